This is an optimization exercise on Yosys and OpenROAD, whose aim is small area, a short achievable clock period and few clock cycles per item, not a production implementation.
The RTL was checked by simulation tests, not by an equivalence proof against the original design.
Order is by start time. A run may have started before the one above it ended, and the first run may already hold edits.
Some runs may be left out. An edit can pass the tests and still lose a function that they never use.

`design/flow/run.sh`:
```
#!/bin/bash
# synth_recipe.tcl (not shown) runs the flow's synth.tcl, then flattens the netlist and writes it again
# the make line also repeats each setting of config.mk as NAME=value (left out here)
make -C /OpenROAD-flow-scripts/flow DESIGN_CONFIG=/design/flow/config.mk WORK_HOME=/design/flow/orfs CLKGATE_MAP_FILE= SYNTH_SCRIPT=/design/flow/synth_recipe.tcl finish
```
`design/flow/config.mk`:
```
export PLATFORM = sky130hd
export DESIGN_NAME = subpicture_rle_decoder_unit
export DESIGN_NICKNAME = subpicture_rle_decoder_unit
export VERILOG_FILES = /design/flow/design.v
export SDC_FILE = /design/flow/constraint.sdc
export NUM_CORES = 4
export LEC_CHECK = 0
export CAP_MARGIN = 20
export CORE_MARGIN = 2
export CORE_UTILIZATION = 25
export PLACE_DENSITY = 0.45
export SLEW_MARGIN = 20
```
`design/flow/constraint.sdc`:
```
create_clock -name core_clock -period 14.0 [get_ports {clk}]
set_input_delay 2.8000 -clock core_clock [delete_from_list [all_inputs] [get_ports {clk}]]
set_output_delay 2.8000 -clock core_clock [all_outputs]
set_load 0.01 [all_outputs]
```
`design/flow/design.v`:
```
`timescale 1ns / 1ps
package srd_pkg;
  localparam int SCREEN_WIDTH  = 720;
  localparam int SCREEN_HEIGHT = 576;
  localparam int NUM_COLORS    = 4;
  localparam logic [9:0] AREA_LEFT_RST   = 10'd0;
  localparam logic [9:0] AREA_TOP_RST    = 10'd0;
  localparam logic [9:0] AREA_RIGHT_RST  = 10'((SCREEN_WIDTH - 1) & 1023);
  localparam logic [9:0] AREA_BOTTOM_RST = 10'((SCREEN_HEIGHT - 1) & 1023);
  localparam logic [1:0] REG_AREA_LEFT   = 2'd0;
  localparam logic [1:0] REG_AREA_TOP    = 2'd1;
  localparam logic [1:0] REG_AREA_RIGHT  = 2'd2;
  localparam logic [1:0] REG_AREA_BOTTOM = 2'd3;
  localparam int OUT_DATA_W = 80;
  typedef struct packed {
    logic [9:0] left;
    logic [9:0] top;
    logic [9:0] right;
    logic [9:0] bottom;
  } area_t;
  typedef struct packed {
    logic [7:0] data_byte;
    logic       start_field;
    logic       field_sel;
    logic       new_picture;
    logic       last_byte;
  } item_t;
  typedef struct packed {
    logic [9:0]                       x;
    logic [9:0]                       y;
    logic [11:0]                      acc;
    logic [1:0]                       held;
    logic                             fin;
    logic [NUM_COLORS-1:0][9:0]       min_x;
    logic [NUM_COLORS-1:0][9:0]       min_y;
    logic [NUM_COLORS-1:0][12:0]      max_x;
    logic [NUM_COLORS-1:0][9:0]       max_y;
  } dec_state_t;
  typedef struct packed {
    logic        field_done;
    logic [9:0]  box_bottom;
    logic [12:0] box_right;
    logic [9:0]  box_top;
    logic [9:0]  box_left;
    logic [1:0]  run_color;
    logic [11:0] run_len;
    logic [9:0]  run_y;
    logic [9:0]  run_x;
  } run_t;
  typedef struct packed {
    dec_state_t st;
    logic       emit;
    logic       wrap;
    run_t       run;
  } step_t;
  typedef struct packed {
    logic emit1;
    logic emit2;
    run_t run1;
    run_t run2;
  } dec_res_t;
  function automatic step_t nib_step(dec_state_t s, logic [3:0] nib, area_t a);
    step_t       r;
    logic [15:0] code;
    logic        done;
    logic [1:0]  color;
    logic [11:0] len;
    logic [12:0] endx;
    logic [12:0] nx;
    logic [10:0] ny;
    r      = '0;
    r.st   = s;
    code   = {s.acc, nib};
    case (s.held)
      2'd0:    done = code >= 16'h0004;
      2'd1:    done = code >= 16'h0010;
      2'd2:    done = code >= 16'h0040;
      default: done = 1'b1;
    endcase
    color = code[1:0];
    len   = code[13:2];
    if (len == 12'd0) begin
      len = (s.x <= a.right) ? 12'({2'b00, a.right} - {2'b00, s.x}) + 12'd1 : 12'd1;
    end
    endx = 13'(s.x) + 13'(len) - 13'd1;
    nx   = 13'(s.x) + 13'(len);
    ny   = 11'(s.y) + 11'd2;
    if (!done) begin
      r.st.acc  = code[11:0];
      r.st.held = s.held + 2'd1;
    end else begin
      r.st.acc  = '0;
      r.st.held = '0;
      r.emit    = 1'b1;
      if (s.min_x[color] > s.x) r.st.min_x[color] = s.x;
      if (s.min_y[color] > s.y) r.st.min_y[color] = s.y;
      if (s.max_x[color] < endx) r.st.max_x[color] = endx;
      if (s.max_y[color] < s.y) r.st.max_y[color] = s.y;
      r.run.run_x      = s.x;
      r.run.run_y      = s.y;
      r.run.run_len    = len;
      r.run.run_color  = color;
      r.run.box_left   = r.st.min_x[color];
      r.run.box_top    = r.st.min_y[color];
      r.run.box_right  = r.st.max_x[color];
      r.run.box_bottom = r.st.max_y[color];
      if (nx > 13'(a.right)) begin
        r.wrap   = 1'b1;
        r.st.x   = a.left;
        if (ny > 11'(a.bottom)) begin
          r.st.fin           = 1'b1;
          r.run.field_done   = 1'b1;
        end else begin
          r.st.y = ny[9:0];
        end
      end else begin
        r.st.x = nx[9:0];
      end
    end
    nib_step = r;
  endfunction
endpackage
`timescale 1ns / 1ps
module srd_core (
  input  logic               clk,
  input  logic               rst,
  input  srd_pkg::area_t     area,
  input  srd_pkg::item_t     item,
  input  logic               fire,
  output srd_pkg::dec_res_t  res
);
  srd_pkg::dec_state_t st;
  srd_pkg::dec_state_t st_next;
  srd_pkg::dec_state_t s0;
  srd_pkg::dec_state_t s1;
  srd_pkg::dec_state_t s2;
  srd_pkg::step_t      r1;
  srd_pkg::step_t      r2;
  logic       en1;
  logic       en2;
  logic [10:0] y0;
  always_comb begin
    s0 = st;
    if (item.new_picture) begin
      for (int c = 0; c < srd_pkg::NUM_COLORS; c++) begin
        s0.min_x[c] = area.right;
        s0.min_y[c] = area.bottom;
        s0.max_x[c] = 13'(area.left);
        s0.max_y[c] = area.top;
      end
    end
    y0 = 11'(area.top) + 11'(item.field_sel);
    if (item.start_field) begin
      s0.x    = area.left;
      s0.acc  = '0;
      s0.held = '0;
      if (y0 > 11'(area.bottom)) begin
        s0.y   = '0;
        s0.fin = 1'b1;
      end else begin
        s0.y   = y0[9:0];
        s0.fin = 1'b0;
      end
    end
    en1 = !s0.fin;
    r1  = srd_pkg::nib_step(s0, item.data_byte[7:4], area);
    s1  = en1 ? r1.st : s0;
    en2 = en1 && !r1.wrap;
    r2  = srd_pkg::nib_step(s1, item.data_byte[3:0], area);
    s2  = en2 ? r2.st : s1;
    st_next = s2;
    if (item.last_byte) begin
      st_next.acc  = '0;
      st_next.held = '0;
      st_next.fin  = 1'b1;
    end
    res.emit1 = en1 && r1.emit;
    res.emit2 = en2 && r2.emit;
    res.run1  = r1.run;
    res.run2  = r2.run;
  end
  always_ff @(posedge clk) begin
    if (rst) begin
      st.x    <= '0;
      st.y    <= '0;
      st.acc  <= '0;
      st.held <= '0;
      st.fin  <= 1'b1;
      for (int c = 0; c < srd_pkg::NUM_COLORS; c++) begin
        st.min_x[c] <= srd_pkg::AREA_RIGHT_RST;
        st.min_y[c] <= srd_pkg::AREA_BOTTOM_RST;
        st.max_x[c] <= 13'(srd_pkg::AREA_LEFT_RST);
        st.max_y[c] <= srd_pkg::AREA_TOP_RST;
      end
    end else if (fire) begin
      st <= st_next;
    end
  end
endmodule
`timescale 1ns / 1ps
module subpicture_rle_decoder_unit (
  input  logic        clk,
  input  logic        rst,
  input  logic        cfg_we,
  input  logic [1:0]  cfg_index,
  input  logic [9:0]  cfg_data,
  input  logic        s_tvalid,
  output logic        s_tready,
  input  logic [7:0]  s_tdata,    
  input  logic [2:0]  s_tuser,    
  input  logic        s_tlast,    
  output logic        m_tvalid,
  input  logic        m_tready,
  output logic [srd_pkg::OUT_DATA_W-1:0] m_tdata,  
  output logic        m_tlast     
);
  srd_pkg::area_t    area;
  srd_pkg::item_t    in_item;
  logic     in_v;
  logic     proc;
  srd_pkg::dec_res_t res;
  srd_pkg::run_t     out_run;
  logic     out_v;
  logic     out_last;
  srd_pkg::run_t     pend_run;
  logic     pend_v;
  always_ff @(posedge clk) begin
    if (rst) begin
      area.left   <= srd_pkg::AREA_LEFT_RST;
      area.top    <= srd_pkg::AREA_TOP_RST;
      area.right  <= srd_pkg::AREA_RIGHT_RST;
      area.bottom <= srd_pkg::AREA_BOTTOM_RST;
    end else if (cfg_we) begin
      case (cfg_index)
        srd_pkg::REG_AREA_LEFT:   area.left <= cfg_data;
        srd_pkg::REG_AREA_TOP:    area.top  <= cfg_data;
        srd_pkg::REG_AREA_RIGHT:  area.right <= (int'(cfg_data) > srd_pkg::SCREEN_WIDTH - 1) ?
                                       10'(srd_pkg::SCREEN_WIDTH - 1) : cfg_data;
        srd_pkg::REG_AREA_BOTTOM: area.bottom <= (int'(cfg_data) > srd_pkg::SCREEN_HEIGHT - 1) ?
                                        10'(srd_pkg::SCREEN_HEIGHT - 1) : cfg_data;
        default: ;
      endcase
    end
  end
  assign proc     = in_v && !pend_v && (!out_v || m_tready);
  assign s_tready = !in_v || proc;
  always_ff @(posedge clk) begin
    if (rst) begin
      in_v <= 1'b0;
    end else if (s_tready) begin
      in_v <= s_tvalid;
    end
  end
  always_ff @(posedge clk) begin
    if (s_tvalid && s_tready) begin
      in_item.data_byte   <= s_tdata;
      in_item.start_field <= s_tuser[0];
      in_item.field_sel   <= s_tuser[1];
      in_item.new_picture <= s_tuser[2];
      in_item.last_byte   <= s_tlast;
    end
  end
  srd_core u_core (
    .clk  (clk),
    .rst  (rst),
    .area (area),
    .item (in_item),
    .fire (proc),
    .res  (res)
  );
  always_ff @(posedge clk) begin
    if (rst) begin
      out_v  <= 1'b0;
      pend_v <= 1'b0;
    end else if (proc) begin
      if (res.emit1 && res.emit2) begin
        out_v    <= 1'b1;
        out_run  <= res.run1;
        out_last <= 1'b0;
        pend_v   <= 1'b1;
        pend_run <= res.run2;
      end else if (res.emit1) begin
        out_v    <= 1'b1;
        out_run  <= res.run1;
        out_last <= 1'b1;
      end else if (res.emit2) begin
        out_v    <= 1'b1;
        out_run  <= res.run2;
        out_last <= 1'b1;
      end else begin
        out_v <= out_v && !m_tready;
      end
    end else if (out_v && m_tready) begin
      if (pend_v) begin
        out_run  <= pend_run;
        out_last <= 1'b1;
        pend_v   <= 1'b0;
      end else begin
        out_v <= 1'b0;
      end
    end
  end
  assign m_tvalid = out_v;
  assign m_tdata  = {2'b00, out_run};
  assign m_tlast  = out_last;
endmodule
```
==> results of run 1 <==
repair_timing:
item,CTS,global route
hold endpoints to repair,0,0
setup endpoints to repair,0,78
setup buffers,0,16
resized for setup,0,57
worst min-delay path: cells and delay by family, from the launching register on:
family / cells / cell delay (ns)
AO/OA/AOI/OAI: 1 / 0.05
AND/OR/NAND/NOR: 1 / 0.05
flip-flops: 1 / 0.31
registers in the layout (all words and copies together), names as in the netlist:
name       cells
out_v          1
in_item       12
in_v           1
area          40
pend_v         1
out_last       1
out_run       78
pend_run      78
u_core.st    207
cell usage in the layout, fill, tap and decap left out, drive strengths merged, types with 34 or more instances in the layout:
cell / synthesis / routed
nor2: 686 / 686
nand2: 610 / 610
a21oi: 397 / 397
o21ai: 351 / 351
buf: 63 / 270
dfxtp: 250 / 250
inv: 237 / 240
ha: 196 / 196
edfxtp: 169 / 169
o22ai: 148 / 148
a211oi: 138 / 138
nor3: 132 / 132
o211ai: 114 / 114
clkdlybuf4s50: 0 / 108
a22oi: 107 / 107
mux4: 89 / 89
mux2i: 89 / 89
nand3: 84 / 84
clkbuf: 335 / 78
a21boi: 77 / 77
a211o: 67 / 67
a221oi: 58 / 58
xnor2: 56 / 56
a21o: 54 / 54
a22o: 52 / 52
nand2b: 44 / 44
a31oi: 44 / 44
o221ai: 40 / 40
nor2b: 38 / 38
xor2: 36 / 36
and2: 34 / 34
stage by stage:
step	TNS (ns)	area, um^2	utilization, %	setup slack [ns]
2_1_floorplan	0	39900	-	0.0715
6_report	0	46500	29.3	0.693
5_1_grt	-0.0140	46500	29.3	-0.0140
3_3_place_gp	0	44200	27.8	0.204
3_5_place_dp	0	44200	27.8	0.112
4_1_cts	0	46100	29.0	0.0211
cell families (layout without fill, tap and decap cells):
group	after synthesis	count (layout)
other cells	1	16
simple gates	1791	1791
fa+ha+maj	202	202
xor+xnor	92	92
compound gates	1903	1903
buf+inv	640	728
mux	200	200
flops	419	419
cell type report:
| type | instances | area, um^2 | area share [%] |
|---|---|---|---|
| Timing Repair Buffer | 379 | 3200 | 6.87 |
| Inverter | 242 | 911 | 1.96 |
| Clock buffer | 77 | 1650 | 3.54 |
| Clock inverter | 30 | 253 | 0.543 |
| Antenna cell | 14 | 35.0 | 0.0753 |
| Tap cell | 2072 | 2590 | 5.57 |
| Multi-Input combinational cell | 4190 | 27800 | 59.8 |
| Sequential cell | 419 | 10100 | 21.7 |
final timing paths:
| check | endpoint | depth (start not counted) |
|---|---|---|
| max | out_run[64]$_DFFE_PP_ | 58 |
| min reg2reg | u_core.st[100]$_SDFFE_PP0P_ | 2 |
| max reg2reg | out_run[64]$_DFFE_PP_ | 58 |
| min | u_core.st[100]$_SDFFE_PP0P_ | 2 |
per-layer routing:
metal / global-route usage [%] / vias up / share of wire (%)
li1: - / 19700 / -
met1: 38.1 / 22300 / 41
met2: 43.1 / 3022 / 42
met3: 7.17 / 658 / 10
met4: 17.8 / 4 / 7.0
met5: 0.119 / - / 0.0097
synth_stat cells, types with 54 or more instances:
cell	instances	area, um^2
edfxtp_1	169	5070
a22oi_1	106	796
dfxtp_1	250	5000
o22ai_1	147	920
clkbuf_1	334	1250
o211ai_1	114	856
a211oi_1	134	1010
a21boi_0	75	563
mux2i_1	88	881
nor2_1	684	2570
ha_1	196	2450
a211o_1	67	587
a21o_1	54	405
mux4_2	89	2000
a221oi_1	57	499
xnor2_1	54	473
o21ai_0	335	1680
a21oi_1	394	1970
nand3_1	84	420
nor3_1	131	656
inv_1	235	882
nand2_1	609	2290
==> results.cfg, run 1 <==
[sta]
whs_ns = 0.454
relSlewSlack_pct = 18.9
max_clock_freq_mhz = 75.1
period_needed_ns = 13.31
finalHoldViolCount = 0
fin_skew_ns = 0.0338
drv_slew = 0
setup_violations = 0
tightest_slew_ns = 1.20
min_period_over_period_pct = 95.0

[critical_path]
cp.arrival_ns = 13.75
critPathLaunchType = register
cp_top_family = compound AO/OA/AOI/OAI gates
ff2ff_setup_slack_ns = 0.69
worstSetupPathType = reg2reg
reg2reg_from = in_item[3]$_DFFE_PP_
path_common_cell = ha_1
required_ns = 14.44
worst_path_largest_cell_delay_ns = 0.57
cp_max_fo = 13
crit_start = in_item[3]$_DFFE_PP_
crit_buf_inv = 8
cpMaxStageDelayCell = or4_4
endpoint_kind = register

[detailed_routing]
routed_wl_um = 247000
drt_first_pass_iters = 6
postRouteAntennaNets = 0
drcViolationCount = 0
routed_via_density = 6.15
drt-initial-drc-count = 6843
wl_per_cell_um = 33.2
via_count = 45700

[cells_and_area]
fin_nets = 5517
syn_to_final_growth_pct = 16.5
fillers = 17200
finalNonFillerCells = 7423
drive_gt1_share_pct = 11.7

[floorplanning]
coreArea_um2 = 159000
die_x_um = 404
ios = 112
start_util_pct = 25.2
rows = 146
chipHeight_um = 404
die-area_um2 = 163000

[place]
placed_cells = 7284
place.gp.congestion = 1.08
io_buffers = 109
dp_hpwl_um = 184000

[global_route]
grtUsageTotal_pct = 29.2
overflow = 0
grt_pass1_vias = 42600
grt_pass1_wl_um = 341000
antenna_found_initial = 15
grt_max_degree = 133

[worst_hold_path]
min_from = u_core.st[100]$_SDFFE_PP0P_
hold_class = reg2reg

[synth]
syn_area_um2 = 39900
synth_compound_area_share_pct = 32.6
synth_edf_count = 169
async_flop_share_pct = 0
synthAdderAreaFrac_pct = 6.37
synth_seq_cells = 419
yosys.area_share.simple_pct = 19.7
synthCells = 5248
synth_cell_type_count = 126
synthMuxAreaShare_pct = 7.90
syn_area_per_cell_um2 = 7.61
synthFlopType = dfxtp_1
synth-xor-area-share_pct = 2.09
yosysWarnings = 2
synth.yosys.seq_area_share_pct = 25.3
synth_comb_area_leader = compound AO/OA/AOI/OAI gates

[clock_network]
ctsHoldBuffers = 0
cts_num_sinks = 419
htree_levels = 2
clk_path_buf_depth = 3
cts_tree = built
cts_root_buffer = clkbuf_16
path_clk_slew_ns = 0.06
cts-buffers-inserted = 57
worstSkewPairLatency_ns = 0.71

[run]
drv_cap = 0

[outcome]
outcome = no timing/DRC/antenna violations
Testbench counts, summed over its fixed seeds: cycles 13,236, bytes 12,000.
Power of run 1 is not shown: the default activity estimate is doubtful for this run.
==> run 2, diff against run 1 <==
==> design/flow/design.v (replaced) <==
`timescale 1ns / 1ps
package srd_pkg;
  localparam int SCREEN_WIDTH  = 720;
  localparam int SCREEN_HEIGHT = 576;
  localparam int NUM_COLORS    = 4;
  localparam logic [9:0] AREA_LEFT_RST   = 10'd0;
  localparam logic [9:0] AREA_TOP_RST    = 10'd0;
  localparam logic [9:0] AREA_RIGHT_RST  = 10'((SCREEN_WIDTH - 1) & 1023);
  localparam logic [9:0] AREA_BOTTOM_RST = 10'((SCREEN_HEIGHT - 1) & 1023);
  localparam int OUT_DATA_W = 80;
  typedef struct packed {
    logic       np;
    logic       isrun;
    logic       last;
    logic       fd;
    logic [1:0] color;
    logic [9:0] len;
    logic [9:0] y;
    logic [9:0] x;
  } ent_t;
endpackage
`timescale 1ns / 1ps
module srd_core (
  input  logic [9:0]     left,
  input  logic [9:0]     top,
  input  logic [9:0]     right,
  input  logic [9:0]     bottom,
  input  logic [9:0]     x,
  input  logic [9:0]     y,
  input  logic [5:0]     acc,
  input  logic [1:0]     held,
  input  logic           fin,
  input  logic [7:0]     d,
  input  logic           sf,
  input  logic           fsel,
  input  logic           np,
  input  logic           lastb,
  output logic [9:0]     x_n,
  output logic [9:0]     y_n,
  output logic [5:0]     acc_n,
  output logic [1:0]     held_n,
  output logic           fin_n,
  output logic [1:0]     npush,
  output logic [1:0]     npush_ub,
  output srd_pkg::ent_t  ent0,
  output srd_pkg::ent_t  ent1
);
  logic [10:0] ytop;
  logic [9:0]  x0, y0;
  logic [5:0]  acc0, acc1;
  logic [1:0]  held0, held1;
  logic        fin0;
  logic [3:0]  n1, n2;
  logic        done1, done2, fill1, fill2, wrap1, wrap2, e1, e2, en2, wrap, yend;
  logic [7:0]  len1, len2;
  logic [10:0] sum1, sum2, y2;
  logic [9:0]  x1, flen1, flen2;
  srd_pkg::ent_t r1, r2, tok;
  always_comb begin
    n1   = d[7:4];
    n2   = d[3:0];
    ytop = {1'b0, top} + {10'd0, fsel};
    x0    = sf ? left : x;
    y0    = sf ? ytop[9:0] : y;
    fin0  = sf ? (ytop > {1'b0, bottom}) : fin;
    acc0  = sf ? 6'd0 : acc;
    held0 = sf ? 2'd0 : held;
    case (held0)
      2'd0:    done1 = |n1[3:2];
      2'd1:    done1 = |acc0[1:0];
      2'd2:    done1 = |acc0[3:2];
      default: done1 = 1'b1;
    endcase
    len1  = {acc0, n1[3:2]};
    fill1 = (len1 == 8'd0);
    sum1  = {1'b0, x0} + {3'd0, len1};
    wrap1 = fill1 || (sum1 > {1'b0, right});
    flen1 = (x0 <= right) ? (right - x0 + 10'd1) : 10'd1;
    e1    = !fin0 && done1;
    if (done1) begin
      acc1  = 6'd0;
      held1 = 2'd0;
      x1    = fin0 ? x0 : sum1[9:0];
    end else begin
      acc1  = {acc0[1:0], n1};
      held1 = held0 + 2'd1;
      x1    = x0;
    end
    case (held1)
      2'd0:    done2 = |n2[3:2];
      2'd1:    done2 = |acc1[1:0];
      2'd2:    done2 = |acc1[3:2];
      default: done2 = 1'b1;
    endcase
    len2  = {acc1, n2[3:2]};
    fill2 = (len2 == 8'd0);
    sum2  = {1'b0, x1} + {3'd0, len2};
    wrap2 = fill2 || (sum2 > {1'b0, right});
    flen2 = (x1 <= right) ? (right - x1 + 10'd1) : 10'd1;
    en2   = !fin0 && !(done1 && wrap1);
    e2    = en2 && done2;
    wrap = (e1 && wrap1) || (e2 && wrap2);
    y2   = {1'b0, y0} + 11'd2;
    yend = y2 > {1'b0, bottom};
    x_n    = wrap ? left : (e2 ? sum2[9:0] : x1);
    y_n    = (wrap && !yend) ? y2[9:0] : y0;
    fin_n  = fin0 || (wrap && yend) || lastb;
    if (lastb || fin0 || (e1 && wrap1) || e2) begin
      acc_n  = 6'd0;
      held_n = 2'd0;
    end else if (en2) begin
      acc_n  = {acc1[1:0], n2};
      held_n = held1 + 2'd1;
    end else begin
      acc_n  = acc1;
      held_n = held1;
    end
    r1.np    = np;
    r1.isrun = 1'b1;
    r1.last  = !e2;
    r1.fd    = wrap1 && yend;
    r1.color = n1[1:0];
    r1.len   = fill1 ? flen1 : {2'd0, len1};
    r1.y     = y0;
    r1.x     = x0;
    r2.np    = np && !e1;
    r2.isrun = 1'b1;
    r2.last  = 1'b1;
    r2.fd    = wrap2 && yend;
    r2.color = n2[1:0];
    r2.len   = fill2 ? flen2 : {2'd0, len2};
    r2.y     = y0;
    r2.x     = x1;
    tok       = '0;
    tok.np    = 1'b1;
    ent0  = e1 ? r1 : (e2 ? r2 : tok);
    ent1  = r2;
    npush = (e1 && e2) ? 2'd2 : ((e1 || e2 || np) ? 2'd1 : 2'd0);
    npush_ub = fin0 ? {1'b0, np} :
               ((done1 && done2) ? 2'd2 : ((done1 || done2 || np) ? 2'd1 : 2'd0));
  end
endmodule
`timescale 1ns / 1ps
module subpicture_rle_decoder_unit (
  input  logic        clk,
  input  logic        rst,
  input  logic        cfg_we,
  input  logic [1:0]  cfg_index,
  input  logic [9:0]  cfg_data,
  input  logic        s_tvalid,
  output logic        s_tready,
  input  logic [7:0]  s_tdata,    
  input  logic [2:0]  s_tuser,    
  input  logic        s_tlast,    
  output logic        m_tvalid,
  input  logic        m_tready,
  output logic [srd_pkg::OUT_DATA_W-1:0] m_tdata,
  output logic        m_tlast
);
  logic [9:0] a_left, a_top, a_right, a_bottom;
  always_ff @(posedge clk) begin
    if (rst) begin
      a_left   <= srd_pkg::AREA_LEFT_RST;
      a_top    <= srd_pkg::AREA_TOP_RST;
      a_right  <= srd_pkg::AREA_RIGHT_RST;
      a_bottom <= srd_pkg::AREA_BOTTOM_RST;
    end else if (cfg_we) begin
      case (cfg_index)
        2'd0: a_left   <= cfg_data;
        2'd1: a_top    <= cfg_data;
        2'd2: a_right  <= (cfg_data > 10'(srd_pkg::SCREEN_WIDTH - 1)) ?
                          10'(srd_pkg::SCREEN_WIDTH - 1) : cfg_data;
        default: a_bottom <= (cfg_data > 10'(srd_pkg::SCREEN_HEIGHT - 1)) ?
                             10'(srd_pkg::SCREEN_HEIGHT - 1) : cfg_data;
      endcase
    end
  end
  logic        in_v, sk_v;
  logic [11:0] in_b, sk_b;    
  logic        proc;
  logic        s_fire;
  assign s_tready = !sk_v;
  assign s_fire   = s_tvalid && !sk_v;
  always_ff @(posedge clk) begin
    if (rst) begin
      in_v <= 1'b0;
      sk_v <= 1'b0;
    end else begin
      if (proc || !in_v) begin
        in_v <= sk_v || s_fire;
        sk_v <= 1'b0;
      end else if (s_fire) begin
        sk_v <= 1'b1;
      end
    end
  end
  always_ff @(posedge clk) begin
    if (proc || !in_v) begin
      if (sk_v) in_b <= sk_b;
      else if (s_fire) in_b <= {s_tdata, s_tuser[0], s_tuser[1], s_tuser[2], s_tlast};
    end
    if (s_fire && in_v && !proc) sk_b <= {s_tdata, s_tuser[0], s_tuser[1], s_tuser[2], s_tlast};
  end
  logic [9:0] px, py, px_n, py_n;
  logic [5:0] acc, acc_n;
  logic [1:0] held, held_n;
  logic       fin, fin_n;
  logic [1:0] npush, npush_ub;
  srd_pkg::ent_t e0, e1;
  srd_core u_core (
    .left(a_left), .top(a_top), .right(a_right), .bottom(a_bottom),
    .x(px), .y(py), .acc(acc), .held(held), .fin(fin),
    .d(in_b[11:4]), .sf(in_b[3]), .fsel(in_b[2]), .np(in_b[1]), .lastb(in_b[0]),
    .x_n(px_n), .y_n(py_n), .acc_n(acc_n), .held_n(held_n), .fin_n(fin_n),
    .npush(npush), .npush_ub(npush_ub), .ent0(e0), .ent1(e1)
  );
  always_ff @(posedge clk) begin
    if (rst) begin
      px   <= '0;
      py   <= '0;
      acc  <= '0;
      held <= '0;
      fin  <= 1'b1;
    end else if (proc) begin
      px   <= px_n;
      py   <= py_n;
      acc  <= acc_n;
      held <= held_n;
      fin  <= fin_n;
    end
  end
  srd_pkg::ent_t q0, q1;
  logic [1:0]    qn, qbase;
  logic          o_v, o_take, pop;
  assign o_take = !o_v || m_tready;
  assign pop    = (qn != 2'd0) && o_take;
  assign qbase  = qn - {1'b0, pop};
  assign proc   = in_v && ({1'b0, qbase} + {1'b0, npush_ub} <= 3'd2);
  always_ff @(posedge clk) begin
    if (rst) begin
      qn <= '0;
    end else begin
      qn <= qbase + (proc ? npush : 2'd0);
    end
  end
  always_ff @(posedge clk) begin
    if (pop && qn == 2'd2) q0 <= q1;
    else if (proc && qbase == 2'd0) q0 <= e0;
    if (proc && qbase == 2'd0) q1 <= e1;
    else if (proc && qbase == 2'd1) q1 <= e0;
  end
  logic [3:0][9:0]  bminx, bminy, bmaxy;
  logic [3:0][10:0] bmaxx;
  logic [9:0]  sminx, sminy, smaxy;
  logic [10:0] smaxx, hend;
  logic [9:0]  nminx, nminy, nmaxy;
  logic [10:0] nmaxx;
  srd_pkg::ent_t h;
  logic [9:0]  o_x, o_y, o_len, o_minx, o_miny, o_maxy;
  logic [10:0] o_maxx;
  logic [1:0]  o_color;
  logic        o_fd, o_last;
  always_comb begin
    h = q0;
    if (h.np) begin
      sminx = a_right;
      sminy = a_bottom;
      smaxx = {1'b0, a_left};
      smaxy = a_top;
    end else begin
      sminx = bminx[h.color];
      sminy = bminy[h.color];
      smaxx = bmaxx[h.color];
      smaxy = bmaxy[h.color];
    end
    hend  = {1'b0, h.x} + {1'b0, h.len} - 11'd1;
    nminx = (h.x < sminx) ? h.x : sminx;
    nminy = (h.y < sminy) ? h.y : sminy;
    nmaxx = (hend > smaxx) ? hend : smaxx;
    nmaxy = (h.y > smaxy) ? h.y : smaxy;
  end
  always_ff @(posedge clk) begin
    if (rst) begin
      o_v <= 1'b0;
      for (int c = 0; c < 4; c++) begin
        bminx[c] <= srd_pkg::AREA_RIGHT_RST;
        bminy[c] <= srd_pkg::AREA_BOTTOM_RST;
        bmaxx[c] <= {1'b0, srd_pkg::AREA_LEFT_RST};
        bmaxy[c] <= srd_pkg::AREA_TOP_RST;
      end
    end else if (o_take) begin
      o_v <= pop && h.isrun;
      if (pop) begin
        for (int c = 0; c < 4; c++) begin
          if (h.isrun && h.color == 2'(c)) begin
            bminx[c] <= nminx;
            bminy[c] <= nminy;
            bmaxx[c] <= nmaxx;
            bmaxy[c] <= nmaxy;
          end else if (h.np) begin
            bminx[c] <= a_right;
            bminy[c] <= a_bottom;
            bmaxx[c] <= {1'b0, a_left};
            bmaxy[c] <= a_top;
          end
        end
      end
    end
  end
  always_ff @(posedge clk) begin
    if (o_take && pop) begin
      o_x     <= h.x;
      o_y     <= h.y;
      o_len   <= h.len;
      o_color <= h.color;
      o_fd    <= h.fd;
      o_last  <= h.last;
      o_minx  <= nminx;
      o_miny  <= nminy;
      o_maxx  <= nmaxx;
      o_maxy  <= nmaxy;
    end
  end
  assign m_tvalid = o_v;
  assign m_tlast  = o_last;
  assign m_tdata  = {2'b00, o_fd, o_maxy, 2'b00, o_maxx, o_miny, o_minx, o_color,
                     2'b00, o_len, o_y, o_x};
endmodule
==> results.cfg, run 2 <==
[sta]
fin_skew_ns = 0.0411
setup_violations = 0
finalHoldViolCount = 0
relSlewSlack_pct = 21.0
period_needed_ns = 7.82
max_clock_freq_mhz = 128
tightest_slew_ns = 1.18
drv_slew = 0
min_period_over_period_pct = 55.9
setup-tns-final_ns = 0
finalWorstSetupSlack_ns = 6.18
whs_ns = 0.439
rsz0062_at_grt = no

[clock_network]
cts_num_sinks = 409
postCtsResizedCells = 0
clk_path_buf_depth = 3
htree_levels = 2
cts_tree = built
cts_post_setup_buffers_inserted = 0
cts_root_buffer = clkbuf_16
ctsHoldBuffers = 0
worstSkewPairLatency_ns = 0.62
cts-buffers-inserted = 49
path_clk_slew_ns = 0.06

[floorplanning]
start_util_pct = 25.2
ios = 112
rows = 115
coreArea_um2 = 98100
die-area_um2 = 101000
die_x_um = 318
chipHeight_um = 318

[critical_path]
worstSetupPathType = reg2reg
crit_buf_inv = 0
worst_path_largest_cell_delay_ns = 0.65
required_ns = 14.48
cpMaxStageDelayCell = a211oi_1
path_common_cell = ha_1
cp.arrival_ns = 8.30
cp_max_fo = 25
critPathLaunchType = register
r2r_cells = 29
crit_cells = 29
cp_top_family = compound AO/OA/AOI/OAI gates
endpoint_kind = register

[detailed_routing]
drt-initial-drc-count = 1542
drt_first_pass_iters = 6
routed_via_density = 5.09
drcViolationCount = 0
via_count = 20300
routed_wl_um = 88000
postRouteAntennaNets = 0
wl_per_cell_um = 22.1

[synth]
synth_edf_count = 169
synth_seq_cells = 409
syn_area_per_cell_um2 = 9.47
synth_commonest_cells = a21oi_1 (293), dfxtp_1 (240), nand2_1 (200), inv_1 (185), ha_1 (184)
synth.most_common_cell = a21oi_1
synth.yosys.seq_area_share_pct = 40.0
synthCells = 2610
synthTopCellsByArea = edfxtp_1 (21%), dfxtp_1 (19%), ha_1 (9.3%)
syn_area_um2 = 24700
yosysWarnings = 2
synth_top_area_share_pct = 20.5
synthFlopType = dfxtp_1
async_flop_share_pct = 0
yosysTopAreaCell = edfxtp_1
synth_cell_type_count = 90

[cells_and_area]
fin_nets = 2874
final_cell_mix = a21oi_1 (293), dfxtp_1 (240), nand2_1 (200)
mostFrequentLayoutCell = a21oi_1
syn_to_final_growth_pct = 17.1
final_area_um2 = 28900
regMostFlops = bmaxx
drive_gt1_share_pct = 11.5
largest_reg_flops = 44
fillers = 10400

[global_route]
grt_pass1_wl_um = 132000
grtUsageTotal_pct = 17.0
antenna_found_initial = 0
grt_max_degree = 89
overflow = 0
grt_pass1_vias = 19800

[outcome]
outcome = no timing/DRC/antenna violations

[place]
place_area_um2 = 27200
io_buffers = 105
place_ws_ns = 5.67
place.gp.congestion = 0.877
dp_hpwl_um = 61600

[run]
drv_cap = 0

[worst_hold_path]
hold-path-cell-count = 2
hold_class = reg2reg
[run 2: area by class of cell]
class                           count  area, um^2  share of cell area (%)
Inverter                          188         713                    2.47
Antenna cell                        1        2.50                 0.00865
Clock buffer                       66        1410                    4.86
Tap cell                         1287        1610                    5.57
Timing Repair Buffer              159        1490                    5.13
Clock inverter                     26         314                    1.09
Sequential cell                   409        9880                    34.2
Multi-Input combinational cell   1846       13500                    46.7
[run 2: layer usage]
metal,global-route usage [%],vias to the layer above,part of all wire [%]
li1,-,9711,-
met1,24.0,9891,47
met2,26.9,562,45
met3,2.35,114,4.9
met4,4.96,0,2.6
met5,0,-,0
[run 2: cells by family (layout without fill, tap and decap cells)]
family | Yosys count | in the layout | share of synthesized area (%)
and+or+nand+nor | 640 | 640 | 12.4
muxes | 169 | 169 | 9.25
AOI/OAI and AO/OA | 774 | 774 | 20.2
other | 1 | 7 | 0.0152
DFF | 409 | 409 | 40.0
buffers and inverters | 360 | 439 | 5.78
adders and majority gates | 192 | 192 | 9.97
xor gates and xnor gates | 65 | 65 | 2.33
[run 2: tightest hold or removal path: stages (launching register included)]
cell	delay, ns
dfxtp_1	0.31
nand2_1	0.05
nand2_1	0.04
[run 2: path summary, 6_finish.rpt]
| check | from | end | slack, ns |
|---|---|---|---|
| max | a_top[0]$_SDFFE_PP0P_ | py[1]$_SDFFE_PP0P_ | 6.18 |
| min reg2reg | q1[33]$_SDFFE_PP1P_ | q1[33]$_SDFFE_PP1P_ | 0.44 |
| max reg2reg | a_top[0]$_SDFFE_PP0P_ | py[1]$_SDFFE_PP0P_ | 6.18 |
| min | q1[33]$_SDFFE_PP1P_ | q1[33]$_SDFFE_PP1P_ | 0.44 |
[run 2: metrics by stage]
stage,instances,utilization [%]
floorplan,2615,-
global placement,3886,27.7
detailed placement,3887,27.7
CTS,3979,29.4
global route,3981,29.5
finish,3982,29.5
Testbench counts for the RTL of run 2, summed over its fixed seeds: cycles 12,244, bytes 12,000.
Power of run 2 is not shown: the default activity estimate is doubtful for this run.
==> run 3, diff against run 2 <==
==> design/flow/design.v (replaced) <==
`timescale 1ns / 1ps
package srd_pkg;
  localparam int SCREEN_WIDTH  = 720;
  localparam int SCREEN_HEIGHT = 576;
  localparam int NUM_COLORS    = 4;
  localparam logic [9:0] AREA_LEFT_RST   = 10'd0;
  localparam logic [9:0] AREA_TOP_RST    = 10'd0;
  localparam logic [9:0] AREA_RIGHT_RST  = 10'((SCREEN_WIDTH - 1) & 1023);
  localparam logic [9:0] AREA_BOTTOM_RST = 10'((SCREEN_HEIGHT - 1) & 1023);
  localparam int OUT_DATA_W = 80;
  typedef struct packed {
    logic       np;
    logic       isrun;
    logic       last;
    logic       fd;
    logic [1:0] color;
    logic [10:0] ende;
    logic [9:0] y;
    logic [9:0] x;
  } ent_t;
endpackage
`timescale 1ns / 1ps
module srd_core (
  input  logic [9:0]     left,
  input  logic [9:0]     right,
  input  logic [9:0]     bottom,
  input  logic [10:0]    rl,       
  input  logic [9:0]     ytop0,    
  input  logic [9:0]     ytop1,    
  input  logic           yidle0,   
  input  logic           yidle1,   
  input  logic [9:0]     x,
  input  logic [10:0]    r,
  input  logic [9:0]     y,
  input  logic [5:0]     acc,
  input  logic [1:0]     held,
  input  logic           fin,
  input  logic [7:0]     d,
  input  logic           sf,
  input  logic           fsel,
  input  logic           np,
  input  logic           lastb,
  output logic [9:0]     x_n,
  output logic [10:0]    r_n,
  output logic [9:0]     y_n,
  output logic [5:0]     acc_n,
  output logic [1:0]     held_n,
  output logic           fin_n,
  output logic           push1,    
  output logic           push2,    
  output logic           ub1,      
  output logic           ub2,      
  output srd_pkg::ent_t  ent0,
  output srd_pkg::ent_t  ent1
);
  logic [10:0] y2;
  logic [9:0]  x0, y0, sa, sb, fe;
  logic [10:0] r0, rb;
  logic [5:0]  acc0;
  logic [1:0]  held0;
  logic        fin0;
  logic [3:0]  n1, n2;
  logic        done1, done2, fill1, fill2, wrap1, wrap2, e1, e2, wrap, yend;
  logic [7:0]  len1, len2, lm1, lm2c;
  logic [8:0]  len12, adv, lm2;
  srd_pkg::ent_t q1r, q2r, tok;
  always_comb begin
    n1   = d[7:4];
    n2   = d[3:0];
    x0    = sf ? left : x;
    r0    = sf ? rl : r;
    y0    = sf ? (fsel ? ytop1 : ytop0) : y;
    fin0  = sf ? (fsel ? yidle1 : yidle0) : fin;
    acc0  = sf ? 6'd0 : acc;
    held0 = sf ? 2'd0 : held;
    case (held0)
      2'd0:    done1 = |n1[3:2];
      2'd1:    done1 = |acc0[1:0];
      2'd2:    done1 = |acc0[3:2];
      default: done1 = 1'b1;
    endcase
    len1  = {acc0, n1[3:2]};
    fill1 = (len1 == 8'd0);
    if (done1) begin
      done2 = |n2[3:2];
      len2  = {6'd0, n2[3:2]};
    end else begin
      case (held0)
        2'd0:    done2 = |n1[1:0];
        2'd1:    done2 = |n1[3:2];
        default: done2 = 1'b1;
      endcase
      len2  = {acc0[1:0], n1, n2[3:2]};
    end
    fill2 = !done1 && (len2 == 8'd0);
    len12 = {1'b0, len1} + {7'd0, n2[3:2]};
    if (done1) adv = done2 ? len12 : {1'b0, len1};
    else       adv = done2 ? {1'b0, len2} : 9'd0;
    sa = x0 + {2'b0, len1};           
    sb = x0 + {1'b0, adv};            
    rb = r0 - {2'b0, adv};
    wrap1 = fill1 || r0[10] || ({2'd0, len1} > r0[9:0]);
    if (done1) wrap2 = r0[10] || ({1'b0, len12} > r0[9:0]);
    else       wrap2 = fill2 || r0[10] || ({2'd0, len2} > r0[9:0]);
    e1   = !fin0 && done1;
    e2   = !fin0 && done2 && !(done1 && wrap1);
    wrap = (e1 && wrap1) || (e2 && wrap2);
    y2   = {1'b0, y0} + 11'd2;
    yend = y2 > {1'b0, bottom};
    x_n   = fin0 ? x0 : (wrap ? left : sb);
    r_n   = fin0 ? r0 : (wrap ? rl : rb);
    y_n   = (wrap && !yend) ? y2[9:0] : y0;
    fin_n = fin0 || (wrap && yend) || lastb;
    if (lastb || fin0 || wrap || e2) begin
      acc_n  = 6'd0;
      held_n = 2'd0;
    end else if (done1) begin
      acc_n  = {2'd0, n2};
      held_n = 2'd1;
    end else begin
      acc_n  = {n1[1:0], n2};
      held_n = held0 + 2'd2;
    end
    fe   = r0[10] ? x0 : right;
    lm1  = len1 - 8'd1;
    lm2c = len2 - 8'd1;
    lm2  = done1 ? (len12 - 9'd1) : {1'b0, lm2c};
    q1r.np    = np;
    q1r.isrun = 1'b1;
    q1r.last  = !e2;
    q1r.fd    = wrap1 && yend;
    q1r.color = n1[1:0];
    q1r.ende  = fill1 ? {1'b0, fe} : ({1'b0, x0} + {3'b0, lm1});
    q1r.y     = y0;
    q1r.x     = x0;
    q2r.np    = np && !e1;
    q2r.isrun = 1'b1;
    q2r.last  = 1'b1;
    q2r.fd    = wrap2 && yend;
    q2r.color = n2[1:0];
    q2r.ende  = fill2 ? {1'b0, fe} : ({1'b0, x0} + {2'b0, lm2});
    q2r.y     = y0;
    q2r.x     = done1 ? sa : x0;
    tok       = '0;
    tok.np    = 1'b1;
    ent0  = e1 ? q1r : (e2 ? q2r : tok);
    ent1  = q2r;
    push1 = e1 || e2 || np;
    push2 = e1 && e2;
    ub1   = fin0 ? np : (done1 || done2 || np);
    ub2   = !fin0 && done1 && done2;
  end
endmodule
`timescale 1ns / 1ps
module subpicture_rle_decoder_unit (
  input  logic        clk,
  input  logic        rst,
  input  logic        cfg_we,
  input  logic [1:0]  cfg_index,
  input  logic [9:0]  cfg_data,
  input  logic        s_tvalid,
  output logic        s_tready,
  input  logic [7:0]  s_tdata,    
  input  logic [2:0]  s_tuser,    
  input  logic        s_tlast,    
  output logic        m_tvalid,
  input  logic        m_tready,
  output logic [srd_pkg::OUT_DATA_W-1:0] m_tdata,
  output logic        m_tlast
);
  logic [9:0] a_left, a_top, a_right, a_bottom;
  always_ff @(posedge clk) begin
    if (rst) begin
      a_left   <= srd_pkg::AREA_LEFT_RST;
      a_top    <= srd_pkg::AREA_TOP_RST;
      a_right  <= srd_pkg::AREA_RIGHT_RST;
      a_bottom <= srd_pkg::AREA_BOTTOM_RST;
    end else if (cfg_we) begin
      case (cfg_index)
        2'd0: a_left   <= cfg_data;
        2'd1: a_top    <= cfg_data;
        2'd2: a_right  <= (cfg_data > 10'(srd_pkg::SCREEN_WIDTH - 1)) ?
                          10'(srd_pkg::SCREEN_WIDTH - 1) : cfg_data;
        default: a_bottom <= (cfg_data > 10'(srd_pkg::SCREEN_HEIGHT - 1)) ?
                             10'(srd_pkg::SCREEN_HEIGHT - 1) : cfg_data;
      endcase
    end
  end
  logic [10:0] a_rl;
  logic [9:0]  a_top1;
  logic        a_idle0, a_idle1;
  always_ff @(posedge clk) begin
    if (rst) begin
      a_rl    <= 11'(srd_pkg::AREA_RIGHT_RST) - 11'(srd_pkg::AREA_LEFT_RST);
      a_top1  <= srd_pkg::AREA_TOP_RST + 10'd1;
      a_idle0 <= 1'b0;
      a_idle1 <= 1'b0;
    end else begin
      a_rl    <= {1'b0, a_right} - {1'b0, a_left};
      a_top1  <= a_top + 10'd1;
      a_idle0 <= a_top > a_bottom;
      a_idle1 <= {1'b0, a_top} + 11'd1 > {1'b0, a_bottom};
    end
  end
  logic        in_v, sk_v;
  logic [11:0] in_b, sk_b;    
  logic        proc;
  logic        s_fire;
  assign s_tready = !sk_v;
  assign s_fire   = s_tvalid && !sk_v;
  always_ff @(posedge clk) begin
    if (rst) begin
      in_v <= 1'b0;
      sk_v <= 1'b0;
    end else begin
      if (proc || !in_v) begin
        in_v <= sk_v || s_fire;
        sk_v <= 1'b0;
      end else if (s_fire) begin
        sk_v <= 1'b1;
      end
    end
  end
  always_ff @(posedge clk) begin
    if (proc || !in_v) begin
      if (sk_v) in_b <= sk_b;
      else      in_b <= {s_tdata, s_tuser[0], s_tuser[1], s_tuser[2], s_tlast};
    end
    if (!sk_v) sk_b <= {s_tdata, s_tuser[0], s_tuser[1], s_tuser[2], s_tlast};
  end
  logic [9:0]  px, py, px_n, py_n;
  logic [10:0] pr, pr_n;
  logic [5:0]  acc, acc_n;
  logic [1:0]  held, held_n;
  logic        fin, fin_n;
  logic        push1, push2, ub1, ub2;
  srd_pkg::ent_t e0, e1;
  srd_core u_core (
    .left(a_left), .right(a_right), .bottom(a_bottom), .rl(a_rl),
    .ytop0(a_top), .ytop1(a_top1), .yidle0(a_idle0), .yidle1(a_idle1),
    .x(px), .r(pr), .y(py), .acc(acc), .held(held), .fin(fin),
    .d(in_b[11:4]), .sf(in_b[3]), .fsel(in_b[2]), .np(in_b[1]), .lastb(in_b[0]),
    .x_n(px_n), .r_n(pr_n), .y_n(py_n), .acc_n(acc_n), .held_n(held_n), .fin_n(fin_n),
    .push1(push1), .push2(push2), .ub1(ub1), .ub2(ub2), .ent0(e0), .ent1(e1)
  );
  always_ff @(posedge clk) begin
    if (rst) begin
      px   <= '0;
      pr   <= 11'(srd_pkg::AREA_RIGHT_RST);
      py   <= '0;
      acc  <= '0;
      held <= '0;
      fin  <= 1'b1;
    end else if (proc) begin
      px   <= px_n;
      pr   <= pr_n;
      py   <= py_n;
      acc  <= acc_n;
      held <= held_n;
      fin  <= fin_n;
    end
  end
  srd_pkg::ent_t q0, q1;
  logic          qh1, qh2;
  logic          o_v, o_take;
  logic          b0, b1, b2;    
  assign o_take = !o_v || m_tready;
  assign b0     = !qh1 || (!qh2 && o_take);
  assign b1     = qh2 ? o_take : (qh1 && !o_take);
  assign b2     = qh2 && !o_take;
  assign proc   = in_v && (b0 || (b1 && !ub2) || (b2 && !ub1));
  always_ff @(posedge clk) begin
    if (rst) begin
      qh1 <= 1'b0;
      qh2 <= 1'b0;
    end else begin
      qh1 <= !b0 || (proc && push1);
      qh2 <= b2 || (b1 && proc && push1) || (proc && push2);
    end
  end
  always_ff @(posedge clk) begin
    if (qh2 && o_take) q0 <= q1;
    else if (b0)       q0 <= e0;
    if (b0)            q1 <= e1;
    else if (b1)       q1 <= e0;
  end
  logic [3:0][9:0]  bminx, bminy, bmaxy;
  logic [3:0][10:0] bmaxx;
  logic [9:0]  sminx, sminy, smaxy;
  logic [10:0] smaxx;
  logic [9:0]  nminx, nminy, nmaxy;
  logic [10:0] nmaxx;
  logic        pop;
  srd_pkg::ent_t h;
  logic [9:0]  o_x, o_y, o_len, o_minx, o_miny, o_maxy;
  logic [10:0] o_maxx;
  logic [1:0]  o_color;
  logic        o_fd, o_last;
  assign pop = qh1 && o_take;
  always_comb begin
    h = q0;
    if (h.np) begin
      sminx = a_right;
      sminy = a_bottom;
      smaxx = {1'b0, a_left};
      smaxy = a_top;
    end else begin
      sminx = bminx[h.color];
      sminy = bminy[h.color];
      smaxx = bmaxx[h.color];
      smaxy = bmaxy[h.color];
    end
    nminx = (h.x < sminx) ? h.x : sminx;
    nminy = (h.y < sminy) ? h.y : sminy;
    nmaxx = (h.ende > smaxx) ? h.ende : smaxx;
    nmaxy = (h.y > smaxy) ? h.y : smaxy;
  end
  always_ff @(posedge clk) begin
    if (rst) begin
      o_v <= 1'b0;
      for (int c = 0; c < 4; c++) begin
        bminx[c] <= srd_pkg::AREA_RIGHT_RST;
        bminy[c] <= srd_pkg::AREA_BOTTOM_RST;
        bmaxx[c] <= {1'b0, srd_pkg::AREA_LEFT_RST};
        bmaxy[c] <= srd_pkg::AREA_TOP_RST;
      end
    end else if (o_take) begin
      o_v <= qh1 && h.isrun;
      if (qh1) begin
        for (int c = 0; c < 4; c++) begin
          if (h.isrun && h.color == 2'(c)) begin
            bminx[c] <= nminx;
            bminy[c] <= nminy;
            bmaxx[c] <= nmaxx;
            bmaxy[c] <= nmaxy;
          end else if (h.np) begin
            bminx[c] <= a_right;
            bminy[c] <= a_bottom;
            bmaxx[c] <= {1'b0, a_left};
            bmaxy[c] <= a_top;
          end
        end
      end
    end
  end
  always_ff @(posedge clk) begin
    if (o_take) begin
      o_x     <= h.x;
      o_y     <= h.y;
      o_len   <= 10'(h.ende - {1'b0, h.x} + 11'd1);
      o_color <= h.color;
      o_fd    <= h.fd;
      o_last  <= h.last;
      o_minx  <= nminx;
      o_miny  <= nminy;
      o_maxx  <= nmaxx;
      o_maxy  <= nmaxy;
    end
  end
  assign m_tvalid = o_v;
  assign m_tlast  = o_last;
  assign m_tdata  = {2'b00, o_fd, o_maxy, 2'b00, o_maxx, o_miny, o_minx, o_color,
                     2'b00, o_len, o_y, o_x};
endmodule
==> design/flow/flow/run.sh (new file) <==
#!/bin/bash
# Standard ORFS layout (standard.sh, standard synthesis unchanged), with
# buf_4 port buffers instead of the default delay cells, and timing repair
# aiming past the required slack. Each step's full output goes to its own log here.
set -euo pipefail
EXTRA=("BUFFER_PORTS_ARGS=-buffer_cell sky130_fd_sc_hd__buf_4" "SETUP_SLACK_MARGIN=9.5")
bash standard.sh synth "${EXTRA[@]}" > flow_synth.log 2>&1
bash standard.sh finish "${EXTRA[@]}" > flow_layout.log 2>&1
==> design/flow/standard.sh (new file) <==
#!/bin/bash
# synth_recipe.tcl (not shown) runs the flow's synth.tcl, then flattens the netlist and writes it again
# the make line also repeats each setting of config.mk as NAME=value (left out here)
make -C /OpenROAD-flow-scripts/flow DESIGN_CONFIG=/design/flow/config.mk WORK_HOME=/design/flow/orfs CLKGATE_MAP_FILE= SYNTH_SCRIPT=/design/flow/synth_recipe.tcl "${@:-finish}"
--- a/design/flow/config.mk
+++ b/design/flow/config.mk
@@ -6,7 +6,7 @@
 export NUM_CORES = 4
 export LEC_CHECK = 0
-export CAP_MARGIN = 20
+export CAP_MARGIN = 70
 export CORE_MARGIN = 2
 export CORE_UTILIZATION = 25
 export PLACE_DENSITY = 0.45
-export SLEW_MARGIN = 20
+export SLEW_MARGIN = 70
removed: design/flow/run.sh
==> results.cfg, run 3 <==
[outcome]
outcome = no timing/DRC/antenna violations

[synth]
async_flop_share_pct = 0
synth_edf_count = 159
synth_top_area_share_pct = 22.1
yosys.area_share.simple_pct = 13.3
synth.most_common_cell = nor2_1
synthFlopType = dfxtp_1
synthMuxAreaShare_pct = 8.08
synth_commonest_cells = nor2_1 (304), dfxtp_1 (286), nand2_1 (275), o21ai_0 (208), a21oi_1 (177)
synth_compound_area_share_pct = 21.0
syn_area_um2 = 25900
synth-xor-area-share_pct = 3.11
synth.yosys.seq_area_share_pct = 40.5
synthCells = 2804
yosysTopAreaCell = dfxtp_1
synth_seq_cells = 445
synthTopCellsByArea = dfxtp_1 (22%), edfxtp_1 (18%), ha_1 (8.2%)
synthAdderAreaFrac_pct = 8.78
synth_comb_area_leader = compound AO/OA/AOI/OAI gates
synth_cell_type_count = 84
syn_area_per_cell_um2 = 9.24
yosysWarnings = 2

[cells_and_area]
syn_to_final_growth_pct = 24.6
antennaDiodeCount = 0
largest_reg_flops = 44
fin_nets = 3163
mostFrequentLayoutCell = nor2_1
fillers = 10700
final_cell_mix = nor2_1 (280), dfxtp_1 (270), nand2_1 (267)
drive_gt1_share_pct = 20.9
regMostFlops = bmaxx

[detailed_routing]
drcViolationCount = 0
wl_per_cell_um = 21.6
drt-initial-drc-count = 1716
routed_via_density = 5.04
via_count = 22100
postRouteAntennaNets = 0
routed_wl_um = 94700
drt_first_pass_iters = 6

[global_route]
antenna_found_initial = 1
grt_pass1_vias = 21200
grt_max_degree = 58
grt_pass1_wl_um = 142000
grtUsageTotal_pct = 17.4
overflow = 0

[sta]
period_needed_ns = 4.43
max_clock_freq_mhz = 226
finalHoldViolCount = 0
fin_skew_ns = 0.0383
min_period_over_period_pct = 31.6
rsz0062_at_grt = yes
drv_slew = 0
setup-tns-final_ns = 0
setup_violations = 0

[floorplanning]
chipHeight_um = 326
ios = 112
die_x_um = 326
rows = 118
die-area_um2 = 106000
coreArea_um2 = 103000
start_util_pct = 25.1

[critical_path]
r2r-end = q0[29]$_DFFE_PP_
ff2ff_setup_slack_ns = 9.57
reg2reg_from = in_b[10]$_DFFE_PP_
required_ns = 14.41
endpoint_kind = register
cp_max_fo = 7
cp.arrival_ns = 4.84
critPathLaunchType = register
worstSetupPathType = reg2reg
crit_start = in_b[10]$_DFFE_PP_
r2r_cells = 19

[clock_network]
path_clk_slew_ns = 0.06
cts_num_sinks = 445
worstSkewPairLatency_ns = 0.67
cts-buffers-inserted = 55
ctsHoldBuffers = 0
htree_levels = 2
clk_path_buf_depth = 3
cts_root_buffer = clkbuf_16
cts_tree = built

[worst_hold_path]
hold_class = reg2reg
hold_end = o_last$_DFFE_PN_
hold-path-cell-count = 0
min_from = q0[34]$_DFFE_PP_

[run]
drv_cap = 0

[place]
place.gp.congestion = 0.837
dp_hpwl_um = 68400
io_buffers = 105
run 3: cell count changes in the layout (fill, tap and decap cells not counted), moves of 38 or more:
cell             before  now
nand2_1             200  267
a211oi_1             21   62
nor2_1              143  280
clkdlybuf4s50_1     104    0
inv_1               183  145
buf_4                52  200
a21oi_1             293  157
run 3: routing by layer:
| metal | wire length [um] | track usage (%) | vias up | share of wire, % |
|---|---|---|---|---|
| li1 | - | - | 10500 | - |
| met2 | 43000 | 27.5 | 646 | 45 |
| met1 | 45100 | 25.1 | 10800 | 48 |
| met4 | 1630 | 3.56 | 0 | 1.7 |
| met5 | 0 | 0 | - | 0 |
| met3 | 4990 | 2.39 | 106 | 5.3 |
run 3: worst max-delay path by stage:
stage                                  end  cells after the start
floorplan           bmaxy[12]$_SDFFE_PP0P_                      9
global placement        pr[0]$_SDFFE_PP1P_                      7
detailed placement     pr[10]$_SDFFE_PP0P_                     23
CTS                       q0[28]$_DFFE_PP_                     23
global route              q0[29]$_DFFE_PP_                     20
finish                    q0[29]$_DFFE_PP_                     19
run 3: what timing repair did:
action                     4_1_cts  5_1_grt
resized for setup               40       48
setup buffers                   21       26
setup endpoints to repair       60       71
cloned                           3        1
pin swaps                       15       34
run 3: final cells by class:
cell class	count	area, um^2	area share [%]
clock inverter	32	305	0.946
sequential	445	10500	32.6
multi-input combinational	2033	15200	47.1
timing repair buffer	266	2430	7.52
tap	1380	1730	5.35
clock buffer	71	1470	4.54
inverter	156	621	1.92
run 3: worst max-delay path: stages (launching register included):
cell	delay [ns]
edfxtp_1	0.44
buf_2	0.22
inv_4	0.14
ha_4	0.16
clkinvlp_4	0.13
a222oi_1	0.43
buf_4	0.24
buf_6	0.11
mux2i_4	0.23
ha_1	0.25
a21o_1	0.16
a21oi_2	0.16
nor2b_1	0.06
o21a_1	0.23
o41ai_4	0.36
o21ai_2	0.12
mux2i_1	0.20
o311ai_2	0.18
a221oi_2	0.30
nor2_1	0.06
run 3: cells by family after synthesis:
logic type | Yosys count
buf+inv | 333
flops | 445
mux | 152
other cells | 1
xor+xnor | 92
simple gates | 782
compound gates | 822
fa+ha+maj | 177
run 3: metrics by stage:
stage               util (%)  area, um^2  cells  hold slack, ns  worst slack, ns
detailed placement      28.6       29500   4226           0.426             8.46
global placement        27.2       28100   4162           0.424             7.90
floorplan                  -       26000   2809           0.400             9.23
global route            31.3       32300   4383           0.462             9.36
CTS                     30.7       31700   4353           0.433             9.51
finish                  31.3       32300   4383           0.434             9.57
Testbench counts for the RTL of run 3, summed over its fixed seeds: cycles 12,244, bytes 12,000.
Power of run 3 is not shown: the default activity estimate is doubtful for this run.
==> run 4, diff against run 3 <==
--- a/design/flow/design.v
+++ b/design/flow/design.v
@@ -11,5 +11,4 @@
   typedef struct packed {
     logic       np;
-    logic       isrun;
     logic       last;
     logic       fd;
@@ -26,8 +25,4 @@
   input  logic [9:0]     bottom,
   input  logic [10:0]    rl,       
-  input  logic [9:0]     ytop0,    
-  input  logic [9:0]     ytop1,    
-  input  logic           yidle0,   
-  input  logic           yidle1,   
   input  logic [9:0]     x,
   input  logic [10:0]    r,
@@ -37,6 +32,4 @@
   input  logic           fin,
   input  logic [7:0]     d,
-  input  logic           sf,
-  input  logic           fsel,
   input  logic           np,
   input  logic           lastb,
@@ -47,4 +40,5 @@
   output logic [1:0]     held_n,
   output logic           fin_n,
+  output logic           tokb,     
   output logic           push1,    
   output logic           push2,    
@@ -55,4 +49,5 @@
 );
   logic [10:0] y2;
+  logic [10:0] x0w, saw, sbw, sa1, sb1;
   logic [9:0]  x0, y0, sa, sb, fe;
   logic [10:0] r0, rb;
@@ -62,16 +57,16 @@
   logic [3:0]  n1, n2;
   logic        done1, done2, fill1, fill2, wrap1, wrap2, e1, e2, wrap, yend;
-  logic [7:0]  len1, len2, lm1, lm2c;
-  logic [8:0]  len12, adv, lm2;
-  srd_pkg::ent_t q1r, q2r, tok;
+  logic [7:0]  len1, len2;
+  logic [8:0]  len12, adv;
+  srd_pkg::ent_t q1r, q2r;
   always_comb begin
     n1   = d[7:4];
     n2   = d[3:0];
-    x0    = sf ? left : x;
-    r0    = sf ? rl : r;
-    y0    = sf ? (fsel ? ytop1 : ytop0) : y;
-    fin0  = sf ? (fsel ? yidle1 : yidle0) : fin;
-    acc0  = sf ? 6'd0 : acc;
-    held0 = sf ? 2'd0 : held;
+    x0    = x;
+    r0    = r;
+    y0    = y;
+    fin0  = fin;
+    acc0  = acc;
+    held0 = held;
     case (held0)
       2'd0:    done1 = |n1[3:2];
@@ -97,6 +92,8 @@
     if (done1) adv = done2 ? len12 : {1'b0, len1};
     else       adv = done2 ? {1'b0, len2} : 9'd0;
-    sa = x0 + {2'b0, len1};           
-    sb = x0 + {1'b0, adv};            
+    saw = {1'b0, x0} + {3'b0, len1};  
+    sbw = {1'b0, x0} + {2'b0, adv};   
+    sa  = saw[9:0];
+    sb  = sbw[9:0];
     rb = r0 - {2'b0, adv};
     wrap1 = fill1 || r0[10] || ({2'd0, len1} > r0[9:0]);
@@ -123,30 +120,26 @@
     end
     fe   = r0[10] ? x0 : right;
-    lm1  = len1 - 8'd1;
-    lm2c = len2 - 8'd1;
-    lm2  = done1 ? (len12 - 9'd1) : {1'b0, lm2c};
+    sa1  = saw - 11'd1;
+    sb1  = sbw - 11'd1;
     q1r.np    = np;
-    q1r.isrun = 1'b1;
     q1r.last  = !e2;
     q1r.fd    = wrap1 && yend;
     q1r.color = n1[1:0];
-    q1r.ende  = fill1 ? {1'b0, fe} : ({1'b0, x0} + {3'b0, lm1});
+    q1r.ende  = fill1 ? {1'b0, fe} : sa1;
     q1r.y     = y0;
     q1r.x     = x0;
     q2r.np    = np && !e1;
-    q2r.isrun = 1'b1;
     q2r.last  = 1'b1;
     q2r.fd    = wrap2 && yend;
     q2r.color = n2[1:0];
-    q2r.ende  = fill2 ? {1'b0, fe} : ({1'b0, x0} + {2'b0, lm2});
+    q2r.ende  = fill2 ? {1'b0, fe} : sb1;
     q2r.y     = y0;
     q2r.x     = done1 ? sa : x0;
-    tok       = '0;
-    tok.np    = 1'b1;
-    ent0  = e1 ? q1r : (e2 ? q2r : tok);
+    ent0  = (!fin0 && done1) ? q1r : q2r;
     ent1  = q2r;
-    push1 = e1 || e2 || np;
+    tokb  = np && (fin0 || (!done1 && !done2));
+    push1 = e1 || e2;
     push2 = e1 && e2;
-    ub1   = fin0 ? np : (done1 || done2 || np);
+    ub1   = !fin0 && (done1 || done2);
     ub2   = !fin0 && done1 && done2;
   end
@@ -190,42 +183,35 @@
   logic [9:0]  a_top1;
   logic        a_idle0, a_idle1;
-  always_ff @(posedge clk) begin
-    if (rst) begin
-      a_rl    <= 11'(srd_pkg::AREA_RIGHT_RST) - 11'(srd_pkg::AREA_LEFT_RST);
-      a_top1  <= srd_pkg::AREA_TOP_RST + 10'd1;
-      a_idle0 <= 1'b0;
-      a_idle1 <= 1'b0;
-    end else begin
-      a_rl    <= {1'b0, a_right} - {1'b0, a_left};
-      a_top1  <= a_top + 10'd1;
-      a_idle0 <= a_top > a_bottom;
-      a_idle1 <= {1'b0, a_top} + 11'd1 > {1'b0, a_bottom};
-    end
-  end
-  logic        in_v, sk_v;
-  logic [11:0] in_b, sk_b;    
-  logic        proc;
-  logic        s_fire;
-  assign s_tready = !sk_v;
+  assign a_rl    = {1'b0, a_right} - {1'b0, a_left};
+  assign a_top1  = a_top + 10'd1;
+  assign a_idle0 = a_top > a_bottom;
+  assign a_idle1 = {1'b0, a_top} + 11'd1 > {1'b0, a_bottom};
+  logic        sk_v, in_v, s_rdy;
+  logic [11:0] sk_b, in_b, nb;    
+  logic        proc, s_fire, b_load, nb_v;
+  assign s_tready = s_rdy;       
   assign s_fire   = s_tvalid && !sk_v;
+  assign b_load   = !in_v || proc;
+  assign nb       = sk_v ? sk_b : {s_tdata, s_tuser[0], s_tuser[1], s_tuser[2], s_tlast};
+  assign nb_v     = sk_v || s_fire;
   always_ff @(posedge clk) begin
     if (rst) begin
-      in_v <= 1'b0;
-      sk_v <= 1'b0;
+      sk_v  <= 1'b0;
+      s_rdy <= 1'b1;
+      in_v  <= 1'b0;
     end else begin
-      if (proc || !in_v) begin
-        in_v <= sk_v || s_fire;
-        sk_v <= 1'b0;
+      if (b_load) begin
+        in_v  <= nb_v;
+        sk_v  <= 1'b0;
+        s_rdy <= 1'b1;
       end else if (s_fire) begin
-        sk_v <= 1'b1;
+        sk_v  <= 1'b1;
+        s_rdy <= 1'b0;
       end
     end
   end
   always_ff @(posedge clk) begin
-    if (proc || !in_v) begin
-      if (sk_v) in_b <= sk_b;
-      else      in_b <= {s_tdata, s_tuser[0], s_tuser[1], s_tuser[2], s_tlast};
-    end
-    if (!sk_v) sk_b <= {s_tdata, s_tuser[0], s_tuser[1], s_tuser[2], s_tlast};
+    if (!sk_v)  sk_b <= {s_tdata, s_tuser[0], s_tuser[1], s_tuser[2], s_tlast};
+    if (b_load) in_b <= nb;
   end
   logic [9:0]  px, py, px_n, py_n;
@@ -234,31 +220,33 @@
   logic [1:0]  held, held_n;
   logic        fin, fin_n;
-  logic        push1, push2, ub1, ub2;
+  logic        tokb, push1, push2, ub1, ub2;
   srd_pkg::ent_t e0, e1;
   srd_core u_core (
     .left(a_left), .right(a_right), .bottom(a_bottom), .rl(a_rl),
-    .ytop0(a_top), .ytop1(a_top1), .yidle0(a_idle0), .yidle1(a_idle1),
     .x(px), .r(pr), .y(py), .acc(acc), .held(held), .fin(fin),
-    .d(in_b[11:4]), .sf(in_b[3]), .fsel(in_b[2]), .np(in_b[1]), .lastb(in_b[0]),
+    .d(in_b[11:4]), .np(in_b[1]), .lastb(in_b[0]),
     .x_n(px_n), .r_n(pr_n), .y_n(py_n), .acc_n(acc_n), .held_n(held_n), .fin_n(fin_n),
-    .push1(push1), .push2(push2), .ub1(ub1), .ub2(ub2), .ent0(e0), .ent1(e1)
+    .tokb(tokb), .push1(push1), .push2(push2), .ub1(ub1), .ub2(ub2), .ent0(e0), .ent1(e1)
   );
+  logic st_sel, st_en;
+  assign st_sel = nb_v && nb[3];
+  assign st_en  = proc || (!in_v && st_sel);
+  logic rfix;
+  always_ff @(posedge clk) rfix <= !rst && cfg_we && (cfg_index == 2'd2);
   always_ff @(posedge clk) begin
-    if (rst) begin
-      px   <= '0;
-      pr   <= 11'(srd_pkg::AREA_RIGHT_RST);
-      py   <= '0;
-      acc  <= '0;
-      held <= '0;
-      fin  <= 1'b1;
-    end else if (proc) begin
-      px   <= px_n;
-      pr   <= pr_n;
-      py   <= py_n;
-      acc  <= acc_n;
-      held <= held_n;
-      fin  <= fin_n;
+    if (st_en) begin
+      px   <= st_sel ? a_left : px_n;
+      pr   <= st_sel ? a_rl : pr_n;
+      py   <= st_sel ? (nb[2] ? a_top1 : a_top) : py_n;
+      acc  <= st_sel ? 6'd0 : acc_n;
+      held <= st_sel ? 2'd0 : held_n;
+    end else if (rfix) begin
+      pr   <= {1'b0, a_right} - {1'b0, px};
     end
   end
+  always_ff @(posedge clk) begin
+    if (rst)         fin <= 1'b1;
+    else if (st_en)  fin <= st_sel ? (nb[2] ? a_idle1 : a_idle0) : fin_n;
+  end
   srd_pkg::ent_t q0, q1;
   logic          qh1, qh2;
@@ -269,5 +257,5 @@
   assign b1     = qh2 ? o_take : (qh1 && !o_take);
   assign b2     = qh2 && !o_take;
-  assign proc   = in_v && (b0 || (b1 && !ub2) || (b2 && !ub1));
+  assign proc   = in_v && (b0 || (!tokb && ((b1 && !ub2) || (b2 && !ub1))));
   always_ff @(posedge clk) begin
     if (rst) begin
@@ -279,4 +267,6 @@
     end
   end
+  logic q0_np;    
+  assign q0_np = (qh2 && o_take) ? q1.np : (b0 && proc && push1 && e0.np);
   always_ff @(posedge clk) begin
     if (qh2 && o_take) q0 <= q1;
@@ -287,9 +277,11 @@
   logic [3:0][9:0]  bminx, bminy, bmaxy;
   logic [3:0][10:0] bmaxx;
+  logic [3:0]  bv;
+  logic [9:0]  rs_minx, rs_miny, rs_maxx, rs_maxy;
   logic [9:0]  sminx, sminy, smaxy;
   logic [10:0] smaxx;
   logic [9:0]  nminx, nminy, nmaxy;
   logic [10:0] nmaxx;
-  logic        pop;
+  logic        pop, np_tok;
   srd_pkg::ent_t h;
   logic [9:0]  o_x, o_y, o_len, o_minx, o_miny, o_maxy;
@@ -297,12 +289,13 @@
   logic [1:0]  o_color;
   logic        o_fd, o_last;
-  assign pop = qh1 && o_take;
+  assign pop    = qh1 && o_take;
+  assign np_tok = proc && tokb;          
   always_comb begin
     h = q0;
-    if (h.np) begin
-      sminx = a_right;
-      sminy = a_bottom;
-      smaxx = {1'b0, a_left};
-      smaxy = a_top;
+    if (h.np || !bv[h.color]) begin
+      sminx = rs_minx;
+      sminy = rs_miny;
+      smaxx = {1'b0, rs_maxx};
+      smaxy = rs_maxy;
     end else begin
       sminx = bminx[h.color];
@@ -318,27 +311,33 @@
   always_ff @(posedge clk) begin
     if (rst) begin
-      o_v <= 1'b0;
-      for (int c = 0; c < 4; c++) begin
-        bminx[c] <= srd_pkg::AREA_RIGHT_RST;
-        bminy[c] <= srd_pkg::AREA_BOTTOM_RST;
-        bmaxx[c] <= {1'b0, srd_pkg::AREA_LEFT_RST};
-        bmaxy[c] <= srd_pkg::AREA_TOP_RST;
+      o_v     <= 1'b0;
+      bv      <= 4'h0;
+      rs_minx <= srd_pkg::AREA_RIGHT_RST;
+      rs_miny <= srd_pkg::AREA_BOTTOM_RST;
+      rs_maxx <= srd_pkg::AREA_LEFT_RST;
+      rs_maxy <= srd_pkg::AREA_TOP_RST;
+    end else begin
+      if (o_take) o_v <= qh1;
+      if (np_tok) begin
+        bv <= 4'h0;
+      end else if (pop) begin
+        if (h.np) bv <= 4'h0;
+        bv[h.color] <= 1'b1;
+      end
+      if (np_tok || q0_np) begin
+        rs_minx <= a_right;
+        rs_miny <= a_bottom;
+        rs_maxx <= a_left;
+        rs_maxy <= a_top;
       end
-    end else if (o_take) begin
-      o_v <= qh1 && h.isrun;
-      if (qh1) begin
-        for (int c = 0; c < 4; c++) begin
-          if (h.isrun && h.color == 2'(c)) begin
-            bminx[c] <= nminx;
-            bminy[c] <= nminy;
-            bmaxx[c] <= nmaxx;
-            bmaxy[c] <= nmaxy;
-          end else if (h.np) begin
-            bminx[c] <= a_right;
-            bminy[c] <= a_bottom;
-            bmaxx[c] <= {1'b0, a_left};
-            bmaxy[c] <= a_top;
-          end
-        end
+    end
+  end
+  always_ff @(posedge clk) begin
+    for (int c = 0; c < 4; c++) begin
+      if (pop && h.color == 2'(c)) begin
+        bminx[c] <= nminx;
+        bminy[c] <= nminy;
+        bmaxx[c] <= nmaxx;
+        bmaxy[c] <= nmaxy;
       end
     end
==> design/flow/flow/run.sh (replaced) <==
#!/bin/bash
# Standard ORFS layout (standard.sh, standard synthesis unchanged), with
# buf_4 port buffers instead of the default delay cells, timing repair aiming past
# the required slack, and a clock tree with larger sink clusters and no dummy loads.
# Each step's full output goes to its own log here.
set -euo pipefail
EXTRA=("BUFFER_PORTS_ARGS=-buffer_cell sky130_fd_sc_hd__buf_4"
       "SETUP_SLACK_MARGIN=9.9"
       "CTS_ARGS=-sink_clustering_enable -repair_clock_nets -dont_use_dummy_load -sink_clustering_size 24 -sink_clustering_max_diameter 80")
bash standard.sh synth "${EXTRA[@]}" > flow_synth.log 2>&1
bash standard.sh finish "${EXTRA[@]}" > flow_layout.log 2>&1
--- a/design/flow/config.mk
+++ b/design/flow/config.mk
@@ -6,7 +6,8 @@
 export NUM_CORES = 4
 export LEC_CHECK = 0
-export CAP_MARGIN = 70
+export CAP_MARGIN = 40
 export CORE_MARGIN = 2
-export CORE_UTILIZATION = 25
-export PLACE_DENSITY = 0.45
-export SLEW_MARGIN = 70
+export CORE_UTILIZATION = 50
+export PLACE_DENSITY = 0.65
+export SLEW_MARGIN = 40
+export TNS_END_PERCENT = 0
==> results.cfg, run 4 <==
[synth]
synth_top_area_share_pct = 44.3
synth_commonest_cells = edfxtp_1 (359), nand2_1 (218), nor2_1 (165), ha_1 (164), a21oi_1 (151)
async_flop_share_pct = 0
synth.yosys.seq_area_share_pct = 52.9
yosysTopAreaCell = edfxtp_1
synth.most_common_cell = edfxtp_1
synth_seq_cells = 464
synthTopCellsByArea = edfxtp_1 (44%), dfxtp_1 (8.6%), ha_1 (8.4%)
synthFlopType = edfxtp_1
yosysWarnings = 2
synth_cell_type_count = 74
syn_area_per_cell_um2 = 11.5
syn_area_um2 = 24300
synthCells = 2121
synth_edf_count = 359

[detailed_routing]
drcViolationCount = 0
routed_via_density = 5.94
met2WireLength_um = 29200
via_count = 17100
routed_wl_um = 63900
postRouteAntennaNets = 0
drt_first_pass_iters = 6
wl_met1_um = 29300
highest_layer = met4
drt-initial-drc-count = 1719
wl_per_cell_um = 22.2
routed-wl-met3_um = 4200

[floorplanning]
die-area_um2 = 50500
coreArea_um2 = 47900
start_util_pct = 50.8
ios = 112
die_x_um = 225
chipHeight_um = 225
rows = 80

[global_route]
grtUsageTotal_pct = 25.2
grt_pass1_vias = 16300
antenna_found_initial = 0
grt_max_degree = 90
overflow = 0
grt_pass1_wl_um = 97300

[sta]
finalHoldViolCount = 0
setup-tns-final_ns = 0
relSlewSlack_pct = 51.3
rsz0062_at_grt = yes
fin_skew_ns = 0.0811
finalWorstSetupSlack_ns = 9.55
setup_violations = 0
tightest_slew_ns = 0.728
period_needed_ns = 4.45
whs_ns = 0.463
max_clock_freq_mhz = 225
min_period_over_period_pct = 31.8
drv_slew = 0

[place]
place.gp.congestion = 0.927
place_ws_ns = 7.39
dp_hpwl_um = 44700
io_buffers = 105

[cells_and_area]
syn_to_final_growth_pct = 14.2
antennaDiodeCount = 0
regMostFlops = bmaxx
largest_reg_flops = 44
fin_nets = 2464
drive_gt1_share_pct = 17.1
final_cell_mix = edfxtp_1 (359), nand2_1 (214), buf_4 (172)
mostFrequentLayoutCell = edfxtp_1

[clock_network]
cts_tree = built
htree_levels = 1
cts_num_sinks = 464
worstSkewPairLatency_ns = 0.59
ctsHoldBuffers = 0
cts-buffers-inserted = 27
cts_root_buffer = clkbuf_16
path_clk_slew_ns = 0.09
clk_path_buf_depth = 3

[critical_path]
cp.arrival_ns = 4.76
required_ns = 14.31
cp_max_fo = 7
endpoint_kind = register
critPathLaunchType = register
worstSetupPathType = reg2reg

[outcome]
outcome = no timing/DRC/antenna violations

[run]
drv_cap = 0

[worst_hold_path]
hold_class = reg2reg
==> run 4: cell count changes in the layout (fill, tap and decap cells not counted), moves of 33 or more <==
cell      previous run  this run
edfxtp_1           159       359
dfxtp_1            270       105
nor2_1             280       158
o21ai_0            184        66
a221oi_1            64         1
a211oi_1            62         4
nand2_1            267       214
mux2i_1             48        97
a311oi_1            34         1
==> run 4: metal layers <==
metal  vias to the layer above  GRT usage (%)
met5                         -              0
met4                         0           5.49
met3                        78           2.43
met2                       549           39.6
met1                      8468           38.1
li1                       8003              -
==> run 4: repair_timing <==
item                                    4_1_cts  5_1_grt
pin swaps                                    20       20
resized for setup                            88       34
setup buffers                                50       17
endpoints found under the setup margin      580      492
cloned                                       10        0
==> run 4: cell type report <==
| type | instances | area, um^2 |
|---|---|---|
| timing repair inverter | 1 | 6.26 |
| clock buffer | 27 | 676 |
| sequential | 464 | 12900 |
| fill | 3963 | 20100 |
| multi-input combinational | 1449 | 11200 |
| inverter | 120 | 464 |
| timing repair buffer | 201 | 1800 |
| tap | 615 | 769 |
==> run 4: path summary, 6_finish.rpt <==
| path | start | slack (ns) | endpoint | cells after the start |
|---|---|---|---|---|
| setup / recovery | in_b[11]$_DFFE_PP_ | 9.55 | pr[4]$_DFFE_PP_ | 19 |
| hold / removal | a_left[3]$_SDFFE_PP0P_ | 0.46 | rs_maxx[3]$_SDFFE_PP0P_ | 2 |
| setup reg to reg | in_b[11]$_DFFE_PP_ | 9.55 | pr[4]$_DFFE_PP_ | 19 |
| hold reg to reg | a_left[3]$_SDFFE_PP0P_ | 0.46 | rs_maxx[3]$_SDFFE_PP0P_ | 2 |
==> run 4: cell families (layout without fill, tap and decap cells) <==
| family | after synthesis | in the layout | share of synthesized area, % |
|---|---|---|---|
| other | 1 | 6 | 0.0154 |
| XOR/XNOR | 91 | 91 | 3.27 |
| multiplexers | 173 | 173 | 9.36 |
| AO/OA/AOI/OAI | 413 | 414 | 10.6 |
| buffers and inverters | 216 | 349 | 3.59 |
| AND/OR/NAND/NOR | 592 | 594 | 11.2 |
| flip-flops | 464 | 464 | 52.9 |
| adder cells (fa/ha/maj) | 171 | 171 | 9.00 |
==> run 4: critical path, stage by stage (launching register included) <==
cell       delay [ns]
edfxtp_1         0.49
buf_6            0.17
ha_4             0.27
a21oi_4          0.05
nor2b_2          0.15
and3_4           0.23
nand3_4          0.09
xnor2_2          0.16
ha_1             0.36
a2111oi_4        0.36
o21ai_1          0.12
a21oi_2          0.17
a2111oi_4        0.06
a2111o_1         0.54
a211oi_4         0.27
buf_6            0.16
buf_12           0.11
buf_16           0.12
mux2i_1          0.18
a21oi_1          0.08
==> run 4: metrics by stage <==
stage               cells  utilization [%]  area (um^2)
finish               2877             58.0        27800
global route         2877             58.0        27800
global placement     2772             53.8        25800
detailed placement   2772             53.8        25800
CTS                  2859             57.3        27500
floorplan            2126                -        24500
Testbench counts for the RTL of run 4, summed over its fixed seeds: cycles 12,276, bytes 12,000.
Power of run 4 is not shown: the default activity estimate is doubtful for this run.
==> run 5, diff against run 4 <==
--- a/design/flow/flow/run.sh
+++ b/design/flow/flow/run.sh
@@ -6,5 +6,5 @@
 set -euo pipefail
 EXTRA=("BUFFER_PORTS_ARGS=-buffer_cell sky130_fd_sc_hd__buf_4"
-       "SETUP_SLACK_MARGIN=9.9"
+       "SETUP_SLACK_MARGIN=10.0"
        "CTS_ARGS=-sink_clustering_enable -repair_clock_nets -dont_use_dummy_load -sink_clustering_size 24 -sink_clustering_max_diameter 80")
 bash standard.sh synth "${EXTRA[@]}" > flow_synth.log 2>&1
--- a/design/flow/config.mk
+++ b/design/flow/config.mk
@@ -6,8 +6,8 @@
 export NUM_CORES = 4
 export LEC_CHECK = 0
-export CAP_MARGIN = 40
+export CAP_MARGIN = 30
 export CORE_MARGIN = 2
-export CORE_UTILIZATION = 50
-export PLACE_DENSITY = 0.65
-export SLEW_MARGIN = 40
+export CORE_UTILIZATION = 60
+export PLACE_DENSITY = 0.72
+export SLEW_MARGIN = 30
 export TNS_END_PERCENT = 0
==> results.cfg, run 5 <==
[outcome]
outcome = no timing/DRC/antenna violations

[clock_network]
cts-buffers-inserted = 26
worstSkewPairLatency_ns = 0.60
path_clk_slew_ns = 0.09
htree_levels = 1
cts_tree = built
cts_num_sinks = 464
clk_path_buf_depth = 3
cts_root_buffer = clkbuf_16

[critical_path]
cp_top_family = compound AO/OA/AOI/OAI gates
endpoint_kind = register
cp_max_fo = 4
critPathLaunchType = register
required_ns = 14.37
crit_buf_inv = 1
worstSetupPathType = reg2reg
cp.arrival_ns = 4.83
critical_path.cell_chain = ha_1 > a21oi_2 > nor2b_2 > and3_4 > nand3_4 > xnor2_1 > ha_1 > a2111oi_2 > o21ai_1 > a21oi_2 > a2111oi_2 > a2111o_1 > a211oi_4 > nor4b_4 > buf_4 > and2_1
cpMaxStageDelayCell = edfxtp_1
worst_path_largest_cell_delay_ns = 0.53

[synth]
synth_cell_type_count = 74
synthFlopType = edfxtp_1
synth.yosys.seq_area_share_pct = 52.9
synth_seq_cells = 464
async_flop_share_pct = 0
synth_commonest_cells = edfxtp_1 (359), nand2_1 (218), nor2_1 (165), ha_1 (164), a21oi_1 (151)
synthTopCellsByArea = edfxtp_1 (44%), dfxtp_1 (8.6%), ha_1 (8.4%)
synth.most_common_cell = edfxtp_1
synth_top_area_share_pct = 44.3
yosysWarnings = 2
syn_area_um2 = 24300
synth_edf_count = 359
synthCells = 2121
yosysTopAreaCell = edfxtp_1
syn_area_per_cell_um2 = 11.5

[sta]
setup-tns-final_ns = 0
max_clock_freq_mhz = 224
period_needed_ns = 4.46
tightest_slew_ns = 0.916
rsz0062_at_grt = yes
drv_slew = 0
min_period_over_period_pct = 31.8
fin_skew_ns = 0.0699
relSlewSlack_pct = 39.0
setup_violations = 0
finalHoldViolCount = 0

[global_route]
grt_max_degree = 90
antenna_found_initial = 0
grt_pass1_wl_um = 95400
grt_pass1_vias = 16400
overflow = 0
grtUsageTotal_pct = 30.0

[detailed_routing]
postRouteAntennaNets = 0
drt-initial-drc-count = 1875
routed_via_density = 6.23
routed_wl_um = 62800
wl_per_cell_um = 22.7
drt_first_pass_iters = 5
via_count = 17200
drcViolationCount = 0

[place]
placed_cells = 2682
place_area_um2 = 25700
io_buffers = 105
place.gp.congestion = 0.926
dp_hpwl_um = 44100

[cells_and_area]
fin_nets = 2443
largest_reg_flops = 44
regMostFlops = bmaxx
finalNonFillerCells = 2766
drive_gt1_share_pct = 16.1
final_area_um2 = 27300
regArea_um2 = 12900
multi_input_area_um2 = 11100
syn_to_final_growth_pct = 12.3
final_cell_mix = edfxtp_1 (359), nand2_1 (215), buf_4 (162)
mostFrequentLayoutCell = edfxtp_1
fillers = 2895
antennaDiodeCount = 0

[floorplanning]
coreArea_um2 = 39900
die_x_um = 205
rows = 73
ios = 112
die-area_um2 = 42200
chipHeight_um = 205
start_util_pct = 61.0

[run]
drv_cap = 0

[worst_hold_path]
hold_class = reg2reg
## run 5: final cells by class
class | count | area share (%)
inverter | 120 | 1.70
clock buffer | 26 | 2.38
multi-input combinational | 1450 | 40.8
timing repair buffer | 179 | 5.60
tap | 525 | 2.40
sequential | 464 | 47.1
timing repair inverter | 2 | 0.0503
## run 5: per-layer routing
| layer | vias up | wire length (um) | global-route usage (%) | share of wire (%) |
|---|---|---|---|---|
| met5 | - | 0 | 0 | 0 |
| met4 | 0 | 2540 | 12.5 | 4.0 |
| met3 | 150 | 5050 | 4.58 | 8.0 |
| met2 | 773 | 28500 | 46.4 | 45 |
| met1 | 8316 | 26700 | 42.5 | 43 |
| li1 | 7980 | - | - | - |
## run 5: logic make-up (layout without fill, tap and decap cells)
group,count (synthesis),in the layout,share of synthesized area (%)
AOI/OAI and AO/OA,413,415,10.6
xor gates and xnor gates,91,91,3.27
adders and majority gates,171,171,9.00
buffers and inverters,216,327,3.59
DFF,464,464,52.9
muxes,173,173,9.36
other,1,6,0.0154
and+or+nand+nor,592,594,11.2
## run 5: stage by stage
step	hold slack (ns)	utilization, %	setup slack, ns
floorplan	0.400	-	8.31
global route	0.490	68.5	9.41
finish	0.471	68.5	9.54
detailed placement	0.457	64.4	7.58
global placement	0.448	64.3	7.68
CTS	0.476	68.3	9.68
## run 5: path summary, 6_finish.rpt
check                           from                       to  slack (ns)  cells past startpoint
max               in_b[11]$_DFFE_PP_     acc[1]$_SDFFCE_PP0N_        9.54                     16
min          rs_maxx[8]$_SDFFE_PP0P_  rs_maxx[8]$_SDFFE_PP0P_        0.47                      2
min reg2reg  rs_maxx[8]$_SDFFE_PP0P_  rs_maxx[8]$_SDFFE_PP0P_        0.47                      2
max reg2reg       in_b[11]$_DFFE_PP_     acc[1]$_SDFFCE_PP0N_        9.54                     16
## run 5: tightest hold or removal path: cells and delay by family (launching register included)
kind,cells,cell delay [ns]
flip-flops,1,0.33
AO/OA/AOI/OAI,1,0.05
AND/OR/NAND/NOR,1,0.05
## run 5: timing repair
action                     in CTS  in global routing
pin swaps                      22                  5
gates cloned                    9                  0
setup buffers                  46                  3
gates resized for setup        93                  5
hold buffers                    0                  0
setup endpoints to repair     644                542
Power of run 5 is not shown: the default activity estimate is doubtful for this run.
==> run 6, diff against run 5 <==
--- a/design/flow/design.v
+++ b/design/flow/design.v
@@ -57,6 +57,7 @@
   logic [3:0]  n1, n2;
   logic        done1, done2, fill1, fill2, wrap1, wrap2, e1, e2, wrap, yend;
-  logic [7:0]  len1, len2;
-  logic [8:0]  len12, adv;
+  logic [7:0]  len1, len2, adva;
+  logic [1:0]  advb;
+  logic [11:0] raw, rbw;
   srd_pkg::ent_t q1r, q2r;
   always_comb begin
@@ -89,15 +90,17 @@
     end
     fill2 = !done1 && (len2 == 8'd0);
-    len12 = {1'b0, len1} + {7'd0, n2[3:2]};
-    if (done1) adv = done2 ? len12 : {1'b0, len1};
-    else       adv = done2 ? {1'b0, len2} : 9'd0;
-    saw = {1'b0, x0} + {3'b0, len1};  
-    sbw = {1'b0, x0} + {2'b0, adv};   
-    sa  = saw[9:0];
-    sb  = sbw[9:0];
-    rb = r0 - {2'b0, adv};
-    wrap1 = fill1 || r0[10] || ({2'd0, len1} > r0[9:0]);
-    if (done1) wrap2 = r0[10] || ({1'b0, len12} > r0[9:0]);
-    else       wrap2 = fill2 || r0[10] || ({2'd0, len2} > r0[9:0]);
+    if (done1)      adva = len1;
+    else if (done2) adva = len2;
+    else            adva = 8'd0;
+    advb = (done1 && done2) ? n2[3:2] : 2'd0;
+    saw  = {1'b0, x0} + {3'b0, len1};                     
+    sbw  = {1'b0, x0} + {3'b0, adva} + {9'b0, advb};      
+    sa   = saw[9:0];
+    sb   = sbw[9:0];
+    raw  = {r0[10], r0} - {4'b0, len1};
+    rbw  = {r0[10], r0} - {4'b0, adva} - {10'b0, advb};
+    rb   = rbw[10:0];
+    wrap1 = fill1 || raw[11];
+    wrap2 = fill2 || rbw[11];
     e1   = !fin0 && done1;
     e2   = !fin0 && done2 && !(done1 && wrap1);
==> results.cfg, run 6 <==
[sta]
finalWorstSetupSlack_ns = 9.73
rsz0062_at_grt = yes
min_period_over_period_pct = 30.5
relSlewSlack_pct = 39.8
finalHoldViolCount = 0
setup_violations = 0
drv_slew = 0
setup-tns-final_ns = 0
tightest_slew_ns = 0.904
max_clock_freq_mhz = 234
period_needed_ns = 4.27
fin_skew_ns = 0.0658

[global_route]
overflow = 0
grt_pass1_wl_um = 92300
antenna_found_initial = 0
grt_use_met1_pct = 42.8
grt_util_met2_pct = 47.0
busiest_layer = met2
grtUsageTotal_pct = 29.4
grt_max_degree = 90
grt_pass1_vias = 15700
use_met3_pct = 3.53

[synth]
synthCells = 2067
synth_seq_cells = 464
synth_commonest_cells = edfxtp_1 (359), nand2_1 (226), a21oi_1 (170), nor2_1 (155), ha_1 (154)
synth_cell_type_count = 78
synth.most_common_cell = edfxtp_1
syn_area_um2 = 23800
syn_area_per_cell_um2 = 11.5
synth_top_area_share_pct = 45.3
synth.yosys.seq_area_share_pct = 54.1
synthTopCellsByArea = edfxtp_1 (45%), dfxtp_1 (8.8%), ha_1 (8.1%)
synth_edf_count = 359
synthFlopType = edfxtp_1
yosysTopAreaCell = edfxtp_1
yosysWarnings = 2
async_flop_share_pct = 0

[critical_path]
crit_buf_inv = 5
ff2ff_setup_slack_ns = 9.73
endpoint_kind = register
worstSetupPathType = reg2reg
cpMaxStageDelayCell = edfxtp_1
critPathLaunchType = register
crit_start = in_b[11]$_DFFE_PP_
cp_top_family = compound AO/OA/AOI/OAI gates
reg2reg_from = in_b[11]$_DFFE_PP_
crit_cells = 20
worst_path_largest_cell_delay_ns = 0.51
required_ns = 14.39
r2r_cells = 20
crit_end = q0[30]$_DFFE_PP_
r2r-end = q0[30]$_DFFE_PP_
critical_path.cell_chain = buf_4 > nor2_4 > o311ai_2 > buf_6 > nor2_4 > a22oi_2 > inv_2 > fa_2 > ha_4 > inv_2 > fa_2 > nand2b_4 > a21oi_1 > a211o_1 > buf_4 > o311ai_4 > a211oi_2 > nor2_2 > o2111ai_2 > a31oi_2
cp_max_fo = 8
cp.arrival_ns = 4.66

[place]
place_area_um2 = 25200
place_ws_ns = 7.67
dp_hpwl_um = 42600
placed_cells = 2622
io_buffers = 105
place.gp.congestion = 0.963

[detailed_routing]
drt-initial-drc-count = 1693
postRouteAntennaNets = 0
routed_wl_um = 60900
drcViolationCount = 0
drt_first_pass_iters = 5
via_count = 16700
routed_via_density = 6.13
wl_per_cell_um = 22.4

[cells_and_area]
mostFrequentLayoutCell = edfxtp_1
antennaDiodeCount = 0
regMostFlops = bmaxx
finalNonFillerCells = 2716
fin_nets = 2391
drive_gt1_share_pct = 17.1
largest_reg_flops = 44
final_area_um2 = 26900
syn_to_final_growth_pct = 13.2
final_cell_mix = edfxtp_1 (359), nand2_1 (224), buf_4 (168)

[floorplanning]
start_util_pct = 61.1
die_x_um = 203
rows = 72
ios = 112
die-area_um2 = 41300
chipHeight_um = 203
coreArea_um2 = 38900

[clock_network]
htree_levels = 1
clk_path_buf_depth = 3
cts_num_sinks = 464
cts_tree = built
ctsHoldBuffers = 0
cts_root_buffer = clkbuf_16
cts-buffers-inserted = 25
worstSkewPairLatency_ns = 0.58
path_clk_slew_ns = 0.09

[outcome]
outcome = no timing/DRC/antenna violations

[run]
drv_cap = 0

[worst_hold_path]
hold_class = reg2reg
## run 6: cell count changes after synthesis, sizes merged, moves of 9 or more
| cell | delta |
|---|---|
| nand3b | +11 |
| o21ai | +12 |
| o21a | -14 |
| a21oi | +19 |
| a31oi | -10 |
| mux2i | -29 |
| nor2 | -9 |
| xor2 | -15 |
| ha | -10 |
## run 6: what timing repair did
item / in CTS / in global routing
gates cloned: 8 / 2
pin swaps: 25 / 23
setup buffers: 44 / 15
setup endpoints to repair: 569 / 421
resized for setup: 83 / 28
## run 6: metal layers
| metal | wire length (um) | up-vias | share of wire (%) |
|---|---|---|---|
| met5 | 0 | - | 0 |
| met4 | 1770 | 0 | 2.9 |
| met3 | 4750 | 117 | 7.8 |
| met2 | 28000 | 655 | 46 |
| met1 | 26300 | 8114 | 43 |
| li1 | - | 7772 | - |
## run 6: how the worst min path moves through the flow
stage | cells past startpoint | startpoint | to
after detailed placement | 1 | sk_b[6]$_DFF_P_ | sk_b[6]$_DFF_P_
final | 2 | rs_maxx[3]$_SDFFE_PP0P_ | rs_maxx[3]$_SDFFE_PP0P_
after CTS | 2 | rs_maxx[3]$_SDFFE_PP0P_ | rs_maxx[3]$_SDFFE_PP0P_
after floorplan | 0 | q0[33]$_DFFE_PP_ | o_fd$_DFFE_PN_
after global routing | 2 | rs_miny[1]$_SDFFE_PP1P_ | rs_miny[1]$_SDFFE_PP1P_
after global placement | 2 | rs_maxx[8]$_SDFFE_PP0P_ | rs_maxx[8]$_SDFFE_PP0P_
## run 6: cell type report
class,count,area [um^2]
Timing Repair inverter,4,52.6
Sequential cell,464,12900
Fill cell,2862,12000
Clock buffer,25,626
Timing Repair Buffer,188,1620
Tap cell,518,648
Inverter,120,484
Multi-Input combinational cell,1397,10600
## run 6: cell families after synthesis
family,synth area share (%)
AOI/OAI and AO/OA,10.5
xor gates and xnor gates,3.06
adders and majority gates,8.77
buffers and inverters,3.65
DFF,54.1
muxes,8.68
other,0.0158
and+or+nand+nor,11.1
## run 6: worst reg2reg max path, cell delays in order, from the launching register on
cell       delay, ns
edfxtp_1        0.51
buf_4           0.18
nor2_4          0.04
o311ai_2        0.25
buf_6           0.19
nor2_4          0.06
a22oi_2         0.20
inv_2           0.08
fa_2            0.39
ha_4            0.18
inv_2           0.05
fa_2            0.20
nand2b_4        0.13
a21oi_1         0.07
a211o_1         0.33
buf_4           0.17
o311ai_4        0.34
a211oi_2        0.07
nor2_2          0.21
o2111ai_2       0.18
a31oi_2         0.25
## run 6: stage by stage
step | utilization (%) | hold slack, ns
6_report | 69.2 | 0.470
5_1_grt | 69.2 | 0.499
4_1_cts | 68.5 | 0.474
3_5_place_dp | 64.7 | 0.462
3_3_place_gp | 64.7 | 0.448
2_1_floorplan | - | 0.400
Testbench counts for the RTL of run 6, summed over its fixed seeds: cycles 12,276, bytes 12,000.
Power of run 6 is not shown: the default activity estimate is doubtful for this run.
==> run 7, diff against run 6 <==
==> design/flow/flow/run.sh (replaced) <==
#!/bin/bash
# Standard ORFS layout (standard.sh, standard synthesis unchanged), with
# buf_1 port buffers instead of the default delay cells, timing repair aiming past
# the required slack, and a clock tree with larger sink clusters and no dummy loads.
# Each step's full output goes to its own log here.
set -euo pipefail
EXTRA=("BUFFER_PORTS_ARGS=-buffer_cell sky130_fd_sc_hd__buf_1"
       "SETUP_SLACK_MARGIN=9.9"
       "CTS_ARGS=-sink_clustering_enable -repair_clock_nets -dont_use_dummy_load -sink_clustering_size 24 -sink_clustering_max_diameter 80")
bash standard.sh synth "${EXTRA[@]}" > flow_synth.log 2>&1
bash standard.sh finish "${EXTRA[@]}" > flow_layout.log 2>&1
--- a/design/flow/config.mk
+++ b/design/flow/config.mk
@@ -6,8 +6,8 @@
 export NUM_CORES = 4
 export LEC_CHECK = 0
-export CAP_MARGIN = 30
+export CAP_MARGIN = 40
 export CORE_MARGIN = 2
-export CORE_UTILIZATION = 60
-export PLACE_DENSITY = 0.72
-export SLEW_MARGIN = 30
+export CORE_UTILIZATION = 50
+export PLACE_DENSITY = 0.65
+export SLEW_MARGIN = 40
 export TNS_END_PERCENT = 0
==> results.cfg, run 7 <==
[cells_and_area]
syn_to_final_growth_pct = 11.4
fin_nets = 2375
mostFrequentLayoutCell = edfxtp_1
antennaDiodeCount = 0
final_cell_mix = edfxtp_1 (359), nand2_1 (224), a21oi_1 (164)
regMostFlops = bmaxx
final_area_um2 = 26500
largest_reg_flops = 44
drive_gt1_share_pct = 11.9
fillers = 3953

[sta]
drv_slew = 0
tightest_slew_ns = 0.875
relSlewSlack_pct = 41.7
max_clock_freq_mhz = 233
min_period_over_period_pct = 30.7
fin_skew_ns = 0.0849
setup-tns-final_ns = 0
rsz0062_at_grt = yes
period_needed_ns = 4.29
setup_violations = 0
finalHoldViolCount = 0

[clock_network]
htree_levels = 1
cts_tree = built
cts-buffers-inserted = 26
cts_root_buffer = clkbuf_16
worstSkewPairLatency_ns = 0.60
clk_path_buf_depth = 3
cts_num_sinks = 464
path_clk_slew_ns = 0.09

[synth]
async_flop_share_pct = 0
synth_cell_type_count = 78
syn_area_per_cell_um2 = 11.5
synth_top_area_share_pct = 45.3
syn_area_um2 = 23800
synth_commonest_cells = edfxtp_1 (359), nand2_1 (226), a21oi_1 (170), nor2_1 (155), ha_1 (154)
synth_edf_count = 359
yosysTopAreaCell = edfxtp_1
synthTopCellsByArea = edfxtp_1 (45%), dfxtp_1 (8.8%), ha_1 (8.1%)
synth.most_common_cell = edfxtp_1
synth.yosys.seq_area_share_pct = 54.1
synthFlopType = edfxtp_1
synthCells = 2067
synth_seq_cells = 464
yosysWarnings = 2

[detailed_routing]
routed_wl_um = 61400
drt-initial-drc-count = 1529
wl_per_cell_um = 22.0
via_count = 16400
drcViolationCount = 0
postRouteAntennaNets = 0
drt_first_pass_iters = 5
routed_via_density = 5.87

[place]
dp_hpwl_um = 43600
place_area_um2 = 24900
place.gp.congestion = 0.917
io_buffers = 105

[floorplanning]
start_util_pct = 50.9
rows = 79
ios = 112
chipHeight_um = 222
die-area_um2 = 49300
coreArea_um2 = 46800
die_x_um = 222

[global_route]
grt_pass1_wl_um = 93600
overflow = 0
grt_pass1_vias = 15900
grtUsageTotal_pct = 24.4
grt_max_degree = 90
antenna_found_initial = 0

[critical_path]
worst_path_largest_cell_delay_ns = 0.24
worstSetupPathType = in2reg
r2r_cells = 19
path_common_cell = buf_12
endpoint_kind = register
cp.arrival_ns = 4.53
required_ns = 14.24
cpMaxStageDelayCell = o211ai_4
critical_path.cell_chain = buf_1 > nor2b_4 > buf_12 > buf_12 > nand2_8 > o21ai_2 > a22oi_2 > o211ai_4 > o21ai_4 > clkinv_4 > nor2_4 > a31oi_4 > buf_4
critPathLaunchType = input pin
cp_max_fo = 8

[outcome]
outcome = no timing/DRC/antenna violations

[worst_hold_path]
hold-path-cell-count = 2
hold_class = reg2reg

[run]
drv_cap = 0
[run 7: worst max-delay path: cells and delay by family]
| family | cells | cell delay [ns] |
|---|---|---|
| AOI/OAI and AO/OA | 5 | 0.82 |
| buffers and inverters | 5 | 0.66 |
| and+or+nand+nor | 3 | 0.23 |
[run 7: path summary, 6_finish.rpt]
check	to	startpoint	slack, ns
setup / recovery	pr[2]$_DFFE_PP_	m_tready	9.71
hold / removal	rs_maxx[2]$_SDFFE_PP0P_	rs_maxx[2]$_SDFFE_PP0P_	0.47
setup reg to reg	pr[2]$_DFFE_PP_	in_b[11]$_DFFE_PP_	9.81
hold reg to reg	rs_maxx[2]$_SDFFE_PP0P_	rs_maxx[2]$_SDFFE_PP0P_	0.47
[run 7: through the flow]
stage / std cells / utilization [%] / hold slack [ns] / setup WS, ns
3_5_place_dp: 2711 / 53.3 / 0.450 / 7.64
2_1_floorplan: 2072 / - / 0.400 / 9.02
6_report: 2789 / 56.7 / 0.467 / 9.71
3_3_place_gp: 2711 / 53.2 / 0.444 / 7.73
5_1_grt: 2789 / 56.7 / 0.486 / 9.65
4_1_cts: 2777 / 56.0 / 0.467 / 9.75
[run 7: per-layer routing]
metal,vias to the layer above,part of all wire [%],track usage (%),wire length (um)
li1,7711,-,-,-
met1,8004,45,36.1,27600
met2,559,46,38.5,28100
met3,87,6.7,2.45,4120
met4,0,2.6,6.95,1610
met5,-,0,0,0
[run 7: cell type report]
class / instances / area (um^2) / share of cell area [%]
timing repair buffer: 172 / 1020 / 3.87
multi-input combinational: 1397 / 10700 / 40.3
tap: 607 / 759 / 2.87
inverter: 120 / 484 / 1.83
clock buffer: 26 / 651 / 2.46
sequential: 464 / 12900 / 48.6
timing repair inverter: 3 / 26.3 / 0.0992
[run 7: cells by family (layout without fill, tap and decap cells)]
group | Yosys count | count (layout) | share of synthesized area [%]
simple gates | 581 | 583 | 11.1
flops | 464 | 464 | 54.1
compound gates | 412 | 413 | 10.5
buf+inv | 214 | 321 | 3.65
fa+ha+maj | 162 | 162 | 8.77
mux | 150 | 150 | 8.68
xor+xnor | 83 | 83 | 3.06
other cells | 1 | 6 | 0.0158
[run 7: repair_timing]
item,CTS,global route
pin swaps,20,27
resized for setup,65,46
cloned,5,2
hold buffers,0,0
setup buffers,35,9
endpoints found under the setup margin,563,461
Power of run 7 is not shown: the default activity estimate is doubtful for this run.
==> run 8, diff against run 7 <==
--- a/design/flow/flow/run.sh
+++ b/design/flow/flow/run.sh
@@ -6,5 +6,5 @@
 set -euo pipefail
 EXTRA=("BUFFER_PORTS_ARGS=-buffer_cell sky130_fd_sc_hd__buf_1"
-       "SETUP_SLACK_MARGIN=9.9"
+       "SETUP_SLACK_MARGIN=10.0"
        "CTS_ARGS=-sink_clustering_enable -repair_clock_nets -dont_use_dummy_load -sink_clustering_size 24 -sink_clustering_max_diameter 80")
 bash standard.sh synth "${EXTRA[@]}" > flow_synth.log 2>&1
--- a/design/flow/config.mk
+++ b/design/flow/config.mk
@@ -6,8 +6,8 @@
 export NUM_CORES = 4
 export LEC_CHECK = 0
-export CAP_MARGIN = 40
+export CAP_MARGIN = 30
 export CORE_MARGIN = 2
-export CORE_UTILIZATION = 50
-export PLACE_DENSITY = 0.65
-export SLEW_MARGIN = 40
+export CORE_UTILIZATION = 60
+export PLACE_DENSITY = 0.72
+export SLEW_MARGIN = 30
 export TNS_END_PERCENT = 0
==> results.cfg, run 8 <==
[outcome]
outcome = no timing/DRC/antenna violations

[critical_path]
reg2reg_from = q0[32]$_DFFE_PP_
cp_max_fo = 46
r2r-end = o_minx[3]$_DFFE_PN_
ff2ff_setup_slack_ns = 9.67
cp.arrival_ns = 4.59
endpoint_kind = register
required_ns = 14.27
critPathLaunchType = register
r2r_cells = 14
worstSetupPathType = reg2reg

[sta]
max_clock_freq_mhz = 231
period_needed_ns = 4.33
finalHoldViolCount = 0
setup_violations = 0
fin_skew_ns = 0.0653
tightest_slew_ns = 0.919
rsz0062_at_grt = yes
relSlewSlack_pct = 38.7
min_period_over_period_pct = 30.9
setup-tns-final_ns = 0
drv_slew = 0

[clock_network]
cts_root_buffer = clkbuf_16
cts_tree = built
clk_path_buf_depth = 3
htree_levels = 1
cts-buffers-inserted = 27
ctsHoldBuffers = 0
path_clk_slew_ns = 0.09
worstSkewPairLatency_ns = 0.59
cts_num_sinks = 464

[floorplanning]
ios = 112
coreArea_um2 = 38900
chipHeight_um = 203
die_x_um = 203
start_util_pct = 61.1
die-area_um2 = 41300
rows = 72

[global_route]
antenna_found_initial = 0
grt_max_degree = 90
grt_use_met1_pct = 43.0
use_met3_pct = 3.68
busiest_layer = met2
grtUsageTotal_pct = 29.9
grt_pass1_vias = 16200
overflow = 0
grt_pass1_wl_um = 94400
grt_util_met2_pct = 48.0

[detailed_routing]
wl_per_cell_um = 22.9
via_count = 16800
drt-initial-drc-count = 1513
postRouteAntennaNets = 0
routed_via_density = 6.17
drt_first_pass_iters = 6
routed_wl_um = 62300
drcViolationCount = 0

[place]
io_buffers = 105
placed_cells = 2622
dp_hpwl_um = 42000
place_area_um2 = 24800
place.gp.congestion = 0.934

[synth]
yosysWarnings = 2
synthCells = 2067
syn_area_um2 = 23800
synthTopCellsByArea = edfxtp_1 (45%), dfxtp_1 (8.8%), ha_1 (8.1%)
async_flop_share_pct = 0
synth_edf_count = 359
synth_top_area_share_pct = 45.3
synthFlopType = edfxtp_1
synth_commonest_cells = edfxtp_1 (359), nand2_1 (226), a21oi_1 (170), nor2_1 (155), ha_1 (154)
syn_area_per_cell_um2 = 11.5
synth.yosys.seq_area_share_pct = 54.1
synth_seq_cells = 464
yosysTopAreaCell = edfxtp_1
synth.most_common_cell = edfxtp_1
synth_cell_type_count = 78

[cells_and_area]
drive_gt1_share_pct = 12.5
regMostFlops = bmaxx
antennaDiodeCount = 0
largest_reg_flops = 44
mostFrequentLayoutCell = edfxtp_1
regArea_um2 = 12900
final_cell_mix = edfxtp_1 (359), nand2_1 (224), a21oi_1 (164)
syn_to_final_growth_pct = 12.3
finalNonFillerCells = 2721
multi_input_area_um2 = 10600
fin_nets = 2396
fillers = 2846
final_area_um2 = 26700

[worst_hold_path]
hold-path-cell-count = 2
hold_end = rs_maxx[6]$_SDFFE_PP0P_
min_from = rs_maxx[6]$_SDFFE_PP0P_
hold_class = reg2reg

[run]
drv_cap = 0
==> run 8: cell type report <==
cell class | instances | share of cell area [%]
clock buffers | 27 | 2.53
repair buffers | 191 | 4.96
flip-flops and latches | 464 | 48.2
multi-input cells | 1396 | 39.8
repair inverters | 5 | 0.230
inverters | 120 | 1.82
well taps | 518 | 2.43
==> run 8: worst max path at each step <==
stage	from	to	slack [ns]	cells past startpoint
floorplan	m_tready	pr[0]$_DFFE_PP_	9.02	11
global placement	m_tready	pr[8]$_DFFE_PP_	7.72	10
detailed placement	m_tready	pr[8]$_DFFE_PP_	7.60	10
CTS	m_tready	pr[0]$_DFFE_PP_	9.73	13
global route	q0[32]$_DFFE_PP_	o_minx[3]$_DFFE_PN_	9.52	14
finish	q0[32]$_DFFE_PP_	o_minx[3]$_DFFE_PN_	9.67	14
==> run 8: repair_timing <==
action,in CTS,in global routing
gates resized for setup,75,41
gates cloned,10,2
setup buffers,46,14
pin swaps,18,25
setup endpoints to repair,577,532
==> run 8: cell families (layout without fill, tap and decap cells) <==
family,Yosys count,after routing,synth area share [%]
other cells,1,6,0.0158
flops,464,464,54.1
compound gates,412,412,10.5
simple gates,581,583,11.1
fa+ha+maj,162,162,8.77
buf+inv,214,343,3.65
xor+xnor,83,83,3.06
mux,150,150,8.68
==> run 8: routing by layer <==
metal | part of all wire (%) | vias up
met4 | 3.3 | 0
met5 | 0 | -
met3 | 7.8 | 123
met2 | 46 | 709
li1 | - | 7775
met1 | 43 | 8175
==> run 8: critical path, cell delays in order (launching register included) <==
cell,delay (ns)
edfxtp_1,0.35
buf_6,0.44
mux4_2,0.40
nand2b_2,0.16
buf_12,0.22
mux2i_1,0.27
ha_1,0.27
o2111ai_1,0.20
a21oi_1,0.07
a211o_1,0.28
a21oi_1,0.18
o21ai_1,0.10
a21oi_1,0.15
buf_4,0.25
mux2i_1,0.68
==> run 8: metrics by stage <==
stage / utilization, % / hold slack (ns) / setup WS (ns)
floorplan: - / 0.400 / 9.02
global placement: 63.6 / 0.452 / 7.72
detailed placement: 63.6 / 0.461 / 7.60
CTS: 67.8 / 0.468 / 9.73
global route: 68.6 / 0.489 / 9.52
finish: 68.6 / 0.470 / 9.67
Power of run 8 is not shown: the default activity estimate is doubtful for this run.
==> run 9, diff against run 8 <==
--- a/design/flow/design.v
+++ b/design/flow/design.v
@@ -260,5 +260,9 @@
   assign b1     = qh2 ? o_take : (qh1 && !o_take);
   assign b2     = qh2 && !o_take;
-  assign proc   = in_v && (b0 || (!tokb && ((b1 && !ub2) || (b2 && !ub1))));
+  logic p_take, p_hold, p_nrdy;
+  assign p_take = in_v && (!qh2 || (!tokb && !ub2));
+  assign p_hold = in_v && (!qh1 || (!tokb && ((!qh2 && !ub2) || (qh2 && !ub1))));
+  assign p_nrdy = o_v ? p_hold : p_take;
+  assign proc   = m_tready ? p_take : p_nrdy;
   always_ff @(posedge clk) begin
     if (rst) begin
--- a/design/flow/flow/run.sh
+++ b/design/flow/flow/run.sh
@@ -6,5 +6,5 @@
 set -euo pipefail
 EXTRA=("BUFFER_PORTS_ARGS=-buffer_cell sky130_fd_sc_hd__buf_1"
-       "SETUP_SLACK_MARGIN=10.0"
+       "SETUP_SLACK_MARGIN=9.9"
        "CTS_ARGS=-sink_clustering_enable -repair_clock_nets -dont_use_dummy_load -sink_clustering_size 24 -sink_clustering_max_diameter 80")
 bash standard.sh synth "${EXTRA[@]}" > flow_synth.log 2>&1
--- a/design/flow/config.mk
+++ b/design/flow/config.mk
@@ -6,8 +6,8 @@
 export NUM_CORES = 4
 export LEC_CHECK = 0
-export CAP_MARGIN = 30
+export CAP_MARGIN = 40
 export CORE_MARGIN = 2
-export CORE_UTILIZATION = 60
-export PLACE_DENSITY = 0.72
-export SLEW_MARGIN = 30
+export CORE_UTILIZATION = 50
+export PLACE_DENSITY = 0.65
+export SLEW_MARGIN = 40
 export TNS_END_PERCENT = 0
==> results.cfg, run 9 <==
[synth]
synth.yosys.seq_area_share_pct = 53.8
synthAdderAreaFrac_pct = 8.71
synthFlopType = edfxtp_1
yosysWarnings = 2
synthCells = 2072
syn_area_um2 = 24000
synthTopCellsByArea = edfxtp_1 (45%), dfxtp_1 (8.8%), ha_1 (8.0%)
synth_edf_count = 359
yosysTopAreaCell = edfxtp_1
synth_seq_cells = 464
syn_area_per_cell_um2 = 11.6
synth_commonest_cells = edfxtp_1 (359), nor2_1 (189), nand2_1 (165), ha_1 (154), inv_1 (149)
synth_cell_type_count = 72
synthMuxAreaShare_pct = 10.3
synth_compound_area_share_pct = 10.3
yosys.area_share.simple_pct = 10.3
synth_top_area_share_pct = 45.0
async_flop_share_pct = 0
synth-xor-area-share_pct = 2.74
synth.most_common_cell = edfxtp_1
synth_comb_area_leader = simple AND/OR/NAND/NOR gates

[global_route]
grtUsageTotal_pct = 24.3
antenna_found_initial = 0
overflow = 0
grt_max_degree = 90
grt_pass1_wl_um = 92800
grt_pass1_vias = 15800

[worst_hold_path]
hold_class = reg2reg

[floorplanning]
rows = 80
die_x_um = 223
die-area_um2 = 49700
chipHeight_um = 223
start_util_pct = 50.4
coreArea_um2 = 47500
ios = 112

[sta]
relSlewSlack_pct = 46.5
setup-tns-final_ns = 0
fin_skew_ns = 0.0897
setup_violations = 0
tightest_slew_ns = 0.797
rsz0062_at_grt = yes
finalHoldViolCount = 0
min_period_over_period_pct = 31.7
period_needed_ns = 4.44
max_clock_freq_mhz = 225
drv_slew = 0
finalWorstSetupSlack_ns = 9.56

[clock_network]
cts-buffers-inserted = 27
ctsHoldBuffers = 0
cts_tree = built
htree_levels = 1
worstSkewPairLatency_ns = 0.61
cts_num_sinks = 464
path_clk_slew_ns = 0.09
clk_path_buf_depth = 3
cts_root_buffer = clkbuf_16

[cells_and_area]
fillers = 3955
regArea_um2 = 12900
antennaDiodeCount = 0
final_cell_mix = edfxtp_1 (359), nor2_1 (181), nand2_1 (161)
syn_to_final_growth_pct = 11.0
drive_gt1_share_pct = 10.4
multi_input_area_um2 = 10600
mostFrequentLayoutCell = edfxtp_1
largest_reg_flops = 44
regMostFlops = bmaxx
fin_nets = 2388
final_area_um2 = 26600

[detailed_routing]
routed_via_density = 5.87
routed_wl_um = 61100
postRouteAntennaNets = 0
via_count = 16500
drt-initial-drc-count = 1510
drcViolationCount = 0
drt_first_pass_iters = 5
wl_per_cell_um = 21.8

[critical_path]
worstSetupPathType = reg2reg
endpoint_kind = register
required_ns = 14.43
cpMaxStageDelayCell = or4_4
critical_path.cell_chain = or3b_4 > a21oi_4 > nor2_4 > a22oi_2 > inv_2 > fa_2 > ha_4 > inv_2 > fa_2 > nor2b_2 > o31a_1 > o31a_1 > o31ai_2 > xnor2_1 > or4_4 > a21oi_4 > o21ai_1 > a31oi_1
ff2ff_setup_slack_ns = 9.56
crit_buf_inv = 2
cp_max_fo = 7
critPathLaunchType = register
worst_path_largest_cell_delay_ns = 0.56
cp.arrival_ns = 4.87
cp_top_family = compound AO/OA/AOI/OAI gates

[place]
io_buffers = 105
place_ws_ns = 8.06
place_area_um2 = 25200
dp_hpwl_um = 43700
place.gp.congestion = 0.934

[outcome]
outcome = no timing/DRC/antenna violations

[run]
drv_cap = 0
-- run 9: final cells by class --
cell class                 count  share of cell area, %
tap                          615                   2.89
inverter                     151                   2.24
timing repair inverter         1                 0.0612
clock buffer                  27                   2.54
multi-input combinational   1377                   39.8
sequential                   464                   48.5
timing repair buffer         175                   3.98
-- run 9: path summary, 6_finish.rpt --
path / from / endpoint / cells past startpoint
hold reg to reg: a_bottom[9]$_SDFFE_PP1P_ / rs_miny[9]$_SDFFE_PP1P_ / 1
hold / removal: a_bottom[9]$_SDFFE_PP1P_ / rs_miny[9]$_SDFFE_PP1P_ / 1
setup reg to reg: held[0]$_SDFFCE_PP0N_ / q0[30]$_DFFE_PP_ / 18
setup / recovery: held[0]$_SDFFCE_PP0N_ / q0[30]$_DFFE_PP_ / 18
-- run 9: stage by stage --
step / cells / hold WS (ns) / utilization, %
floorplan: 2077 / 0.400 / -
global placement: 2733 / 0.405 / 52.8
detailed placement: 2735 / 0.406 / 52.9
CTS: 2784 / 0.419 / 55.0
global route: 2810 / 0.430 / 55.9
finish: 2810 / 0.422 / 55.9
-- run 9: repair_timing --
item                       CTS  global route
pin swaps                    6            18
setup buffers               19            24
gates cloned                 3             2
gates resized for setup     27            49
setup endpoints to repair  501           435
-- run 9: cells by family after synthesis --
logic type,after synthesis
other,1
multiplexers,191
buffers and inverters,239
adder cells (fa/ha/maj),162
flip-flops,464
XOR/XNOR,75
AO/OA/AOI/OAI,400
AND/OR/NAND/NOR,540
-- run 9: layer usage --
| layer | part of all wire [%] | track usage [%] | vias to the layer above |
|---|---|---|---|
| met2 | 47 | 39.3 | 601 |
| met4 | 3.6 | 7.86 | 0 |
| li1 | - | - | 7754 |
| met3 | 5.9 | 2.40 | 123 |
| met5 | 0 | 0 | - |
| met1 | 44 | 34.8 | 8027 |
Testbench counts for the RTL of run 9, summed over its fixed seeds: cycles 12,276, bytes 12,000.
Power of run 9 is not shown: the default activity estimate is doubtful for this run.
==> run 10, diff against run 9 <==
--- a/design/flow/design.v
+++ b/design/flow/design.v
@@ -260,9 +260,5 @@
   assign b1     = qh2 ? o_take : (qh1 && !o_take);
   assign b2     = qh2 && !o_take;
-  logic p_take, p_hold, p_nrdy;
-  assign p_take = in_v && (!qh2 || (!tokb && !ub2));
-  assign p_hold = in_v && (!qh1 || (!tokb && ((!qh2 && !ub2) || (qh2 && !ub1))));
-  assign p_nrdy = o_v ? p_hold : p_take;
-  assign proc   = m_tready ? p_take : p_nrdy;
+  assign proc   = in_v && (b0 || (!in_b[1] && b1 && !ub2));
   always_ff @(posedge clk) begin
     if (rst) begin
==> results.cfg, run 10 <==
[clock_network]
cts_root_buffer = clkbuf_16
cts_num_sinks = 464
clk_path_buf_depth = 3
worstSkewPairLatency_ns = 0.59
cts-buffers-inserted = 26
cts_tree = built
path_clk_slew_ns = 0.09
htree_levels = 1
ctsHoldBuffers = 0

[synth]
async_flop_share_pct = 0
synth.most_common_cell = edfxtp_1
synth_cell_type_count = 90
yosysWarnings = 2
syn_area_per_cell_um2 = 11.5
syn_area_um2 = 23900
synthFlopType = edfxtp_1
synth_top_area_share_pct = 45.2
synthCells = 2067
synth_edf_count = 359
synthTopCellsByArea = edfxtp_1 (45%), dfxtp_1 (8.8%), ha_1 (8.1%)
synth_seq_cells = 464
yosysTopAreaCell = edfxtp_1
synth.yosys.seq_area_share_pct = 54.0
synth_commonest_cells = edfxtp_1 (359), nand2_1 (221), nor2_1 (175), a21oi_1 (167), ha_1 (154)

[cells_and_area]
regMostFlops = bmaxx
final_cell_mix = edfxtp_1 (359), nand2_1 (219), nor2_1 (167)
fillers = 3975
fin_nets = 2388
multi_input_area_um2 = 10600
largest_reg_flops = 44
regArea_um2 = 12900
drive_gt1_share_pct = 12.5
mostFrequentLayoutCell = edfxtp_1
syn_to_final_growth_pct = 11.4

[detailed_routing]
postRouteAntennaNets = 0
drcViolationCount = 0
routed_via_density = 5.90
routed_wl_um = 61200
drt_first_pass_iters = 5
wl_per_cell_um = 21.8
drt-initial-drc-count = 1349
via_count = 16600

[sta]
min_period_over_period_pct = 30.9
fin_skew_ns = 0.0686
setup_violations = 0
rsz0062_at_grt = yes
tightest_slew_ns = 0.820
finalHoldViolCount = 0
drv_slew = 0
period_needed_ns = 4.33
finalWorstSetupSlack_ns = 9.67
whs_ns = 0.472
setup-tns-final_ns = 0
max_clock_freq_mhz = 231
relSlewSlack_pct = 45.3

[critical_path]
r2r_cells = 18
required_ns = 14.38
crit_cells = 9
worst_path_largest_cell_delay_ns = 0.64
r2r-end = q0[30]$_DFFE_PP_
crit_end = q1[33]$_DFFE_PP_
critPathLaunchType = input pin
crit_buf_inv = 3
cp_max_fo = 5
reg2reg_from = held[1]$_SDFFCE_PP0N_
crit_start = m_tready
cp.arrival_ns = 4.70
endpoint_kind = register
ff2ff_setup_slack_ns = 9.75
critical_path.cell_chain = buf_2 > nor2b_4 > clkinvlp_4 > buf_4 > nor2_2 > o21ai_4 > o21ai_0 > a22oi_1 > nor2_1
cp_top_family = compound AO/OA/AOI/OAI gates
cpMaxStageDelayCell = o21ai_0
worstSetupPathType = in2reg

[floorplanning]
rows = 80
start_util_pct = 50.3
ios = 112
die_x_um = 223
die-area_um2 = 49500
chipHeight_um = 223
coreArea_um2 = 47400

[place]
dp_hpwl_um = 43900
place_ws_ns = 8.14
place.gp.congestion = 0.911
io_buffers = 105

[global_route]
overflow = 0
grt_pass1_wl_um = 94300
antenna_found_initial = 0
grt_max_degree = 90
grt_pass1_vias = 16000
grtUsageTotal_pct = 24.5

[outcome]
outcome = no timing/DRC/antenna violations

[run]
drv_cap = 0

[worst_hold_path]
hold_class = reg2reg
[run 10: cell count changes in the layout (fill, tap and decap cells not counted), moves of 8 or more]
cell / previous run / this run
a21oi_1: 120 / 158
nor2_1: 181 / 167
buf_4: 55 / 64
inv_1: 146 / 113
nand2_1: 161 / 219
o21a_1: 24 / 16
o21ai_0: 103 / 68
mux2i_1: 123 / 78
[run 10: how the worst min path moves through the flow]
stage,start,endpoint,slack (ns),cells after the start
global route,sk_b[9]$_DFF_P_,sk_b[9]$_DFF_P_,0.49,1
floorplan,q0[33]$_DFFE_PP_,o_fd$_DFFE_PN_,0.40,0
detailed placement,rs_miny[1]$_SDFFE_PP1P_,rs_miny[1]$_SDFFE_PP1P_,0.45,1
global placement,s_rdy$_SDFFE_PP1P_,s_rdy$_SDFFE_PP1P_,0.44,1
CTS,rs_miny[7]$_SDFFE_PP0P_,rs_miny[7]$_SDFFE_PP0P_,0.47,2
finish,rs_miny[7]$_SDFFE_PP0P_,rs_miny[7]$_SDFFE_PP0P_,0.47,2
[run 10: cells by family after synthesis]
| family | Yosys count | synth area share, % |
|---|---|---|
| adders and majority gates | 163 | 8.78 |
| DFF | 464 | 54.0 |
| muxes | 145 | 8.41 |
| and+or+nand+nor | 579 | 11.1 |
| xor gates and xnor gates | 81 | 3.07 |
| AOI/OAI and AO/OA | 419 | 10.9 |
| other | 1 | 0.0157 |
| buffers and inverters | 215 | 3.70 |
[run 10: layout make-up]
cell class | instances | area share, %
sequential | 464 | 48.5
multi-input combinational | 1398 | 39.9
timing repair buffer | 188 | 4.51
tap | 615 | 2.89
clock buffer | 26 | 2.45
inverter | 119 | 1.74
antenna | 1 | 0.00941
[run 10: routing by layer]
metal  track usage [%]  up-vias  part of all wire [%]
met5                 0        -                     0
met4              5.59        0                   2.3
met3              1.96       80                   5.8
met2              39.9      567                    47
met1              36.0     8156                    45
li1                  -     7773                     -
[run 10: per-stage QoR]
step	utilization, %	cell area [um^2]	instances
final	56.0	26600	2811
after global routing	56.0	26600	2810
after CTS	55.5	26300	2798
after detailed placement	52.5	24900	2720
after global placement	52.4	24900	2717
after floorplan	-	23900	2072
[run 10: worst reg2reg max path: stages (launching register included)]
cell      delay (ns)
edfxtp_1        0.44
buf_4           0.17
o311ai_4        0.44
buf_6           0.17
nand2_1         0.08
xnor2_1         0.14
ha_1            0.35
ha_4            0.16
inv_2           0.04
fa_2            0.38
nand2b_4        0.19
a21oi_4         0.15
xor2_2          0.12
nor4_4          0.39
nand3_4         0.16
o311ai_4        0.25
a21oi_2         0.11
o21ai_2         0.14
a31oi_1         0.10
[run 10: timing repair]
| item | CTS | global route |
|---|---|---|
| gates resized for setup | 69 | 35 |
| cloned | 8 | 0 |
| pin swaps | 27 | 21 |
| setup buffers | 44 | 12 |
| setup endpoints to repair | 537 | 386 |
Testbench counts for the RTL of run 10, summed over its fixed seeds: cycles 12,320, bytes 12,000.
Power of run 10 is not shown: the default activity estimate is doubtful for this run.
==> run 11, diff against run 10 <==
--- a/design/flow/design.v
+++ b/design/flow/design.v
@@ -49,6 +49,6 @@
 );
   logic [10:0] y2;
-  logic [10:0] x0w, saw, sbw, sa1, sb1;
-  logic [9:0]  x0, y0, sa, sb, fe;
+  logic [10:0] x0w, saw, sbw, fee;
+  logic [9:0]  x0, y0, sa, sb;
   logic [10:0] r0, rb;
   logic [5:0]  acc0;
@@ -122,12 +122,10 @@
       held_n = held0 + 2'd2;
     end
-    fe   = r0[10] ? x0 : right;
-    sa1  = saw - 11'd1;
-    sb1  = sbw - 11'd1;
+    fee  = r0[10] ? ({1'b0, x0} + 11'd1) : ({1'b0, right} + 11'd1);
     q1r.np    = np;
     q1r.last  = !e2;
     q1r.fd    = wrap1 && yend;
     q1r.color = n1[1:0];
-    q1r.ende  = fill1 ? {1'b0, fe} : sa1;
+    q1r.ende  = fill1 ? fee : saw;
     q1r.y     = y0;
     q1r.x     = x0;
@@ -136,5 +134,5 @@
     q2r.fd    = wrap2 && yend;
     q2r.color = n2[1:0];
-    q2r.ende  = fill2 ? {1'b0, fe} : sb1;
+    q2r.ende  = fill2 ? fee : sbw;
     q2r.y     = y0;
     q2r.x     = done1 ? sa : x0;
@@ -285,5 +283,5 @@
   logic [10:0] smaxx;
   logic [9:0]  nminx, nminy, nmaxy;
-  logic [10:0] nmaxx;
+  logic [10:0] nmaxx, hend;
   logic        pop, np_tok;
   srd_pkg::ent_t h;
@@ -309,5 +307,6 @@
     nminx = (h.x < sminx) ? h.x : sminx;
     nminy = (h.y < sminy) ? h.y : sminy;
-    nmaxx = (h.ende > smaxx) ? h.ende : smaxx;
+    hend  = h.ende - 11'd1;
+    nmaxx = (hend > smaxx) ? hend : smaxx;
     nmaxy = (h.y > smaxy) ? h.y : smaxy;
   end
@@ -350,5 +349,5 @@
       o_x     <= h.x;
       o_y     <= h.y;
-      o_len   <= 10'(h.ende - {1'b0, h.x} + 11'd1);
+      o_len   <= 10'(h.ende - {1'b0, h.x});
       o_color <= h.color;
       o_fd    <= h.fd;
==> results.cfg, run 11 <==
[clock_network]
clk_path_buf_depth = 3
cts-buffers-inserted = 28
cts_root_buffer = clkbuf_16
worstSkewPairLatency_ns = 0.59
path_clk_slew_ns = 0.06
cts_tree = built
cts_num_sinks = 464
htree_levels = 1
ctsHoldBuffers = 0

[critical_path]
r2r-end = o_maxx[0]$_DFFE_PN_
path_common_cell = buf_4
critical_path.cell_chain = buf_1 > nor2b_4 > buf_12 > buf_4 > nand2_1 > o21ai_2 > a31o_4 > buf_4 > or4b_1 > o211ai_1
critPathLaunchType = input pin
cp.arrival_ns = 4.64
endpoint_kind = register
r2r_cells = 14
ff2ff_setup_slack_ns = 9.82
reg2reg_from = q0[32]$_DFFE_PP_
required_ns = 14.42
worstSetupPathType = in2reg
worst_path_largest_cell_delay_ns = 0.52
cp_max_fo = 12
crit_buf_inv = 4
cp_top_family = simple AND/OR/NAND/NOR gates
cpMaxStageDelayCell = or4b_1

[global_route]
grt_pass1_vias = 15800
grt_pass1_wl_um = 93200
grtUsageTotal_pct = 24.1
grt_max_degree = 90
antenna_found_initial = 0
overflow = 0

[detailed_routing]
routed_via_density = 5.95
drt-initial-drc-count = 1604
wl_per_cell_um = 21.9
postRouteAntennaNets = 0
drcViolationCount = 0
routed_wl_um = 61500
via_count = 16700
drt_first_pass_iters = 7

[cells_and_area]
final_cell_mix = edfxtp_1 (359), nand2_1 (242), ha_1 (146)
syn_to_final_growth_pct = 9.74
fin_nets = 2384
fillers = 4065
drive_gt1_share_pct = 9.78
mostFrequentLayoutCell = edfxtp_1
regArea_um2 = 12900
multi_input_area_um2 = 10700
regMostFlops = bmaxx
final_core_util_pct = 55.5
largest_reg_flops = 44
antennaDiodeCount = 0

[synth]
synth_cell_type_count = 81
syn_area_per_cell_um2 = 11.5
synthCells = 2099
synth_edf_count = 359
yosysWarnings = 2
synth.most_common_cell = edfxtp_1
synthTopCellsByArea = edfxtp_1 (45%), dfxtp_1 (8.7%), ha_1 (7.6%)
synth_seq_cells = 464
synthFlopType = edfxtp_1
synth.yosys.seq_area_share_pct = 53.4
synth_top_area_share_pct = 44.7
synth_commonest_cells = edfxtp_1 (359), nand2_1 (245), ha_1 (146), nor2_1 (145), inv_1 (121)
async_flop_share_pct = 0
syn_area_um2 = 24100
yosysTopAreaCell = edfxtp_1

[sta]
rsz0062_at_grt = yes
setup_violations = 0
setup-tns-final_ns = 0
drv_slew = 0
period_needed_ns = 4.23
tightest_slew_ns = 0.874
min_period_over_period_pct = 30.2
max_clock_freq_mhz = 237
fin_skew_ns = 0.0517
relSlewSlack_pct = 41.4
finalHoldViolCount = 0

[floorplanning]
rows = 80
start_util_pct = 50.6
ios = 112
die-area_um2 = 50000
chipHeight_um = 224
die_x_um = 224
coreArea_um2 = 47600

[worst_hold_path]
hold_class = reg2reg
hold-path-cell-count = 1
min_from = sk_b[7]$_DFF_P_
hold_end = sk_b[7]$_DFF_P_

[place]
dp_hpwl_um = 44600
io_buffers = 105
place.gp.congestion = 0.932

[run]
drv_cap = 0

[outcome]
outcome = no timing/DRC/antenna violations
[run 11: cell types whose count changed after synthesis, moves of 14 or more]
cell / previous run / this run
nand3_1: 35 / 54
nand2_1: 221 / 245
a21oi_1: 167 / 116
mux2i_1: 79 / 105
nor3_1: 21 / 37
o211ai_1: 4 / 18
nor2_1: 175 / 145
[run 11: repair_timing]
item	4_1_cts	5_1_grt
setup buffers	11	24
gates cloned	0	1
resized for setup	17	53
endpoints found under the setup margin	516	447
pin swaps	3	6
[run 11: worst reg2reg max path: cells and delay by family, from the launching register on]
kind,cells,cell delay [ns]
and+or+nand+nor,2,0.30
adders and majority gates,1,0.29
muxes,3,1.16
DFF,1,0.39
buffers and inverters,3,0.79
AOI/OAI and AO/OA,5,1.02
[run 11: logic make-up (layout without fill, tap and decap cells)]
logic type               count (synthesis)  in the layout  synth area share, %
AND/OR/NAND/NOR                        616            616                 11.7
multiplexers                           166            166                 9.17
other                                    1              6               0.0156
XOR/XNOR                                82             82                 2.98
adder cells (fa/ha/maj)                155            155                 8.32
flip-flops                             464            464                 53.4
AO/OA/AOI/OAI                          396            396                 10.6
buffers and inverters                  219            313                 3.76
[run 11: worst max-delay path by stage]
stage | end | startpoint | depth (start not counted)
2_1_floorplan | bmaxx[0]$_DFFE_PP_ | m_tready | 5
3_3_place_gp | rs_maxy[2]$_SDFFE_PP0P_ | m_tready | 8
3_5_place_dp | pr[2]$_DFFE_PP_ | s_tuser[0] | 7
4_1_cts | bmaxx[23]$_DFFE_PP_ | q0[32]$_DFFE_PP_ | 14
5_1_grt | q1[25]$_DFFE_PP_ | held[0]$_SDFFCE_PP0N_ | 17
6_report | pr[9]$_DFFE_PP_ | m_tready | 10
[run 11: final cells by class]
class	count	share of cell area, %
multi-input cells	1421	40.4
repair buffers	162	3.55
flip-flops and latches	464	48.7
inverters	123	1.84
clock buffers	28	2.65
well taps	615	2.91
[run 11: routing by layer]
layer | GRT usage [%] | part of all wire, % | vias up
met3 | 2.44 | 6.6 | 88
met1 | 36.1 | 46 | 8233
met4 | 6.82 | 2.6 | 0
li1 | - | - | 7839
met2 | 37.5 | 45 | 587
met5 | 0 | 0 | -
[run 11: per-stage QoR]
step           setup slack, ns  hold WS, ns  std cells  cell area, um^2
5_1_grt                   9.61        0.481       2813            26500
3_5_place_dp              8.40        0.462       2749            25200
3_3_place_gp              8.46        0.444       2748            25100
4_1_cts                   9.52        0.473       2788            26000
6_report                  9.77        0.474       2813            26500
2_1_floorplan             9.27        0.400       2104            24200
Testbench counts for the RTL of run 11, summed over its fixed seeds: cycles 12,320, bytes 12,000.
Power of run 11 is not shown: the default activity estimate is doubtful for this run.
==> run 12, diff against run 11 <==
--- a/design/flow/flow/run.sh
+++ b/design/flow/flow/run.sh
@@ -6,5 +6,5 @@
 set -euo pipefail
 EXTRA=("BUFFER_PORTS_ARGS=-buffer_cell sky130_fd_sc_hd__buf_1"
-       "SETUP_SLACK_MARGIN=9.9"
+       "SETUP_SLACK_MARGIN=10.0"
        "CTS_ARGS=-sink_clustering_enable -repair_clock_nets -dont_use_dummy_load -sink_clustering_size 24 -sink_clustering_max_diameter 80")
 bash standard.sh synth "${EXTRA[@]}" > flow_synth.log 2>&1
--- a/design/flow/config.mk
+++ b/design/flow/config.mk
@@ -6,8 +6,8 @@
 export NUM_CORES = 4
 export LEC_CHECK = 0
-export CAP_MARGIN = 40
+export CAP_MARGIN = 30
 export CORE_MARGIN = 2
-export CORE_UTILIZATION = 50
-export PLACE_DENSITY = 0.65
-export SLEW_MARGIN = 40
+export CORE_UTILIZATION = 60
+export PLACE_DENSITY = 0.72
+export SLEW_MARGIN = 30
 export TNS_END_PERCENT = 0
==> results.cfg, run 12 <==
[outcome]
outcome = no timing/DRC/antenna violations

[global_route]
grt_max_degree = 90
grt_pass1_wl_um = 92900
overflow = 0
antenna_found_initial = 0
grtUsageTotal_pct = 29.2
grt_pass1_vias = 16100

[sta]
relSlewSlack_pct = 41.8
rsz0062_at_grt = yes
finalHoldViolCount = 0
setup_violations = 0
max_clock_freq_mhz = 235
fin_skew_ns = 0.0702
drv_slew = 0
tightest_slew_ns = 0.870
setup-tns-final_ns = 0
period_needed_ns = 4.25
min_period_over_period_pct = 30.4

[critical_path]
endpoint_kind = register
cp_max_fo = 5
cp_top_family = simple AND/OR/NAND/NOR gates
required_ns = 14.38
cp.arrival_ns = 4.64
r2r-end = q1[29]$_DFFE_PP_
worst_path_largest_cell_delay_ns = 0.52
path_common_cell = buf_4
worstSetupPathType = in2reg
r2r_cells = 17
cpMaxStageDelayCell = or4b_1
critPathLaunchType = input pin
critical_path.cell_chain = buf_1 > nor2b_4 > buf_12 > buf_4 > nand2_1 > o21ai_2 > a31o_4 > buf_4 > or4b_1 > o211ai_1
ff2ff_setup_slack_ns = 9.84
crit_buf_inv = 4
reg2reg_from = in_b[9]$_DFFE_PP_

[cells_and_area]
regMostFlops = bmaxx
final_area_um2 = 26400
largest_reg_flops = 44
antennaDiodeCount = 0
final_cell_mix = edfxtp_1 (359), nand2_1 (242), ha_1 (146)
syn_to_final_growth_pct = 9.29
mostFrequentLayoutCell = edfxtp_1
drive_gt1_share_pct = 10.2
fillers = 2964
fin_nets = 2391

[clock_network]
cts_tree = built
cts_num_sinks = 464
clk_path_buf_depth = 3
worstSkewPairLatency_ns = 0.60
path_clk_slew_ns = 0.09
htree_levels = 1
cts_root_buffer = clkbuf_16
cts-buffers-inserted = 26

[floorplanning]
coreArea_um2 = 39700
ios = 112
chipHeight_um = 204
start_util_pct = 60.7
rows = 73
die-area_um2 = 41800
die_x_um = 204

[detailed_routing]
drt-initial-drc-count = 1701
via_count = 17000
drcViolationCount = 0
routed_wl_um = 61200
postRouteAntennaNets = 0
drt_first_pass_iters = 5
routed_via_density = 6.24
wl_per_cell_um = 22.4

[place]
dp_hpwl_um = 44300
io_buffers = 105
place_area_um2 = 25000
place.gp.congestion = 0.963

[synth]
synth.most_common_cell = edfxtp_1
synth_cell_type_count = 81
syn_area_per_cell_um2 = 11.5
synth_seq_cells = 464
yosysTopAreaCell = edfxtp_1
synth.yosys.seq_area_share_pct = 53.4
synth_edf_count = 359
synthTopCellsByArea = edfxtp_1 (45%), dfxtp_1 (8.7%), ha_1 (7.6%)
synth_commonest_cells = edfxtp_1 (359), nand2_1 (245), ha_1 (146), nor2_1 (145), inv_1 (121)
async_flop_share_pct = 0
yosysWarnings = 2
synth_top_area_share_pct = 44.7
syn_area_um2 = 24100
synthFlopType = edfxtp_1
synthCells = 2099

[worst_hold_path]
hold_end = o_last$_DFFE_PN_
hold-path-cell-count = 0
hold_class = reg2reg
min_from = q0[34]$_DFFE_PP_

[run]
drv_cap = 0
==> run 12: repair_timing <==
action | in CTS | in global routing
hold buffers | 0 | 0
endpoints found under the setup margin | 554 | 528
cloned | 1 | 0
gates resized for setup | 29 | 41
pin swaps | 5 | 11
setup buffers | 11 | 31
==> run 12: worst reg2reg max path, delay by kind of cell, from the launching register on <==
kind / cells / cell delay, ns
buf+inv: 2 / 0.23
fa+ha+maj: 3 / 1.09
flops: 1 / 0.57
simple gates: 4 / 0.73
compound gates: 8 / 1.29
==> run 12: final cells by class <==
| type | instances | area (um^2) | share of cell area (%) |
|---|---|---|---|
| inverters | 123 | 488 | 1.85 |
| multi-input cells | 1422 | 10700 | 40.6 |
| well taps | 525 | 657 | 2.49 |
| clock buffers | 26 | 651 | 2.47 |
| repair buffers | 170 | 977 | 3.71 |
| flip-flops and latches | 464 | 12900 | 48.9 |
==> run 12: metal layers <==
layer,routed length (um),track usage [%],vias to the layer above
met5,0,0,-
met4,2230,10.2,0
met3,4760,4.02,131
met2,28000,46.0,759
met1,26200,41.6,8287
li1,-,-,7857
==> run 12: logic make-up after synthesis <==
| group | count (synthesis) | share of synthesized area (%) |
|---|---|---|
| multiplexers | 166 | 9.17 |
| other | 1 | 0.0156 |
| adder cells (fa/ha/maj) | 155 | 8.32 |
| XOR/XNOR | 82 | 2.98 |
| AND/OR/NAND/NOR | 616 | 11.7 |
| buffers and inverters | 219 | 3.76 |
| flip-flops | 464 | 53.4 |
| AO/OA/AOI/OAI | 396 | 10.6 |
==> run 12: through the flow <==
| stage | setup slack (ns) | hold slack (ns) | cells | utilization, % |
|---|---|---|---|---|
| after floorplan | 9.27 | 0.400 | 2104 | - |
| after global placement | 8.47 | 0.446 | 2659 | 62.9 |
| after detailed placement | 8.38 | 0.452 | 2661 | 63.0 |
| after CTS | 9.59 | 0.474 | 2699 | 65.3 |
| after global routing | 9.67 | 0.478 | 2730 | 66.3 |
| final | 9.75 | 0.475 | 2730 | 66.3 |
==> run 12: worst max path at each step <==
stage	startpoint	to	slack, ns	cells past startpoint
floorplan	m_tready	bmaxx[0]$_DFFE_PP_	9.27	5
global placement	m_tready	rs_maxy[6]$_SDFFE_PP0P_	8.47	8
detailed placement	m_tready	rs_maxy[5]$_SDFFE_PP0P_	8.38	9
CTS	q0[31]$_DFFE_PP_	bmaxx[42]$_DFFE_PP_	9.59	14
global route	held[0]$_SDFFCE_PP0N_	pr[10]$_DFFE_PP_	9.67	14
finish	m_tready	pr[9]$_DFFE_PP_	9.75	10
Power of run 12 is not shown: the default activity estimate is doubtful for this run.

separate check: timing with driven ports:
The flow's constraints put no driver on any port. The routed layouts listed below were extracted and timed again, unchanged, in two steps.
Step 1 sets driving cells, clkbuf_16 on the clock port and buf_2 on the other inputs (assumed; they add their load-dependent delay and slew).
Step 2 adds t to the input delays and takes it off the output delays; t is the mean of the earliest and latest rising clock arrival at the registers after step 1. Input paths then give back, and output paths get back, about the clock's delay inside the block.
a / b / c = no drivers / after step 1 / after step 2; a / b = the first two.
run	shift t [ns]	setup WS [ns]	pins driven straight from the clock port
run 1	0.770	0.693 / 0.693 / 0.693	1
run 2	0.661	6.179 / 6.179 / 5.664	1
run 3	0.710	9.573 / 9.573 / 8.944	1
run 4	0.607	9.555 / 9.555 / 9.002	1
run 5	0.620	9.544 / 9.544 / 9.070	1
run 6	0.609	9.733 / 9.733 / 9.196	1
run 7	0.619	9.706 / 9.745 / 9.127	1
run 8	0.625	9.675 / 9.675 / 9.086	1
run 9	0.617	9.560 / 9.560 / 8.983	1
run 10	0.611	9.674 / 9.701 / 9.089	1
run 11	0.621	9.774 / 9.806 / 9.186	1
run 12	0.617	9.749 / 9.782 / 9.165	1
After both steps setup and hold are still met in every run listed. For run 3, which loses most, drivers alone change the setup slack by 0.000 ns; drivers and shift together by -0.629 ns.
